Background: an optimization exercise with open tools, aiming at small area. Do not read the settings as production practice.
Only simulation tests tie the RTL to the original design; equivalence was not proved.
Runs are listed by start time; runs that overlapped did not see each other's results, and the first one shown may already differ from the original design.
The series may have gaps, and a smaller design here may also do less where the tests do not look.
Power figures rest on the tool's default switching activity, not on a simulated workload.

**design/flow/run.sh**
```bash
#!/bin/bash
# synth_recipe.tcl (not shown) runs the flow's synth.tcl, then flattens the netlist and writes it again
# the make line also repeats each setting of config.mk as NAME=value (left out here)
make -C /OpenROAD-flow-scripts/flow DESIGN_CONFIG=/design/flow/config.mk WORK_HOME=/design/flow/orfs CLKGATE_MAP_FILE= SYNTH_SCRIPT=/design/flow/synth_recipe.tcl finish
```
**design/flow/config.mk**
```make
export PLATFORM = sky130hd
export DESIGN_NAME = pe_operand_stage
export DESIGN_NICKNAME = pe_operand_stage
export VERILOG_FILES = /design/flow/design.v
export SDC_FILE = /design/flow/constraint.sdc
export NUM_CORES = 4
export LEC_CHECK = 0
export CAP_MARGIN = 20
export CORE_MARGIN = 2
export CORE_UTILIZATION = 40
export SLEW_MARGIN = 20
```
**design/flow/constraint.sdc**
```tcl
create_clock -name core_clock -period 6.0 [get_ports {clk}]
set_input_delay 1.2000 -clock core_clock [delete_from_list [all_inputs] [get_ports {clk}]]
set_output_delay 1.2000 -clock core_clock [all_outputs]
set_load 0.01 [all_outputs]
```
**design/flow/design.v**
```verilog
package pe_cfg_pkg;
    localparam int unsigned PE_DATA_WIDTH = 32;
    localparam logic [2:0] SEL_FB   = 3'd4;
    localparam logic [2:0] SEL_IMM  = 3'd5;
    localparam logic [2:0] SEL_ZERO = 3'd7;
    localparam logic [5:0] OP_NOP  = 6'h00;
    localparam logic [5:0] OP_ADD  = 6'h01;
    localparam logic [5:0] OP_SUB  = 6'h02;
    localparam logic [5:0] OP_AND  = 6'h03;
    localparam logic [5:0] OP_OR   = 6'h04;
    localparam logic [5:0] OP_XOR  = 6'h05;
    localparam logic [5:0] OP_MOVC = 6'h20;
    typedef struct packed {
        logic [5:0]               opcode;
        logic [2:0]               lhs_sel;
        logic [2:0]               rhs_sel;
        logic [2:0]               pred_sel;
        logic                     pred_en;
        logic [PE_DATA_WIDTH-1:0] imm;
    } pe_cfg_t;
    localparam int unsigned CFG_W = 6 + 3 + 3 + 3 + 1 + PE_DATA_WIDTH;
endpackage
module pe_context_mem #(
    parameter  int unsigned CONTEXT_DEPTH = 16,
    localparam int unsigned AW            = $clog2(CONTEXT_DEPTH)
) (
    input  logic          clk,
    input  logic          reset,
    input  logic          we,
    input  logic [AW-1:0] waddr,
    input  pe_cfg_pkg::pe_cfg_t wdata,
    input  logic [AW-1:0] raddr,
    output pe_cfg_pkg::pe_cfg_t rdata
);
    logic [CONTEXT_DEPTH-1:0][pe_cfg_pkg::CFG_W-1:0] mem;
    for (genvar i = 0; i < CONTEXT_DEPTH; i++) begin : g_word
        always_ff @(posedge clk or posedge reset) begin
            if (reset) begin
                mem[i] <= '0;
            end else if (we && waddr == AW'(i)) begin
                mem[i] <= wdata;
            end
        end
    end
    assign rdata = mem[raddr];
endmodule
module pe_operand_stage #(
    parameter  int unsigned DATA_WIDTH    = 32,
    parameter  int unsigned N_IN          = 4,
    parameter  int unsigned CONTEXT_DEPTH = 16,
    localparam int unsigned AW            = $clog2(CONTEXT_DEPTH),
    localparam int unsigned IIW           = AW + 1,
    localparam int unsigned OW            = DATA_WIDTH + 1
) (
    input  logic                    clk,
    input  logic                    reset,
    input  logic                    run,
    input  logic                    stall,
    input  logic [IIW-1:0]          ii,
    input  logic                    cfg_we,
    input  logic [AW-1:0]           cfg_addr,
    input  logic [pe_cfg_pkg::CFG_W-1:0] cfg_data,
    input  logic [N_IN-1:0][OW-1:0] net_in,
    input  logic [DATA_WIDTH-1:0]   alu_fb,
    output logic [5:0]              alu_operation,
    output logic [OW-1:0]           alu_lhs,
    output logic [OW-1:0]           alu_rhs,
    output logic [OW-1:0]           alu_shift,
    output logic [DATA_WIDTH-1:0]   alu_predicate,
    output logic [AW-1:0]           ctx_ptr,
    output logic                    ctx_wrap
);
    logic [AW-1:0]  issue_ptr;
    logic           issue_wrap;
    logic [IIW-1:0] last;
    logic           at_last;
    pe_cfg_pkg::pe_cfg_t cur;
    logic [OW-1:0]  lhs_op, rhs_op, pred_op;
    logic           pred_true;
    logic [5:0]     op_eff;
    pe_context_mem #(.CONTEXT_DEPTH(CONTEXT_DEPTH)) u_mem (
        .clk   (clk),
        .reset (reset),
        .we    (cfg_we),
        .waddr (cfg_addr),
        .wdata (cfg_data),
        .raddr (issue_ptr),
        .rdata (cur)
    );
    function automatic logic [OW-1:0] pick(input logic [2:0] sel,
                                           input logic [N_IN-1:0][OW-1:0] net,
                                           input logic [DATA_WIDTH-1:0] fb,
                                           input logic [DATA_WIDTH-1:0] imm);
        logic [OW-1:0] v;
        v = '0;
        for (int unsigned k = 0; k < N_IN; k++) begin
            if (32'(sel) == k) v = net[k];
        end
        if (32'(sel) == N_IN)     v = {1'b1, fb};
        if (32'(sel) == N_IN + 1) v = {1'b1, imm};
        pick = v;
    endfunction
    localparam logic [IIW-1:0] II_DEPTH = CONTEXT_DEPTH;
    localparam logic [IIW-1:0] II_LAST  = CONTEXT_DEPTH - 1;
    always_comb begin
        last = '0;
        if (ii == '0)
            last = '0;
        else if (ii > II_DEPTH)
            last = II_LAST;
        else
            last = ii - 1'b1;
    end
    assign at_last   = {1'b0, issue_ptr} >= last;
    assign lhs_op    = pick(cur.lhs_sel,  net_in, alu_fb, cur.imm);
    assign rhs_op    = pick(cur.rhs_sel,  net_in, alu_fb, cur.imm);
    assign pred_op   = pick(cur.pred_sel, net_in, alu_fb, cur.imm);
    assign pred_true = pred_op[OW-1] & pred_op[0];
    assign op_eff = (cur.pred_en && !pred_true) ? pe_cfg_pkg::OP_NOP : cur.opcode;
    always_ff @(posedge clk or posedge reset) begin
        if (reset) begin
            issue_ptr     <= '0;
            issue_wrap    <= 1'b0;
            ctx_ptr       <= '0;
            ctx_wrap      <= 1'b0;
            alu_operation <= pe_cfg_pkg::OP_NOP;
            alu_lhs       <= '0;
            alu_rhs       <= '0;
            alu_shift     <= '0;
            alu_predicate <= '0;
        end else if (!stall) begin
            if (!run) begin
                issue_ptr     <= '0;
                issue_wrap    <= 1'b0;
                ctx_ptr       <= '0;
                ctx_wrap      <= 1'b0;
                alu_operation <= pe_cfg_pkg::OP_NOP;
                alu_lhs       <= '0;
                alu_rhs       <= '0;
                alu_shift     <= '0;
                alu_predicate <= '0;
            end else begin
                issue_ptr     <= at_last ? '0 : issue_ptr + 1'b1;
                issue_wrap    <= at_last;
                ctx_ptr       <= issue_ptr;
                ctx_wrap      <= issue_wrap;
                alu_operation <= op_eff;
                alu_lhs       <= lhs_op;
                alu_rhs       <= rhs_op;
                alu_shift     <= {1'b1, cur.imm};
                alu_predicate <= pred_op[DATA_WIDTH-1:0];
            end
        end
    end
endmodule
```
==> out/results.md, run 1 <==
| Group | Item | This run |
| --- | --- | --- |
| floorplanning | Die width | 337.9 µm |
| cts | CTS-repair resized insts | 0 |
| synth | Post-synthesis sequential area ratio | 51.33% |
| hold path | Min-delay worst type | reg -> reg |
| critical path | Peak per-stage delay on the critical path | 1.15 ns |
| floorplanning | Effective utilization at floorplan | 40.31% |
| timing | Upper clock frequency limit | 227.0 MHz |
| cells and area | Nets@finish | 3653 |
| routing | Antenna-violating nets left | 0 |
| power and ir drop | Gate power share | 30.0% |
| cts | CTS Root Cell | clkbuf_16 |
| cts | Postcts setup bufs | 0 |
| critical path | Crit path launch type | input port |
| global routing | Global-route track usage on met2 | 37.66% |
| job | Number of max-cap violations | 0 |
| routing | Count of vias placed by the detailed router | 29450 |
| synth | Count of cell types in the netlist | 66 |
| synth | Most used flip-flop cell after synthesis | dfrtp_1 |
| synth | Cell area after synthesis | 44610 µm² |
| timing | Slew Limit Fails | 0 |
| synth | Synth top area cells | dfrtp_1 51%, mux2_2 20%, mux4_2 13% |
| global routing | Combined global-route utilization of all metal layers | 24.50% |
| cells and area | Filler cells | 9641 |
| timing | Count of final setup violators | 0 |
| cts | Clock tree from TritonCTS | built |
| synth | Syn. warnings | 2 |
| synth | Top cell type by total area after synthesis | dfrtp_1 |
| floorplanning | Die outline area | 114200 µm² |
| routing | Number of iterations in the first detailed-routing pass | 5 |
| global routing | Global routing's busiest layer | met2 |
| power and ir drop | Internal Pwr Total | 0.01456 W |
| cells and area | Top library cells by usage in the layout, fill and taps aside | 912 x dfrtp_1, 788 x mux2_2, 366 x clkdlybuf4s50_1 |
| global routing | Met3 Usage GRT | 5.297% |
| synth | Gate count of the mapped netlist | 3158 |
| synth | Post-synthesis register bit count | 915 |
| cells and area | Ratio of cells with drive above 1 in the final layout | 37.50% |
| synth | Number of synthesized flops with an enable pin | 0 |
| timing | Hold Vio Cnt, Final | 0 |
| timing | Post-route minimum period | 4.405 ns |
| timing | Sum Neg Setup Slack | 0 ns |
| placement | Routability cong. | 0.9614 |
| cts | Number of levels the H-tree was split into | 3 |
| power and ir drop | Net Sw Frac | 30.40% |
| floorplanning | Core region area | 110700 µm² |
| outcome | Status | timing/DRC/antenna clean |
| global routing | Initial antenna violation count | 15 |
| cells and area | Leading cell type in the layout, fill and taps excluded | dfrtp_1 |
| cts | Cts-stage hold buffer count | 0 |
| timing | Measured slew at the worst slew-check pin | 1.221 ns |
| floorplanning | Vertical die dimension | 337.9 µm |
| routing | First DRT Iteration DRCs | 2366 |
| critical path | Maximum fanout count along the critical path | 33 |
| global routing | Met1 layer usage reported by global route | 33.75% |
| timing | Normalized max-slew margin | 16.29% |
| power and ir drop | Part of the power in registers | 40.9% |
| placement | Post-Place Cells | 4808 |
| floorplanning | # rows | 122 |
| timing | Period Utilization, post-route | 73.42% |
| global routing | Pin count of the biggest net entering global routing | 154 |
| power and ir drop | Peak supply drop | 0.2045 mV |
| timing | Post-route clock skew | 0.02563 ns |
| cells and area | Layout area overhead | 18.84% |
| cells and area | Fin cells | 4988 |
| critical path | Worst setup path class | in -> reg |
| cts | CTS clock-pin slew for the worst setup and hold paths | 0.06 ns |
| routing | Post-route DRC violation count | 0 |
| cts | TritonCTS Buffers | 98 |
| power and ir drop | Portion of total power attributed to the clock network | 29.1% |
| critical path | CP most frequent cell | o21ai_0 |
| cells and area | Sequential cell area | 22910 µm² |
| global routing | First-pass GRT wire length | 208100 µm |
| floorplanning | I/O pin count | 368 |
| cts | Number of sinks on the clock net | 915 |
| power and ir drop | Leakage power | 22.41 nW |
| critical path | Worst Path Required | 6.57 ns |
| cells and area | Total area of multi-input combinational cells | 20510 µm² |
| critical path | CP Data Arrival Time | 4.98 ns |
| power and ir drop | Ratio of total power to cell area | 394.5 nW/µm² |
| placement | HPWL after detailed placement | 88490 µm |
| synth | Post-synthesis average cell area | 14.12 µm² |
| power and ir drop | Power dissipated by switching net loads | 0.006357 W |
| placement | I/O Buffers | 367 |
| global routing | Via count of the first global-routing pass | 30280 |
| critical path | Type of destination of the critical path | flop |
| routing | Mean number of vias per cell | 5.904 |
| critical path | Critical-path cell with the highest stage delay | o22ai_1 |
| timing | Unrepaired setup endpoints after global routing | false |
| synth | Async set-reset flop share out of synthesis | 100.0% |
| global routing | Total congestion overflow | 0 |
| cts | Number of buffers on the longest clock path | 3 |
| critical path | Critical path cell sequence | clkdlybuf4s50_1, nor2b_4, buf_4, nand2_1, o22ai_1, o21ai_0, o21ai_0 |
| routing | Detail-routed net length per standard cell | 28.11 µm |
| cts | Later-pin clock latency in the skew report | 0.65 ns |
| routing | Routed Wire Length | 140200 µm |
| synth | Area fraction of the dominant cell type after synthesis | 51.33% |
-- layout make-up --
class                           count  area share (%)
Inverter                           22          0.1723
Multi-Input combinational cell   1945           38.68
Timing Repair Buffer              438           8.309
Clock inverter                     23          0.4438
Clock buffer                      153           5.644
Sequential cell                   915           43.22
Antenna cell                        4         0.01888
Tap cell                         1488           3.512
-- synth_stat cells (8+ instances only) --
library cell  count
nand2_1         235
nand3_1          42
a2bb2oi_1         9
clkbuf_1        133
dfrtp_1         915
o21a_1            8
o211ai_1          9
and2_1           11
mux4_2          250
a21o_1           31
o22ai_1          51
o221ai_1         42
buf_4            29
a211oi_1         31
a22oi_1          19
o21ai_0          39
nor2_1           61
buf_2            50
mux2_2          789
a21oi_1          46
nand2b_1          9
mux2i_1         122
o2bb2ai_1        26
o21ai_1          18
buf_6             8
buf_1            54
inv_1            18
a22o_1           13
-- per-stage QoR --
| stage | utilization, % | area [µm²] | total power (W) | worst slack (ns) | hold slack, ns |
|---|---|---|---|---|---|
| floorplan | - | 44610 | 0.01257 | -7.789 | 0.4671 |
| global placement | 44.97 | 49770 | 0.01477 | 0.9300 | 0.4610 |
| detailed placement | 44.97 | 49770 | 0.01487 | 0.9909 | 0.4663 |
| CTS | 47.89 | 53000 | 0.02101 | 1.673 | 0.4817 |
| global route | 47.89 | 53000 | 0.02187 | 1.571 | 0.4950 |
| finish | 47.90 | 53010 | 0.02091 | 1.595 | 0.4773 |
-- flip-flops by register name (all words and copies together) (netlist names) --
name / count
ctx_ptr: 4
alu_lhs: 33
ctx_wrap: 1
u_mem.mem: 768
alu_shift: 33
alu_predicate: 32
issue_wrap: 1
issue_ptr: 4
alu_operation: 6
alu_rhs: 33
-- worst paths after layout --
| kind | start | depth (start not counted) | to | slack [ns] |
|---|---|---|---|---|
| min reg2reg | alu_shift[18]$_DFFE_PP0N_ | 1 | alu_shift[18]$_DFFE_PP0N_ | 0.48 |
| max | run | 7 | alu_lhs[19]$_DFFE_PP0N_ | 1.59 |
| min | alu_shift[18]$_DFFE_PP0N_ | 1 | alu_shift[18]$_DFFE_PP0N_ | 0.48 |
| min in group asynchronous | reset | 2 | u_mem.mem[510]$_DFFE_PP0P_ | 1.14 |
| max in group asynchronous | reset | 3 | u_mem.mem[603]$_DFFE_PP0P_ | 3.44 |
| max reg2reg | issue_ptr[3]$_DFFE_PP0N_ | 9 | alu_predicate[21]$_DFFE_PP0N_ | 1.75 |
-- cells by family (layout without fill, tap and decap cells) --
group / Yosys count / after routing / share of synthesized area (%)
muxes: 1163 / 1163 / 35.40
DFF: 915 / 915 / 51.33
and+or+nand+nor: 389 / 389 / 3.753
AOI/OAI and AO/OA: 386 / 386 / 6.244
buffers and inverters: 298 / 636 / 3.077
adders and majority gates: 7 / 7 / 0.1963
other: 0 / 4 / 0
-- critical path, delay by kind of cell --
family,cells,cell delay [ns]
simple gates,2,1.07
buf+inv,2,1.09
compound gates,3,1.58
-- routing by layer --
layer,up-vias,wire length [µm],part of all wire [%]
met4,18,5648,4.0
met2,1071,63290,45
met3,297,10610,7.6
met5,-,115,0.082
li1,12410,-,-
met1,15650,60550,43
-- power groups by stage --
stage	Sequential, W	Clock (W)	Combinational (W)
finish	0.00855	0.00609	0.00627
global route	0.00872	0.00648	0.00667
CTS	0.00853	0.00623	0.00625
detailed placement	0.00863	0	0.00624
global placement	0.00860	0	0.00617
floorplan	0.00848	0	0.00409
==> inputs of run 2 (changes only) <==
--- a/design/flow/design.v
+++ b/design/flow/design.v
@@ -30,12 +30,11 @@
     input  logic [AW-1:0] waddr,
-    input  pe_cfg_pkg::pe_cfg_t wdata,
-    input  logic [AW-1:0] raddr,
-    output pe_cfg_pkg::pe_cfg_t rdata
+    input  logic [pe_cfg_pkg::CFG_W-1:0] wdata,
+    input  logic [CONTEXT_DEPTH-1:0] rsel,
+    output logic [pe_cfg_pkg::CFG_W-1:0] rdata
 );
     logic [CONTEXT_DEPTH-1:0][pe_cfg_pkg::CFG_W-1:0] mem;
+    logic [CONTEXT_DEPTH-1:0]                        vld;
     for (genvar i = 0; i < CONTEXT_DEPTH; i++) begin : g_word
-        always_ff @(posedge clk or posedge reset) begin
-            if (reset) begin
-                mem[i] <= '0;
-            end else if (we && waddr == AW'(i)) begin
+        always_ff @(posedge clk) begin
+            if (we && waddr == AW'(i)) begin
                 mem[i] <= wdata;
@@ -43,4 +42,16 @@
         end
+        always_ff @(posedge clk or posedge reset) begin
+            if (reset) begin
+                vld[i] <= 1'b0;
+            end else if (we && waddr == AW'(i)) begin
+                vld[i] <= 1'b1;
+            end
+        end
     end
-    assign rdata = mem[raddr];
+    always_comb begin
+        rdata = '0;
+        for (int unsigned i = 0; i < CONTEXT_DEPTH; i++) begin
+            rdata = rdata | (mem[i] & {pe_cfg_pkg::CFG_W{rsel[i] & vld[i]}});
+        end
+    end
 endmodule
@@ -72,10 +83,24 @@
 );
-    logic [AW-1:0]  issue_ptr;
-    logic           issue_wrap;
-    logic [IIW-1:0] last;
-    logic           at_last;
-    pe_cfg_pkg::pe_cfg_t cur;
-    logic [OW-1:0]  lhs_op, rhs_op, pred_op;
-    logic           pred_true;
-    logic [5:0]     op_eff;
+    logic                     issued;      
+    logic                     issue_wrap;
+    logic                     ptr_zero;    
+    logic [AW-1:0]            issue_ptr;
+    logic [CONTEXT_DEPTH-1:0] issue_oh;
+    logic [IIW-1:0]           last;
+    logic                     at_last;
+    pe_cfg_pkg::pe_cfg_t      cur;
+    logic [5:0]               lsel, rsel, psel;
+    logic [OW-1:0]            lhs_op, rhs_op, pred_op;
+    logic                     pred_true;
+    logic [5:0]               op_eff;
+    assign issued    = alu_shift[OW-1];
+    assign ptr_zero  = !issued || issue_wrap;
+    assign issue_ptr = ptr_zero ? '0 : ctx_ptr + 1'b1;
+    always_comb begin
+        issue_oh    = '0;
+        issue_oh[0] = ptr_zero & run;
+        for (int unsigned i = 1; i < CONTEXT_DEPTH; i++) begin
+            issue_oh[i] = !ptr_zero && run && ctx_ptr == AW'(i - 1);
+        end
+    end
     pe_context_mem #(.CONTEXT_DEPTH(CONTEXT_DEPTH)) u_mem (
@@ -86,6 +111,12 @@
         .wdata (cfg_data),
-        .raddr (issue_ptr),
+        .rsel  (issue_oh),
         .rdata (cur)
     );
-    function automatic logic [OW-1:0] pick(input logic [2:0] sel,
+    function automatic logic [5:0] dec(input logic [2:0] sel, input logic en);
+        dec = '0;
+        for (int unsigned k = 0; k < 6; k++) begin
+            dec[k] = en && sel == 3'(k);
+        end
+    endfunction
+    function automatic logic [OW-1:0] pick(input logic [5:0] s,
                                            input logic [N_IN-1:0][OW-1:0] net,
@@ -96,6 +127,6 @@
         for (int unsigned k = 0; k < N_IN; k++) begin
-            if (32'(sel) == k) v = net[k];
+            v = v | (net[k] & {OW{s[k]}});
         end
-        if (32'(sel) == N_IN)     v = {1'b1, fb};
-        if (32'(sel) == N_IN + 1) v = {1'b1, imm};
+        v = v | ({1'b1, fb}  & {OW{s[N_IN]}});
+        v = v | ({1'b1, imm} & {OW{s[N_IN+1]}});
         pick = v;
@@ -114,5 +145,8 @@
     assign at_last   = {1'b0, issue_ptr} >= last;
-    assign lhs_op    = pick(cur.lhs_sel,  net_in, alu_fb, cur.imm);
-    assign rhs_op    = pick(cur.rhs_sel,  net_in, alu_fb, cur.imm);
-    assign pred_op   = pick(cur.pred_sel, net_in, alu_fb, cur.imm);
+    assign lsel      = dec(cur.lhs_sel,  run);
+    assign rsel      = dec(cur.rhs_sel,  run);
+    assign psel      = dec(cur.pred_sel, run);
+    assign lhs_op    = pick(lsel, net_in, alu_fb, cur.imm);
+    assign rhs_op    = pick(rsel, net_in, alu_fb, cur.imm);
+    assign pred_op   = pick(psel, net_in, alu_fb, cur.imm);
     assign pred_true = pred_op[OW-1] & pred_op[0];
@@ -121,3 +155,2 @@
         if (reset) begin
-            issue_ptr     <= '0;
             issue_wrap    <= 1'b0;
@@ -131,23 +164,10 @@
         end else if (!stall) begin
-            if (!run) begin
-                issue_ptr     <= '0;
-                issue_wrap    <= 1'b0;
-                ctx_ptr       <= '0;
-                ctx_wrap      <= 1'b0;
-                alu_operation <= pe_cfg_pkg::OP_NOP;
-                alu_lhs       <= '0;
-                alu_rhs       <= '0;
-                alu_shift     <= '0;
-                alu_predicate <= '0;
-            end else begin
-                issue_ptr     <= at_last ? '0 : issue_ptr + 1'b1;
-                issue_wrap    <= at_last;
-                ctx_ptr       <= issue_ptr;
-                ctx_wrap      <= issue_wrap;
-                alu_operation <= op_eff;
-                alu_lhs       <= lhs_op;
-                alu_rhs       <= rhs_op;
-                alu_shift     <= {1'b1, cur.imm};
-                alu_predicate <= pred_op[DATA_WIDTH-1:0];
-            end
+            issue_wrap    <= run & at_last;
+            ctx_ptr       <= run ? issue_ptr : '0;
+            ctx_wrap      <= run & issue_wrap;
+            alu_operation <= op_eff;
+            alu_lhs       <= lhs_op;
+            alu_rhs       <= rhs_op;
+            alu_shift     <= {run, cur.imm};
+            alu_predicate <= pred_op[DATA_WIDTH-1:0];
         end
==> run 2 against run 1 <==
Clock skew increased by 0.0052 ns. Register-to-register slack got worse by 0.32 ns. Critical path type is now reg -> reg. Fmax decreased by 3.7%. Worst setup slack got worse by 0.17 ns. Count of clock-buffer cells in the layout decreased by 44. Die area decreased by 13%. Still clean on timing, DRC and antenna. Synthesized area decreased by 13%. Global-route usage increased by 3.6 points. Sequential share of layout area increased by 14 points. Non-clock buffer count increased by 39.
==> out/results.md, run 2 <==
| Group | Item | This run | Change |
| --- | --- | --- | --- |
| outcome | Status | timing/DRC/antenna clean |  |
| power and ir drop | Gate power share | 12.4% | -18 points |
| cts | Cts-stage hold buffer count | 0 | unchanged |
| timing | Count of final setup violators | 0 | unchanged |
| power and ir drop | Net Sw Frac | 25.14% | -5.3 points |
| placement | I/O Buffers | 367 | unchanged |
| cts | TritonCTS Buffers | 90 | -8.2% |
| synth | Most common cell in the synthesized netlist | edfxtp_1 |  |
| timing | Unrepaired setup endpoints after global routing | false |  |
| synth | Post-synthesis sequential area ratio | 69.63% | +18 points |
| critical path | Origin of the critical flop-to-flop path | ctx_ptr[2]$_DFFE_PP0N_ |  |
| power and ir drop | Peak supply drop | 0.2328 mV | +14% |
| synth | Most frequent cells after synthesis | 768 x edfxtp_1, 240 x a22oi_1, 159 x dfrtp_1 |  |
| placement | Post-Place Cells | 4212 | -12% |
| hold path | Critical hold path startpoint | u_mem.vld[0]$_DFFE_PP0P_ |  |
| routing | Mean number of vias per cell | 6.387 | +8.2% |
| hold path | Hold path cells | 1 | unchanged |
| placement | HPWL after detailed placement | 89230 µm | +0.83% |
| global routing | Initial antenna violation count | 19 | +4 |
| global routing | First-pass GRT wire length | 202100 µm | -2.9% |
| timing | Upper clock frequency limit | 218.6 MHz | -3.7% |
| cells and area | Max FFs per register | 768 | unchanged |
| job | Number of max-cap violations | 0 | unchanged |
| synth | Gate count of the mapped netlist | 2663 | -16% |
| timing | Sum Neg Setup Slack | 0 ns | unchanged |
| global routing | Via count of the first global-routing pass | 27650 | -8.7% |
| timing | Post-route minimum period | 4.574 ns | +0.1693 ns |
| synth | Post-synthesis register bit count | 927 | +1.3% |
| critical path | Worst Path Required | 6.55 ns | -0.02 ns |
| timing | Post-route clock skew | 0.03083 ns | +0.005193 ns |
| synth | Top cell type by total area after synthesis | edfxtp_1 |  |
| synth | Post-synthesis average cell area | 14.58 µm² | +3.2% |
| timing | Normalized max-slew margin | 24.13% | +7.8 points |
| routing | Count of vias placed by the detailed router | 28030 | -4.8% |
| timing | Period Utilization, post-route | 76.24% | +2.8 points |
| cts | Clock tree from TritonCTS | built |  |
| cells and area | End-of-flow core utilization | 49.09% | +1.2 points |
| timing | Slew Limit Fails | 0 | unchanged |
| timing | Hold Vio Cnt, Final | 0 | unchanged |
| placement | Worst setup slack before clock tree synthesis | 1.002 ns | +0.01120 ns |
| cells and area | Nets@finish | 3264 | -11% |
| cells and area | Filler cells | 8163 | -15% |
| timing | Worst-case setup margin in the final layout | 1.426 ns | -0.1693 ns |
| cts | Postcts setup bufs | 0 | unchanged |
| floorplanning | Die outline area | 99590 µm² | -13% |
| routing | First DRT Iteration DRCs | 4228 | +79% |
| global routing | Total congestion overflow | 0 | unchanged |
| hold path | Hold endpoint | u_mem.vld[0]$_DFFE_PP0P_ |  |
| cts | Number of levels the H-tree was split into | 3 | unchanged |
| routing | Detail-routed net length per standard cell | 32.71 µm | +16% |
| hold path | Min-delay worst type | reg -> reg |  |
| synth | Number of synthesized flops with an enable pin | 768 | +768 |
| routing | Routed Wire Length | 143500 µm | +2.4% |
| critical path | Register-to-Register Setup Slack | 1.43 ns | -0.32 ns |
| floorplanning | # rows | 114 | -6.6% |
| synth | Most used flip-flop cell after synthesis | edfxtp_1 |  |
| cts | CTS Root Cell | clkbuf_16 |  |
| cells and area | Ratio of cells with drive above 1 in the final layout | 12.47% | -25 points |
| critical path | Worst setup path class | reg -> reg |  |
| global routing | Pin count of the biggest net entering global routing | 96 | -38% |
| floorplanning | I/O pin count | 368 | unchanged |
| cts | CTS clock-pin slew for the worst setup and hold paths | 0.07 ns | about the same |
| floorplanning | Effective utilization at floorplan | 40.27% | about the same |
| cts | Number of sinks on the clock net | 927 | +1.3% |
| floorplanning | Vertical die dimension | 315.6 µm | -6.6% |
| critical path | CP Data Arrival Time | 5.13 ns | +0.15 ns |
| cells and area | Top library cells by usage in the layout, fill and taps aside | 768 x edfxtp_1, 366 x clkdlybuf4s50_1, 240 x a22oi_1 |  |
| cells and area | Sequential cell area | 27040 µm² | +18% |
| power and ir drop | Leakage power | 16.19 nW | -28% |
| synth | Async set-reset flop share out of synthesis | 17.15% | -83 points |
| critical path | Crit path launch type | flop |  |
| synth | Syn. warnings | 2 | unchanged |
| synth | Count of cell types in the netlist | 77 | +17% |
| power and ir drop | Internal Pwr Total | 0.01125 W | -23% |
| critical path | Worst R2R Path Depth | 10 | +1 |
| cells and area | Layout area overhead | 21.90% |  |
| routing | Number of iterations in the first detailed-routing pass | 8 | +3 |
| critical path | Maximum fanout count along the critical path | 39 | +18% |
| synth | Cell area after synthesis | 38830 µm² | -13% |
| cts | Number of buffers on the longest clock path | 3 | unchanged |
| cells and area | Leading cell type in the layout, fill and taps excluded | edfxtp_1 |  |
| power and ir drop | Part of the power in registers | 49.4% | +8.5 points |
| global routing | Combined global-route utilization of all metal layers | 28.11% | +3.6 points |
| critical path | Type of destination of the critical path | flop |  |
| routing | Antenna-violating nets left | 0 | unchanged |
| critical path | Worst flop-to-flop path endpoint | alu_predicate[18]$_DFFE_PP0N_ |  |
| power and ir drop | Power dissipated by switching net loads | 0.003778 W | -41% |
| floorplanning | Die width | 315.6 µm | -6.6% |
| synth | Synth top area cells | edfxtp_1 59%, dfrtp_1 10%, a22oi_1 4.6% |  |
| synth | Area fraction of the dominant cell type after synthesis | 59.39% | +8.1 points |
| floorplanning | Core region area | 96420 µm² | -13% |
| cells and area | Register with the highest flop count | u_mem.mem |  |
| cts | Later-pin clock latency in the skew report | 0.68 ns | +0.03 ns |
| power and ir drop | Ratio of total power to cell area | 317.4 nW/µm² | -20% |
| routing | Post-route DRC violation count | 0 | unchanged |
| cells and area | Total area of multi-input combinational cells | 11010 µm² | -46% |
| cts | CTS-repair resized insts | 0 | unchanged |
| placement | Routability cong. | 0.8721 | -9.3% |
| timing | Measured slew at the worst slew-check pin | 1.138 ns | -0.08260 ns |
| power and ir drop | Portion of total power attributed to the clock network | 38.2% | +9.1 points |
| cells and area | Fin cells | 4388 | -12% |
==> run 2: cell types whose count changed after synthesis, sizes merged, moves of 54 or more <==
cell    change
nand2     -129
buf        -54
a22oi     +221
a21oi      +57
o211ai     +89
dfrtp     -756
nor2       +75
mux2      -715
mux4      -252
edfxtp    +768
==> run 2: per-stage QoR <==
stage / cell area (µm²) / hold WS, ns / power, W
after global placement: 44370 / 0.4497 / 0.009354
final: 47340 / 0.4592 / 0.01503
after detailed placement: 44370 / 0.4476 / 0.009391
after floorplan: 38830 / 0.4302 / 0.008351
after global routing: 47330 / 0.4883 / 0.01542
after CTS: 47320 / 0.4619 / 0.01504
==> run 2: cells by family (layout without fill, tap and decap cells) <==
| kind of cell | after synthesis | count (layout) | synth area share [%] |
|---|---|---|---|
| simple gates | 516 | 516 | 6.866 |
| fa+ha+maj | 11 | 11 | 0.3480 |
| other cells | 0 | 8 | 0 |
| xor+xnor | 2 | 2 | 0.04512 |
| flops | 927 | 927 | 69.63 |
| mux | 207 | 207 | 5.584 |
| buf+inv | 218 | 659 | 2.561 |
| compound gates | 782 | 782 | 14.96 |
==> run 2: layout make-up <==
type / instances / area share (%)
antenna: 8 / 0.04229
clock buffer: 109 / 5.064
clock inverter: 59 / 1.166
inverter: 14 / 0.1269
multi-input combinational: 1518 / 23.26
sequential: 927 / 57.13
tap: 1276 / 3.373
timing repair buffer: 477 / 9.843
==> run 2: how the worst max path moves through the flow <==
stage	start	end	slack [ns]	cells past startpoint
2_1_floorplan	cfg_addr[3]	u_mem.mem[0]$_DFFE_PP_	0.46	2
3_5_place_dp	run	alu_predicate[18]$_DFFE_PP0N_	1.00	11
4_1_cts	ctx_ptr[2]$_DFFE_PP0N_	alu_predicate[18]$_DFFE_PP0N_	1.43	10
5_1_grt	ctx_ptr[2]$_DFFE_PP0N_	alu_predicate[18]$_DFFE_PP0N_	1.27	10
6_report	ctx_ptr[2]$_DFFE_PP0N_	alu_predicate[18]$_DFFE_PP0N_	1.43	10
3_3_place_gp	run	alu_predicate[17]$_DFFE_PP0N_	0.94	10
==> run 2: power groups by stage <==
stage          clock (W)  combinational, W  sequential (W)
2_1_floorplan          0          0.000807         0.00754
5_1_grt          0.00601           0.00196         0.00745
3_5_place_dp           0           0.00183         0.00756
3_3_place_gp           0           0.00181         0.00755
6_report         0.00573           0.00186         0.00743
4_1_cts          0.00578           0.00184         0.00742
==> run 2: critical path, cell delays in order (launching register included) <==
cell	delay (ns)
dfrtp_2	0.87
buf_4	0.43
and3b_1	0.43
and2_1	0.49
buf_12	0.28
a2111oi_0	0.59
and3_1	0.28
nand4_1	0.37
mux2_2	0.43
a21oi_1	0.15
a2bb2oi_1	0.07
==> run 2: routing by layer <==
layer | vias to the layer above | track usage (%) | part of all wire [%]
met1 | 14270 | 36.73 | 38
met5 | - | 0 | 0.091
met2 | 1928 | 44.94 | 46
li1 | 11480 | - | -
met4 | 20 | 10.83 | 3.7
met3 | 327 | 7.451 | 12
==> inputs of run 3 (changes only) <==
--- a/design/flow/design.v
+++ b/design/flow/design.v
@@ -50,8 +50,64 @@
     end
-    always_comb begin
-        rdata = '0;
-        for (int unsigned i = 0; i < CONTEXT_DEPTH; i++) begin
-            rdata = rdata | (mem[i] & {pe_cfg_pkg::CFG_W{rsel[i] & vld[i]}});
-        end
-    end
+    logic [CONTEXT_DEPTH-1:0] rs;
+    assign rs = rsel & vld;
+    for (genvar b = 0; b < pe_cfg_pkg::CFG_W; b++) begin : g_rd
+        logic [CONTEXT_DEPTH-1:0] col;
+        for (genvar i = 0; i < CONTEXT_DEPTH; i++) begin : g_col
+            assign col[i] = mem[i][b];
+        end
+        pe_sel_or16 u_rd (.s(rs), .d(col), .y(rdata[b]));
+    end
+endmodule
+module pe_sel_or #(
+    parameter int unsigned N = 16
+) (
+    input  logic [N-1:0] s,
+    input  logic [N-1:0] d,
+    output logic         y
+);
+    assign y = |(s & d);
+endmodule
+module pe_sel_or16 (
+    input  logic [15:0] s,
+    input  logic [15:0] d,
+    output logic        y
+);
+    logic [5:0] g;
+    for (genvar i = 0; i < 5; i++) begin : g_grp
+        pe_aoi3 u_g (.s(s[3*i +: 3]), .d(d[3*i +: 3]), .y(g[i]));
+    end
+    assign g[5] = ~(s[15] & d[15]);
+    pe_nand6 u_n (.a(g), .y(y));
+endmodule
+module pe_aoi3 (
+    input  logic [2:0] s,
+    input  logic [2:0] d,
+    output logic       y
+);
+    assign y = ~|(s & d);
+endmodule
+module pe_nand6 (
+    input  logic [5:0] a,
+    output logic       y
+);
+    assign y = ~&a;
+endmodule
+module pe_sel_or7 (
+    input  logic [6:0] s,
+    input  logic [6:0] d,
+    output logic       y
+);
+    logic [2:0] g;
+    pe_aoi3 u_g0 (.s(s[2:0]), .d(d[2:0]), .y(g[0]));
+    pe_aoi3 u_g1 (.s(s[5:3]), .d(d[5:3]), .y(g[1]));
+    assign g[2] = ~(s[6] & d[6]);
+    assign y    = ~&g;
+endmodule
+module pe_ao21 (
+    input  logic a,
+    input  logic b,
+    input  logic c,
+    output logic y
+);
+    assign y = (a & b) | c;
 endmodule
@@ -95,2 +151,3 @@
     logic [5:0]               op_eff;
+    logic [DATA_WIDTH-1:0]    shift_d;
     assign issued    = alu_shift[OW-1];
@@ -100,5 +157,5 @@
         issue_oh    = '0;
-        issue_oh[0] = ptr_zero & run;
+        issue_oh[0] = ptr_zero && run && !stall;
         for (int unsigned i = 1; i < CONTEXT_DEPTH; i++) begin
-            issue_oh[i] = !ptr_zero && run && ctx_ptr == AW'(i - 1);
+            issue_oh[i] = !ptr_zero && run && !stall && ctx_ptr == AW'(i - 1);
         end
@@ -120,14 +177,11 @@
     endfunction
-    function automatic logic [OW-1:0] pick(input logic [5:0] s,
-                                           input logic [N_IN-1:0][OW-1:0] net,
-                                           input logic [DATA_WIDTH-1:0] fb,
-                                           input logic [DATA_WIDTH-1:0] imm);
-        logic [OW-1:0] v;
-        v = '0;
-        for (int unsigned k = 0; k < N_IN; k++) begin
-            v = v | (net[k] & {OW{s[k]}});
-        end
-        v = v | ({1'b1, fb}  & {OW{s[N_IN]}});
-        v = v | ({1'b1, imm} & {OW{s[N_IN+1]}});
-        pick = v;
+    function automatic logic [5:0] src(input int unsigned b,
+                                       input logic [N_IN-1:0][OW-1:0] net,
+                                       input logic [DATA_WIDTH-1:0] fb,
+                                       input logic [DATA_WIDTH-1:0] imm);
+        logic [5:0] v;
+        for (int unsigned k = 0; k < N_IN; k++) v[k] = net[k][b];
+        v[N_IN]     = (b == DATA_WIDTH) ? 1'b1 : fb[b];
+        v[N_IN + 1] = (b == DATA_WIDTH) ? 1'b1 : imm[b];
+        src = v;
     endfunction
@@ -145,10 +199,32 @@
     assign at_last   = {1'b0, issue_ptr} >= last;
-    assign lsel      = dec(cur.lhs_sel,  run);
-    assign rsel      = dec(cur.rhs_sel,  run);
-    assign psel      = dec(cur.pred_sel, run);
-    assign lhs_op    = pick(lsel, net_in, alu_fb, cur.imm);
-    assign rhs_op    = pick(rsel, net_in, alu_fb, cur.imm);
-    assign pred_op   = pick(psel, net_in, alu_fb, cur.imm);
+    assign lsel      = dec(cur.lhs_sel,  run & !stall);
+    assign rsel      = dec(cur.rhs_sel,  run & !stall);
+    assign psel      = dec(cur.pred_sel, run & !stall);
+    for (genvar b = 0; b < OW; b++) begin : g_op
+        pe_sel_or7 u_l (.s({stall, lsel}), .d({alu_lhs[b], src(b, net_in, alu_fb, cur.imm)}), .y(lhs_op[b]));
+        pe_sel_or7 u_r (.s({stall, rsel}), .d({alu_rhs[b], src(b, net_in, alu_fb, cur.imm)}), .y(rhs_op[b]));
+        if (b < DATA_WIDTH) begin : g_p
+            pe_sel_or7 u_p (.s({stall, psel}), .d({alu_predicate[b], src(b, net_in, alu_fb, cur.imm)}), .y(pred_op[b]));
+        end else begin : g_p32
+            pe_sel_or #(.N(6)) u_p (.s(psel), .d(src(b, net_in, alu_fb, cur.imm)), .y(pred_op[b]));
+        end
+    end
     assign pred_true = pred_op[OW-1] & pred_op[0];
     assign op_eff = (cur.pred_en && !pred_true) ? pe_cfg_pkg::OP_NOP : cur.opcode;
+    for (genvar b = 0; b < DATA_WIDTH; b++) begin : g_sh
+        pe_ao21 u_sh (.a(stall), .b(alu_shift[b]), .c(cur.imm[b]), .y(shift_d[b]));
+    end
+    always_ff @(posedge clk or posedge reset) begin
+        if (reset) begin
+            alu_shift[DATA_WIDTH-1:0] <= '0;
+            alu_lhs       <= '0;
+            alu_rhs       <= '0;
+            alu_predicate <= '0;
+        end else begin
+            alu_shift[DATA_WIDTH-1:0] <= shift_d;
+            alu_lhs       <= lhs_op;
+            alu_rhs       <= rhs_op;
+            alu_predicate <= pred_op[DATA_WIDTH-1:0];
+        end
+    end
     always_ff @(posedge clk or posedge reset) begin
@@ -159,6 +235,3 @@
             alu_operation <= pe_cfg_pkg::OP_NOP;
-            alu_lhs       <= '0;
-            alu_rhs       <= '0;
-            alu_shift     <= '0;
-            alu_predicate <= '0;
+            alu_shift[OW-1] <= 1'b0;
         end else if (!stall) begin
@@ -168,8 +241,5 @@
             alu_operation <= op_eff;
-            alu_lhs       <= lhs_op;
-            alu_rhs       <= rhs_op;
-            alu_shift     <= {run, cur.imm};
-            alu_predicate <= pred_op[DATA_WIDTH-1:0];
-        end
-    end
-endmodule
+            alu_shift[OW-1] <= run;
+        end
+    end
+endmodule
==> design/flow/flow/run.sh (new file) <==
#!/bin/bash
# Layout flow: the standard ORFS flow (standard.sh, unchanged synthesis)
# with these layout knobs:
#  - port buffers use the smallest buffer cell (buf_1) instead of the
#    default pick;
#  - clock tree built from clkbuf_4/clkbuf_8 without dummy loads;
#  - power recovery (downsizing of gates on paths with slack) after global
#    routing.
# All of make's output (each ORFS step also keeps its own log under
# orfs/logs) goes to standard.log in this folder.
set -euo pipefail
bash standard.sh \
  "BUFFER_PORTS_ARGS=-buffer_cell sky130_fd_sc_hd__buf_1" \
  "CTS_ARGS=-sink_clustering_enable -repair_clock_nets -buf_list {sky130_fd_sc_hd__clkbuf_4 sky130_fd_sc_hd__clkbuf_8} -dont_use_dummy_load" \
  RECOVER_POWER=100 \
  finish > standard.log 2>&1
==> design/flow/standard.sh (new file) <==
#!/bin/bash
# synth_recipe.tcl (not shown) runs the flow's synth.tcl, then flattens the netlist and writes it again
# the make line also repeats each setting of config.mk as NAME=value (left out here)
make -C /OpenROAD-flow-scripts/flow DESIGN_CONFIG=/design/flow/config.mk WORK_HOME=/design/flow/orfs CLKGATE_MAP_FILE= SYNTH_SCRIPT=/design/flow/synth_recipe.tcl "${@:-finish}"
--- a/design/flow/config.mk
+++ b/design/flow/config.mk
@@ -11 +11,3 @@
 export SLEW_MARGIN = 20
+export SYNTH_HIERARCHICAL = 1
+export SYNTH_MINIMUM_KEEP_SIZE = 0
removed: design/flow/run.sh
==> run 3 against run 2 <==
The layout now fails its checks (max-capacitance violations, max-slew violations). Largest power group unchanged. Highest routed layer unchanged. Clock skew grew 0.053 ns. Die area decreased by 11%. Combinational power shrank 57%. Count of clock-buffer cells in the layout is 43 higher. Power down 17%. Final cell count shrank 16%.
==> out/results.md, run 3 <==
| Group | Item | This run | Change |
| --- | --- | --- | --- |
| floorplanning | I/O pin count | 368 | unchanged |
| global routing | Total congestion overflow | 0 | unchanged |
| timing | Hold Vio Cnt, Final | 0 | unchanged |
| global routing | Pin count of the biggest net entering global routing | 74 | -23% |
| cts | Number of levels the H-tree was split into | 4 | +1 |
| synth | Most used flip-flop cell after synthesis | edfxtp_1 |  |
| critical path | Origin of the critical flop-to-flop path | alu_shift[32]$_DFFE_PP0N_ |  |
| power and ir drop | Leakage power | 13.28 nW | -18% |
| timing | Normalized max-slew margin | -174.6% | -200 points |
| routing | Count of vias placed by the detailed router | 24490 | -13% |
| placement | I/O Buffers | 367 | unchanged |
| cells and area | Total area of multi-input combinational cells | 7645 µm² | -31% |
| synth | Top cell type by total area after synthesis | edfxtp_1 |  |
| routing | Number of iterations in the first detailed-routing pass | 14 | +6 |
| critical path | Crit path launch type | input port |  |
| timing | Unrepaired setup endpoints after global routing | false |  |
| floorplanning | Vertical die dimension | 298.1 µm | -5.6% |
| timing | Post-route clock skew | 0.08401 ns | +0.05319 ns |
| cells and area | Leading cell type in the layout, fill and taps excluded | edfxtp_1 |  |
| routing | Post-route DRC violation count | 0 | unchanged |
| routing | Antenna-violating nets left | 0 | unchanged |
| job | Number of max-cap violations | 25 | +25 |
| critical path | Worst Path Required | 6.65 ns | +0.10 ns |
| critical path | Worst R2R Path Depth | 12 | +2 |
| cells and area | Ratio of cells with drive above 1 in the final layout | 10.17% | -2.3 points |
| timing | Post-route minimum period | 5.187 ns | +0.6124 ns |
| hold path | Hold path cells | 1 | unchanged |
| cts | Postcts setup bufs | 0 | unchanged |
| power and ir drop | Peak supply drop | 0.1932 mV | -17% |
| global routing | Initial antenna violation count | 8 | -11 |
| cts | Number of buffers on the longest clock path | 3 | unchanged |
| hold path | Critical hold path startpoint | alu_shift[26]$_DFF_PP0_ |  |
| global routing | Combined global-route utilization of all metal layers | 25.77% | -2.3 points |
| cells and area | Max FFs per register | 768 | unchanged |
| routing | Mean number of vias per cell | 6.664 | +4.3% |
| critical path | CP Data Arrival Time | 5.84 ns | +0.71 ns |
| hold path | Hold endpoint | alu_shift[26]$_DFF_PP0_ |  |
| synth | Gate count of the mapped netlist | 1931 | -27% |
| cells and area | Layout area overhead | 16.31% |  |
| synth | Post-synthesis sequential area ratio | 78.18% | +8.5 points |
| outcome | Status | finished with violations |  |
| cts | Clock tree from TritonCTS | built |  |
| cts | CTS clock-pin slew for the worst setup and hold paths | 0.05 ns | -0.02 ns |
| synth | Count of cell types in the netlist | 44 | -43% |
| critical path | Maximum fanout count along the critical path | 17 | -56% |
| synth | Most common cell in the synthesized netlist | edfxtp_1 |  |
| critical path | Register-to-Register Setup Slack | 0.88 ns | -0.55 ns |
| cts | Number of sinks on the clock net | 927 | unchanged |
| placement | HPWL after detailed placement | 71560 µm | -20% |
| timing | Period Utilization, post-route | 86.45% | +10 points |
| power and ir drop | Total power draw | 0.01255 W | -17% |
| cts | Cts-stage hold buffer count | 0 | unchanged |
| placement | Routability cong. | 0.9107 | +4.4% |
| routing | Routed Wire Length | 117300 µm | -18% |
| synth | Async set-reset flop share out of synthesis | 17.15% | unchanged |
| floorplanning | Die outline area | 88840 µm² | -11% |
| cts | Later-pin clock latency in the skew report | 0.81 ns | +0.13 ns |
| outcome | Causes of the layout check failure | max-capacitance violations, max-slew violations |  |
| timing | Measured slew at the worst slew-check pin | 4.119 ns | +2.981 ns |
| floorplanning | Effective utilization at floorplan | 40.49% | +0.22 points |
| floorplanning | Die width | 298.1 µm | -5.6% |
| routing | Detail-routed net length per standard cell | 31.91 µm | -2.4% |
| synth | Post-synthesis average cell area | 17.91 µm² | +23% |
| synth | Syn. warnings | 8 | +6 |
| cells and area | Sequential cell area | 27040 µm² | about the same |
| cells and area | Register with the highest flop count | u_mem.mem |  |
| critical path | Worst setup path class | in -> reg |  |
| cts | TritonCTS Buffers | 152 | +69% |
| synth | Area fraction of the dominant cell type after synthesis | 66.68% | +7.3 points |
| critical path | Worst Setup SP | run |  |
| global routing | First-pass GRT wire length | 168100 µm | -17% |
| hold path | Min-delay worst type | reg -> reg |  |
| critical path | Worst flop-to-flop path endpoint | alu_rhs[3]$_DFF_PP0_ |  |
| floorplanning | Core region area | 85410 µm² | -11% |
| timing | Upper clock frequency limit | 192.8 MHz | -12% |
| synth | Cell area after synthesis | 34590 µm² | -11% |
| cells and area | Filler cells | 7460 | -8.6% |
| power and ir drop | Ratio of total power to cell area | 311.9 nW/µm² | -1.8% |
| cells and area | Top library cells by usage in the layout, fill and taps aside | 768 x edfxtp_1, 437 x a222oi_1, 318 x buf_1 |  |
| cts | CTS Root Cell | clkbuf_8 |  |
| timing | Sum Neg Setup Slack | 0 ns | unchanged |
| timing | Count of final setup violators | 0 | unchanged |
| synth | Most frequent cells after synthesis | 768 x edfxtp_1, 437 x a222oi_1, 163 x nand2_1 |  |
| cts | CTS-repair resized insts | 0 | unchanged |
| synth | Synth top area cells | edfxtp_1 67%, a222oi_1 13%, dfrtp_1 12% |  |
| cells and area | Nets@finish | 2764 | -15% |
| floorplanning | # rows | 107 | -6.1% |
| timing | Slew Limit Fails | 691 | +691 |
| routing | First DRT Iteration DRCs | 4998 | +18% |
| synth | Post-synthesis register bit count | 927 | unchanged |
| critical path | Type of destination of the critical path | flop |  |
| synth | Number of synthesized flops with an enable pin | 768 | unchanged |
| global routing | Via count of the first global-routing pass | 25050 | -9.4% |
[run 3: cell count changes in the layout (fill, tap and decap cells not counted), moves of 99 or more]
cell and delta:
a21oi_1 -99, a222oi_1 +393, a22oi_1 -237, buf_1 +318, clkbuf_8 +151, clkdlybuf4s50_1 -366
mux2i_1 -133, nor2_1 -100
[run 3: cells by family after synthesis]
| kind of cell | synth area share, % |
|---|---|
| DFF | 78.18 |
| AOI/OAI and AO/OA | 14.30 |
| xor gates and xnor gates | 0.05065 |
| and+or+nand+nor | 6.833 |
| buffers and inverters | 0.2387 |
| other | 0.01084 |
| adders and majority gates | 0.3907 |
[run 3: power by group]
part	internal, W	switching, W	total (W)
sequential	0.00723	0.000118	0.00735
combinational	0.000233	0.000560	0.000792
clock	0.00222	0.00218	0.00440
[run 3: area by class of cell]
type | instances | area share [%]
multi-input combinational | 990 | 19.00
inverter | 9 | 0.08708
sequential | 927 | 67.21
tap | 1144 | 3.558
clock buffer | 152 | 5.200
antenna | 5 | 0.03110
timing repair buffer | 448 | 4.908
[run 3: Yosys stat by module, one instance, submodules excluded, excerpt]
module            cell area, µm²  cells inside  flip-flops and latches  times used
pe_ao21                    7.507             1                       0          32
pe_aoi3                    10.01             1                       0         436
pe_sel_or16                3.754             1                       0          48
pe_sel_or7                 8.758             2                       0          98
pe_nand6                   13.76             2                       0          48
pe_operand_stage            4428           274                     143           1
[run 3: how the worst max path moves through the flow]
stage                                        end  cells after the start
global route            u_mem.mem[397]$_DFFE_PP_                      4
CTS                 alu_operation[2]$_DFFE_PP0N_                     14
detailed placement  alu_operation[2]$_DFFE_PP0N_                     15
global placement           alu_lhs[32]$_DFF_PP0_                     12
finish                      alu_rhs[3]$_DFF_PP0_                     13
floorplan                   alu_lhs[0]$_DFF_PP0_                     10
[run 3: routing by layer]
metal,global-route usage [%],part of all wire [%],vias up
met4,11.10,3.6,6
li1,-,-,9911
met1,32.80,37,12340
met3,6.395,11,332
met5,0,0.038,-
met2,42.00,48,1906
[run 3: worst max-delay path, cell delays in order]
cell and delay [ns]:
buf_1 0.10, nand3b_1 0.25, nor4_1 0.14, and2_0 0.17, and2_0 0.29, buf_4 0.29
a222oi_1 0.54, and4_1 0.32, nand3_1 0.19, nor4_2 0.60, clkbuf_1 1.23, a222oi_1 0.33
nand3_1 0.17
[run 3: stage by stage]
stage	std cells	setup WS [ns]	cell area (µm²)	hold slack, ns	util (%)
after floorplan	1936	0.09392	34650	0.4327	-
after global placement	3517	0.9627	38330	0.4609	44.87
after detailed placement	3517	0.8029	38330	0.4505	44.87
after CTS	3669	1.508	40420	0.4676	47.32
after global routing	3673	0.6712	40230	0.4829	47.10
final	3675	0.8131	40230	0.4722	47.10
==> inputs of run 4 (changes only) <==
==> design/flow/flow/run.sh (replaced) <==
#!/bin/bash
# Layout flow: the standard ORFS flow (standard.sh, unchanged synthesis)
# with these layout knobs:
#  - port buffers use the smallest buffer cell (buf_1) instead of the
#    default pick;
#  - clock tree built from clkbuf_4/clkbuf_8 without dummy loads, with
#    clusters of up to 18 registers.
# All of make's output (each ORFS step also keeps its own log under
# orfs/logs) goes to standard.log in this folder.
set -euo pipefail
bash standard.sh \
  "BUFFER_PORTS_ARGS=-buffer_cell sky130_fd_sc_hd__buf_1" \
  "CTS_ARGS=-sink_clustering_enable -repair_clock_nets -buf_list {sky130_fd_sc_hd__clkbuf_4 sky130_fd_sc_hd__clkbuf_8} -dont_use_dummy_load -sink_clustering_size 18 -sink_clustering_max_diameter 60" \
  finish > standard.log 2>&1
==> run 4 against run 3 <==
The run now finishes clean. Final area shrank 2.3%. Combinational power grew 0.9%. Non-clock buffer count is the same. Sequential cell count is the same. Core utilization shrank 1.1 points. Die area is the same. Critical path depth grew 1. Clock skew grew 0.0044 ns.
==> out/results.md, run 4 <==
| Group | Item | This run | Change |
| --- | --- | --- | --- |
| cts | Later-pin clock latency in the skew report | 0.72 ns | -0.09 ns |
| routing | First DRT Iteration DRCs | 4656 | -6.8% |
| timing | Hold Vio Cnt, Final | 0 | unchanged |
| routing | Routed Wire Length | 116100 µm | -1.0% |
| floorplanning | Die outline area | 88840 µm² | unchanged |
| synth | Syn. warnings | 8 | unchanged |
| cts | Cts-stage hold buffer count | 0 | unchanged |
| timing | Slew Limit Fails | 0 | -100% |
| cells and area | Max FFs per register | 768 | unchanged |
| timing | Worst Hold Slack | 0.4756 ns | +0.003405 ns |
| cts | CTS-repair resized insts | 0 | unchanged |
| routing | Mean number of vias per cell | 6.666 | about the same |
| timing | Period Utilization, post-route | 76.06% | -10 points |
| routing | Antenna-violating nets left | 0 | unchanged |
| critical path | Worst setup path class | reg -> reg |  |
| timing | Post-route minimum period | 4.564 ns | -0.6231 ns |
| placement | HPWL after detailed placement | 71560 µm | unchanged |
| timing | Upper clock frequency limit | 219.1 MHz | +14% |
| cells and area | Layout area overhead | 13.63% |  |
| power and ir drop | Ratio of total power to cell area | 281.5 nW/µm² | -9.7% |
| global routing | First-pass GRT wire length | 166100 µm | -1.2% |
| floorplanning | Die width | 298.1 µm | unchanged |
| timing | Post-route clock skew | 0.08843 ns | +0.004422 ns |
| cts | Clock tree from TritonCTS | built |  |
| synth | Post-synthesis sequential area ratio | 78.18% | unchanged |
| synth | Top cell type by total area after synthesis | edfxtp_1 |  |
| synth | Count of cell types in the netlist | 44 | unchanged |
| critical path | Crit path launch type | flop |  |
| hold path | Min-delay worst type | reg -> reg |  |
| synth | Number of synthesized flops with an enable pin | 768 | unchanged |
| synth | Most common cell in the synthesized netlist | edfxtp_1 |  |
| synth | Most used flip-flop cell after synthesis | edfxtp_1 |  |
| floorplanning | Core region area | 85410 µm² | unchanged |
| synth | Async set-reset flop share out of synthesis | 17.15% | unchanged |
| critical path | Gate family responsible for the most delay along the worst path | simple AND/OR/NAND/NOR gates |  |
| placement | Area after detailed placement | 38330 µm² | unchanged |
| global routing | Total congestion overflow | 0 | unchanged |
| synth | Post-synthesis register bit count | 927 | unchanged |
| power and ir drop | Leakage power | 12.78 nW | -3.7% |
| timing | Count of final setup violators | 0 | unchanged |
| cells and area | Register with the highest flop count | u_mem.mem |  |
| cts | CTS clock-pin slew for the worst setup and hold paths | 0.11 ns | +0.06 ns |
| timing | Sum Neg Setup Slack | 0 ns | unchanged |
| cts | TritonCTS Buffers | 69 | -55% |
| global routing | Pin count of the biggest net entering global routing | 74 | unchanged |
| cells and area | Fin cells | 3589 | -2.3% |
| global routing | Initial antenna violation count | 6 | -2 |
| critical path | Critical-path cell with the highest stage delay | nor4_4 |  |
| floorplanning | I/O pin count | 368 | unchanged |
| cells and area | Top library cells by usage in the layout, fill and taps aside | 768 x edfxtp_1, 437 x a222oi_1, 366 x buf_1 |  |
| critical path | Critical path cell sequence | inv_1, ha_1, and2_1, and2_2, buf_4, a222oi_1, and4_1, nand3_1, nor4_4, a222oi_1, nand3_1, nand2_1, a21oi_1, a22o_1 |  |
| placement | Routability cong. | 0.9107 | unchanged |
| synth | Cell area after synthesis | 34590 µm² | unchanged |
| floorplanning | Vertical die dimension | 298.1 µm | unchanged |
| critical path | CP Data Arrival Time | 5.19 ns | -0.65 ns |
| cells and area | Nets@finish | 2681 | -3.0% |
| synth | Area fraction of the dominant cell type after synthesis | 66.68% | unchanged |
| routing | Number of iterations in the first detailed-routing pass | 14 | unchanged |
| cts | Postcts setup bufs | 0 | unchanged |
| placement | Post-Place Cells | 3517 | unchanged |
| synth | Most frequent cells after synthesis | 768 x edfxtp_1, 437 x a222oi_1, 163 x nand2_1 |  |
| cells and area | Ratio of cells with drive above 1 in the final layout | 8.514% | -1.7 points |
| cells and area | Finished layout cell area | 39300 µm² | -2.3% |
| outcome | Status | timing/DRC/antenna clean |  |
| cts | Number of sinks on the clock net | 927 | unchanged |
| critical path | Count of buffering cells on the critical path with inverters included | 2 | -1 |
| critical path | Worst Path Required | 6.63 ns | -0.02 ns |
| global routing | Via count of the first global-routing pass | 24290 | -3.0% |
| cts | Number of levels the H-tree was split into | 3 | -1 |
| timing | Measured slew at the worst slew-check pin | 0.9785 ns | -3.141 ns |
| synth | Post-synthesis average cell area | 17.91 µm² | unchanged |
| global routing | Combined global-route utilization of all metal layers | 25.36% | -0.41 points |
| critical path | Maximum fanout count along the critical path | 20 | +3 |
| placement | I/O Buffers | 367 | unchanged |
| job | Number of max-cap violations | 0 | -100% |
| critical path | Type of destination of the critical path | flop |  |
| floorplanning | # rows | 107 | unchanged |
| cts | Number of buffers on the longest clock path | 3 | unchanged |
| routing | Post-route DRC violation count | 0 | unchanged |
| routing | Detail-routed net length per standard cell | 32.35 µm | +1.4% |
| cells and area | Leading cell type in the layout, fill and taps excluded | edfxtp_1 |  |
| synth | Synth top area cells | edfxtp_1 67%, a222oi_1 13%, dfrtp_1 12% |  |
| floorplanning | Effective utilization at floorplan | 40.49% | unchanged |
| power and ir drop | Peak supply drop | 0.1414 mV | -27% |
| cts | CTS Root Cell | clkbuf_8 |  |
| critical path | Peak per-stage delay on the critical path | 0.71 ns | -0.52 ns |
| timing | Unrepaired setup endpoints after global routing | false |  |
| synth | Gate count of the mapped netlist | 1931 | unchanged |
| power and ir drop | Total power draw | 0.01106 W | -12% |
| timing | Normalized max-slew margin | 34.61% | +210 points |
| routing | Count of vias placed by the detailed router | 23920 | -2.3% |
run 4: cell type report:
type / instances / area, µm²
Fill cell: 7497 / 46110
Sequential cell: 927 / 27040
Multi-Input combinational cell: 990 / 7772
Timing Repair Buffer: 448 / 2064
Tap cell: 1144 / 1431
Clock buffer: 69 / 949.7
Inverter: 9 / 38.79
Antenna cell: 2 / 5.005
run 4: where the power goes:
| group | total [W] | leakage [nW] | internal, W | switching [W] |
|---|---|---|---|---|
| Clock | 0.00294 | 0.496 | 0.00104 | 0.00190 |
| Combinational | 0.000799 | 3.30 | 0.000236 | 0.000563 |
| Sequential | 0.00733 | 8.98 | 0.00721 | 0.000117 |
run 4: metrics by stage:
stage	utilization, %	setup WS, ns
final	46.01	1.436
after global routing	46.01	1.124
after CTS	45.98	1.496
after detailed placement	44.87	0.8029
after global placement	44.87	0.9627
after floorplan	-	0.09392
run 4: cell families after synthesis:
family | Yosys count | synth area share (%)
fa+ha+maj | 11 | 0.3907
compound gates | 513 | 14.30
flops | 927 | 78.18
other cells | 1 | 0.01084
xor+xnor | 2 | 0.05065
buf+inv | 19 | 0.2387
simple gates | 458 | 6.833
run 4: worst reg2reg max path: stages, from the launching register on:
cell and delay [ns]:
dfrtp_1 0.50, inv_1 0.13, ha_1 0.30, and2_1 0.16, and2_2 0.21, buf_4 0.23
a222oi_1 0.40, and4_1 0.33, nand3_1 0.38, nor4_4 0.71, a222oi_1 0.25, nand3_1 0.15
nand2_1 0.12, a21oi_1 0.44, a22o_1 0.21
run 4: path summary, 6_finish.rpt:
path	to	depth (start not counted)	from	slack (ns)
max in group asynchronous	alu_shift[3]$_DFF_PP0_	3	reset	4.34
min in group asynchronous	ctx_ptr[3]$_DFFE_PP0N_	2	reset	0.64
hold / removal	alu_shift[3]$_DFF_PP0_	1	alu_shift[3]$_DFF_PP0_	0.48
setup / recovery	alu_operation[2]$_DFFE_PP0N_	14	ctx_ptr[0]$_DFFE_PP0N_	1.44
setup reg to reg	alu_operation[2]$_DFFE_PP0N_	14	ctx_ptr[0]$_DFFE_PP0N_	1.44
hold reg to reg	alu_shift[3]$_DFF_PP0_	1	alu_shift[3]$_DFF_PP0_	0.48
run 4: metal layers:
metal / part of all wire, % / vias to the layer above / routed length [µm] / GRT usage [%]
li1: - / 9750 / - / -
met1: 38 / 12150 / 43620 / 33.11
met2: 48 / 1689 / 55380 / 41.91
met3: 11 / 325 / 12720 / 5.382
met4: 3.7 / 6 / 4346 / 9.189
met5: 0.036 / - / 42 / 0
run 4: per-module statistics from Yosys (local to each module, per instance), a selection:
module	copies in the design	area (µm²)	cells inside
pe_sel_or7	98	8.758	2
pe_nand6	48	13.76	2
pe_sel_or16	48	3.754	1
pe_ao21	32	7.507	1
pe_operand_stage	1	4428	274
pe_aoi3	436	10.01	1
==> inputs of run 5 (changes only) <==
==> design/flow/run.sh (new file) <==
#!/bin/bash
# synth_recipe.tcl (not shown) runs the flow's synth.tcl, then flattens the netlist and writes it again
# the make line also repeats each setting of config.mk as NAME=value (left out here)
make -C /OpenROAD-flow-scripts/flow DESIGN_CONFIG=/design/flow/config.mk WORK_HOME=/design/flow/orfs CLKGATE_MAP_FILE= SYNTH_SCRIPT=/design/flow/synth_recipe.tcl finish
--- a/design/flow/config.mk
+++ b/design/flow/config.mk
@@ -10,2 +10,5 @@
 export CORE_UTILIZATION = 40
+export CTS_BUF_LIST = sky130_fd_sc_hd__clkbuf_4 sky130_fd_sc_hd__clkbuf_8
+export CTS_CLUSTER_DIAMETER = 60
+export CTS_CLUSTER_SIZE = 18
 export SLEW_MARGIN = 20
removed: design/flow/flow/run.sh
removed: design/flow/standard.sh
==> run 5 against run 4 <==
Still clean. Combinational power increased by about 30%. Routed wire length is 1.4% lower. Die area unchanged. Non-clock buffer count up 6. Register-to-register slack worse by 0.07 ns. Core utilization rose by 3.4 points. Clock power increased by 25%. Critical endpoint is now alu_lhs[9]$_DFF_PP0_.
==> out/results.md, run 5 <==
| Group | Item | This run | Change |
| --- | --- | --- | --- |
| global routing | First-pass GRT wire length | 165100 µm | -0.57% |
| cts | Number of sinks on the clock net | 927 | unchanged |
| critical path | Critical-path cell with the highest stage delay | nor4_2 |  |
| placement | HPWL after detailed placement | 72600 µm | +1.5% |
| critical path | Worst Path Required | 6.61 ns | -0.02 ns |
| synth | Gate count of the mapped netlist | 1931 | unchanged |
| power and ir drop | Leakage power | 14.07 nW | +10% |
| routing | Mean number of vias per cell | 6.591 | -1.1% |
| timing | Measured slew at the worst slew-check pin | 1.173 ns | +0.1941 ns |
| timing | Slew Limit Fails | 0 | unchanged |
| cells and area | Ratio of cells with drive above 1 in the final layout | 10.61% | +2.1 points |
| cts | Number of buffers on the longest clock path | 3 | unchanged |
| cells and area | End-of-flow core utilization | 49.44% | +3.4 points |
| placement | Routability cong. | 0.8854 | -2.8% |
| cells and area | Finished layout cell area | 42230 µm² | +7.4% |
| timing | Sum Neg Setup Slack | 0 ns | unchanged |
| critical path | CP Data Arrival Time | 5.68 ns | +0.49 ns |
| timing | Hold Vio Cnt, Final | 0 | unchanged |
| global routing | Combined global-route utilization of all metal layers | 24.95% | -0.42 points |
| cells and area | Layout area overhead | 22.08% |  |
| routing | Antenna-violating nets left | 0 | unchanged |
| synth | Top cell type by total area after synthesis | edfxtp_1 |  |
| synth | Synth top area cells | edfxtp_1 67%, a222oi_1 13%, dfrtp_1 12% |  |
| cts | Postcts setup bufs | 0 | unchanged |
| critical path | Maximum fanout count along the critical path | 28 | +40% |
| placement | Worst setup slack before clock tree synthesis | 0.4858 ns | -0.3171 ns |
| timing | Unrepaired setup endpoints after global routing | false |  |
| global routing | Initial antenna violation count | 4 | -2 |
| critical path | Peak per-stage delay on the critical path | 1.09 ns | +0.38 ns |
| timing | Post-route clock skew | 0.03606 ns | -0.05237 ns |
| cells and area | Total area of multi-input combinational cells | 7772 µm² | unchanged |
| timing | Worst-case setup margin in the final layout | 0.9265 ns | -0.5097 ns |
| cts | CTS Root Cell | clkbuf_8 |  |
| global routing | Total congestion overflow | 0 | unchanged |
| cts | Clock tree from TritonCTS | built |  |
| job | Number of max-cap violations | 0 | unchanged |
| global routing | Via count of the first global-routing pass | 24220 | -0.28% |
| timing | Worst Hold Slack | 0.4797 ns | +0.004088 ns |
| power and ir drop | Peak supply drop | 0.1440 mV | +1.8% |
| critical path | Worst R2R Path Depth | 12 | -2 |
| cts | CTS-repair resized insts | 0 | unchanged |
| cts | CTS clock-pin slew for the worst setup and hold paths | 0.10 ns | about the same |
| floorplanning | Core region area | 85410 µm² | unchanged |
| floorplanning | # rows | 107 | unchanged |
| routing | Number of iterations in the first detailed-routing pass | 14 | unchanged |
| outcome | Status | timing/DRC/antenna clean |  |
| floorplanning | Die width | 298.1 µm | unchanged |
| cells and area | Sequential cell area | 27040 µm² | unchanged |
| cells and area | Nets@finish | 2690 | +0.34% |
| synth | Syn. warnings | 8 | unchanged |
| synth | Most common cell in the synthesized netlist | edfxtp_1 |  |
| synth | Most used flip-flop cell after synthesis | edfxtp_1 |  |
| timing | Period Utilization, post-route | 84.56% | +8.5 points |
| floorplanning | Effective utilization at floorplan | 40.49% | unchanged |
| floorplanning | I/O pin count | 368 | unchanged |
| cts | Later-pin clock latency in the skew report | 0.70 ns | -0.02 ns |
| critical path | Crit path launch type | input port |  |
| synth | Count of cell types in the netlist | 44 | unchanged |
| critical path | Worst setup path class | in -> reg |  |
| routing | Count of vias placed by the detailed router | 24090 | +0.67% |
| floorplanning | Die outline area | 88840 µm² | unchanged |
| cts | Cts-stage hold buffer count | 0 | unchanged |
| cells and area | Top library cells by usage in the layout, fill and taps aside | 768 x edfxtp_1, 437 x a222oi_1, 366 x clkdlybuf4s50_1 |  |
| synth | Post-synthesis sequential area ratio | 78.18% | unchanged |
| placement | I/O Buffers | 367 | unchanged |
| timing | Post-route minimum period | 5.074 ns | +0.5097 ns |
| synth | Post-synthesis average cell area | 17.91 µm² | unchanged |
| cts | TritonCTS Buffers | 72 | +4.3% |
| power and ir drop | Ratio of total power to cell area | 285.1 nW/µm² | +1.3% |
| routing | Post-route DRC violation count | 0 | unchanged |
| timing | Normalized max-slew margin | 21.18% | -13 points |
| synth | Most frequent cells after synthesis | 768 x edfxtp_1, 437 x a222oi_1, 163 x nand2_1 |  |
| synth | Number of synthesized flops with an enable pin | 768 | unchanged |
| synth | Async set-reset flop share out of synthesis | 17.15% | unchanged |
| cells and area | Max FFs per register | 768 | unchanged |
| cells and area | Filler cells | 7129 | -4.9% |
| synth | Area fraction of the dominant cell type after synthesis | 66.68% | unchanged |
| synth | Post-synthesis register bit count | 927 | unchanged |
| synth | Cell area after synthesis | 34590 µm² | unchanged |
| critical path | Critical path cell sequence | clkdlybuf4s50_1, nand3b_4, nor4_1, and2_1, and2_2, buf_4, a222oi_1, and4_1, nand3_1, nor4_2, buf_4, a222oi_1, nand3_1 |  |
| timing | Upper clock frequency limit | 197.1 MHz | -10% |
| cells and area | Register with the highest flop count | u_mem.mem |  |
| routing | First DRT Iteration DRCs | 4671 | +0.32% |
| cts | Number of levels the H-tree was split into | 3 | unchanged |
| placement | Area after detailed placement | 40690 µm² | +6.2% |
| hold path | Min-delay worst type | reg -> reg |  |
| routing | Detail-routed net length per standard cell | 31.32 µm | -3.2% |
| routing | Routed Wire Length | 114500 µm | -1.4% |
| timing | Count of final setup violators | 0 | unchanged |
| floorplanning | Vertical die dimension | 298.1 µm | unchanged |
| hold path | Hold path cells | 1 | unchanged |
| critical path | Type of destination of the critical path | flop |  |
| cells and area | Leading cell type in the layout, fill and taps excluded | edfxtp_1 |  |
| global routing | Pin count of the biggest net entering global routing | 76 | +2.7% |
## run 5: changes by cell type in the layout (fill, tap and decap cells not counted), sizes merged
cell           previous run  this run
inv                       9        23
clkdlybuf4s50             0       366
clkinvlp                  0         2
bufinv                    0         3
clkinv                    0        15
buf                     447        88
clkbuf                   70        93
diode                     2         3
## run 5: metrics by stage
| step | power, W | cells |
|---|---|---|
| 3_3_place_gp | 0.008470 | 3522 |
| 5_1_grt | 0.01242 | 3652 |
| 3_5_place_dp | 0.008499 | 3524 |
| 6_report | 0.01204 | 3654 |
| 2_1_floorplan | 0.007777 | 1936 |
| 4_1_cts | 0.01211 | 3651 |
## run 5: kinds of logic (layout without fill, tap and decap cells)
family	after synthesis	count (layout)	share of synthesized area (%)
DFF	927	927	78.18
AOI/OAI and AO/OA	513	513	14.30
and+or+nand+nor	458	458	6.833
buffers and inverters	19	590	0.2387
adders and majority gates	11	11	0.3907
xor gates and xnor gates	2	2	0.05065
other	1	9	0.01084
## run 5: worst max-delay path, delay by kind of cell
family	cells	cell delay, ns
buf+inv	3	1.39
compound gates	2	0.48
simple gates	8	2.55
## run 5: cell type report
class	instances	area share, %
clock buffer	93	2.809
inverter	9	0.09185
tap	1144	3.390
timing repair buffer	454	10.42
multi-input combinational	990	18.41
clock inverter	34	0.8237
antenna	3	0.01778
sequential	927	64.04
## run 5: path summary, 6_finish.rpt
check                                                    end  slack [ns]                      start
min in group asynchronous             issue_wrap$_DFFE_PP0N_        0.99                      reset
worst max-delay path                    alu_lhs[9]$_DFF_PP0_        0.93                        run
worst min-delay path               u_mem.vld[15]$_DFFE_PP0P_        0.48  u_mem.vld[15]$_DFFE_PP0P_
worst max register to register          alu_lhs[9]$_DFF_PP0_        1.37     ctx_ptr[1]$_DFFE_PP0N_
max in group asynchronous       alu_operation[4]$_DFFE_PP0N_        3.88                      reset
worst min register to register     u_mem.vld[15]$_DFFE_PP0P_        0.48  u_mem.vld[15]$_DFFE_PP0P_
## run 5: per-layer routing
metal,GRT usage [%],wire length (µm),share of wire [%],vias up
met3,5.170,12640,11,266
li1,-,-,-,9834
met1,33.61,44300,39,12250
met4,8.543,3468,3.0,4
met2,40.38,54020,47,1733
met5,0,27,0.024,-
## run 5: Yosys stat by module (local to each module, per instance), excerpt
module	flops+latches	cells inside
pe_sel_or16	0	1
pe_aoi3	0	1
pe_ao21	0	1
pe_nand6	0	2
pe_operand_stage	143	274
pe_sel_or7	0	2
## run 5: power breakdown
group | total, W | internal, W | switching [W] | leakage (nW)
Sequential | 0.00733 | 0.00721 | 0.000118 | 8.98
Combinational | 0.00104 | 0.000475 | 0.000565 | 4.29
Clock | 0.00367 | 0.00150 | 0.00217 | 0.796
==> inputs of run 6 (changes only) <==
==> design/flow/flow/run.sh (new file) <==
#!/bin/bash
# Layout flow: the standard ORFS flow (standard.sh, unchanged synthesis)
# with these layout knobs:
#  - port buffers use the smallest buffer cell (buf_1) instead of the
#    default pick;
#  - clock tree built from clkbuf_4/clkbuf_8 without dummy loads, with
#    clusters of up to 18 registers.
# All of make's output (each ORFS step also keeps its own log under
# orfs/logs) goes to standard.log in this folder.
set -euo pipefail
bash standard.sh \
  "BUFFER_PORTS_ARGS=-buffer_cell sky130_fd_sc_hd__buf_1" \
  "CTS_ARGS=-sink_clustering_enable -repair_clock_nets -buf_list {sky130_fd_sc_hd__clkbuf_4 sky130_fd_sc_hd__clkbuf_8} -dont_use_dummy_load -sink_clustering_size 18 -sink_clustering_max_diameter 60" \
  finish > standard.log 2>&1
==> design/flow/standard.sh (new file) <==
#!/bin/bash
# synth_recipe.tcl (not shown) runs the flow's synth.tcl, then flattens the netlist and writes it again
# the make line also repeats each setting of config.mk as NAME=value (left out here)
make -C /OpenROAD-flow-scripts/flow DESIGN_CONFIG=/design/flow/config.mk WORK_HOME=/design/flow/orfs CLKGATE_MAP_FILE= SYNTH_SCRIPT=/design/flow/synth_recipe.tcl "${@:-finish}"
==> design/flow/config.mk (replaced) <==
export PLATFORM = sky130hd
export DESIGN_NAME = pe_operand_stage
export DESIGN_NICKNAME = pe_operand_stage
export VERILOG_FILES = /design/flow/design.v
export SDC_FILE = /design/flow/constraint.sdc
export NUM_CORES = 4
export LEC_CHECK = 0
export CAP_MARGIN = 5
export CORE_MARGIN = 2
export CORE_UTILIZATION = 40
export SLEW_MARGIN = 5
export SYNTH_HIERARCHICAL = 1
export SYNTH_MINIMUM_KEEP_SIZE = 0
removed: design/flow/run.sh
==> run 6 against run 5 <==
Still clean on timing, DRC and antenna. Synthesized cell count did not move. Non-clock buffer count fell by 7. Routed wire length rose by 1.5%. Sequential power barely moved. Via count fell by 0.11%. First-iteration DRC count fell by 3.2%. Sequential share of layout area rose by 4.8 points. Critical endpoint is now alu_operation[2]$_DFFE_PP0N_.
==> out/results.md, run 6 <==
| Group | Item | This run | Change |
| --- | --- | --- | --- |
| power and ir drop | Peak supply drop | 0.1404 mV | -2.5% |
| routing | Number of iterations in the first detailed-routing pass | 14 | unchanged |
| hold path | Min-delay worst type | reg -> reg |  |
| cts | Later-pin clock latency in the skew report | 0.73 ns | +0.03 ns |
| floorplanning | Die width | 298.1 µm | unchanged |
| outcome | Status | timing/DRC/antenna clean |  |
| cells and area | Max FFs per register | 768 | unchanged |
| cells and area | Ratio of cells with drive above 1 in the final layout | 8.477% | -2.1 points |
| synth | Number of synthesized flops with an enable pin | 768 | unchanged |
| timing | Post-route minimum period | 4.538 ns | -0.5360 ns |
| placement | Area after detailed placement | 38330 µm² | -5.8% |
| routing | Count of vias placed by the detailed router | 24060 | -0.11% |
| global routing | Pin count of the biggest net entering global routing | 74 | -2.6% |
| synth | Synth top area cells | edfxtp_1 67%, a222oi_1 13%, dfrtp_1 12% |  |
| floorplanning | I/O pin count | 368 | unchanged |
| timing | Hold Vio Cnt, Final | 0 | unchanged |
| floorplanning | Core region area | 85410 µm² | unchanged |
| synth | Most used flip-flop cell after synthesis | edfxtp_1 |  |
| cells and area | Layout area overhead | 13.57% |  |
| cts | TritonCTS Buffers | 69 | -4.2% |
| timing | Slew Limit Fails | 0 | unchanged |
| synth | Count of cell types in the netlist | 44 | unchanged |
| power and ir drop | Internal Pwr Total | 0.008481 W | -7.7% |
| cells and area | Register with the highest flop count | u_mem.mem |  |
| global routing | First-pass GRT wire length | 166100 µm | +0.58% |
| cts | Number of sinks on the clock net | 927 | unchanged |
| floorplanning | # rows | 107 | unchanged |
| global routing | Initial antenna violation count | 6 | +2 |
| cts | Number of buffers on the longest clock path | 3 | unchanged |
| synth | Top cell type by total area after synthesis | edfxtp_1 |  |
| placement | Worst setup slack before clock tree synthesis | 0.8029 ns | +0.3171 ns |
| cells and area | End-of-flow core utilization | 45.99% | -3.4 points |
| global routing | Total congestion overflow | 0 | unchanged |
| critical path | Register-to-Register Setup Slack | 1.46 ns | +0.09 ns |
| cells and area | Nets@finish | 2680 | -0.37% |
| routing | Post-route DRC violation count | 0 | unchanged |
| power and ir drop | Ratio of total power to cell area | 281.9 nW/µm² | -1.1% |
| timing | Normalized max-slew margin | 20.92% | -0.26 points |
| timing | Period Utilization, post-route | 75.63% | -8.9 points |
| cts | Cts-stage hold buffer count | 0 | unchanged |
| power and ir drop | Part of the power in registers | 66.2% | +5.3 points |
| power and ir drop | Net Sw Frac | 23.41% | -0.30 points |
| routing | Routed Wire Length | 116200 µm | +1.5% |
| placement | Routability cong. | 0.9107 | +2.9% |
| synth | Post-synthesis sequential area ratio | 78.18% | unchanged |
| cts | CTS clock-pin slew for the worst setup and hold paths | 0.11 ns | about the same |
| cells and area | Leading cell type in the layout, fill and taps excluded | edfxtp_1 |  |
| critical path | Crit path launch type | flop |  |
| critical path | Type of destination of the critical path | flop |  |
| power and ir drop | Gate power share | 7.2% | -1.4 points |
| synth | Most frequent cells after synthesis | 768 x edfxtp_1, 437 x a222oi_1, 163 x nand2_1 |  |
| timing | Worst-case setup margin in the final layout | 1.462 ns | +0.5360 ns |
| cells and area | Finished layout cell area | 39280 µm² | -7.0% |
| placement | I/O Buffers | 367 | unchanged |
| cts | CTS-repair resized insts | 0 | unchanged |
| global routing | Via count of the first global-routing pass | 24290 | +0.28% |
| routing | Antenna-violating nets left | 0 | unchanged |
| timing | Post-route clock skew | 0.09322 ns | +0.05716 ns |
| routing | Detail-routed net length per standard cell | 32.38 µm | +3.4% |
| timing | Measured slew at the worst slew-check pin | 1.183 ns | +0.01087 ns |
| synth | Most common cell in the synthesized netlist | edfxtp_1 |  |
| synth | Syn. warnings | 8 | unchanged |
| timing | Sum Neg Setup Slack | 0 ns | unchanged |
| timing | Count of final setup violators | 0 | unchanged |
| critical path | Worst Path Required | 6.63 ns | +0.02 ns |
| power and ir drop | Leakage power | 12.77 nW | -9.2% |
| floorplanning | Effective utilization at floorplan | 40.49% | unchanged |
| cts | Clock tree from TritonCTS | built |  |
| cts | CTS Root Cell | clkbuf_8 |  |
| synth | Gate count of the mapped netlist | 1931 | unchanged |
| power and ir drop | Portion of total power attributed to the clock network | 26.6% | -3.9 points |
| cells and area | Filler cells | 7499 | +5.2% |
| timing | Unrepaired setup endpoints after global routing | false |  |
| critical path | Maximum fanout count along the critical path | 20 | -29% |
| floorplanning | Die outline area | 88840 µm² | unchanged |
| cts | Postcts setup bufs | 0 | unchanged |
| synth | Post-synthesis average cell area | 17.91 µm² | unchanged |
| synth | Cell area after synthesis | 34590 µm² | unchanged |
| power and ir drop | Power dissipated by switching net loads | 0.002592 W | -9.2% |
| routing | Mean number of vias per cell | 6.705 | +1.7% |
| routing | First DRT Iteration DRCs | 4520 | -3.2% |
| job | Number of max-cap violations | 0 | unchanged |
| critical path | CP Data Arrival Time | 5.17 ns | -0.51 ns |
| placement | HPWL after detailed placement | 71560 µm | -1.4% |
| timing | Upper clock frequency limit | 220.4 MHz | +12% |
| synth | Post-synthesis register bit count | 927 | unchanged |
| floorplanning | Vertical die dimension | 298.1 µm | unchanged |
| cts | Number of levels the H-tree was split into | 3 | unchanged |
| synth | Async set-reset flop share out of synthesis | 17.15% | unchanged |
| cells and area | Top library cells by usage in the layout, fill and taps aside | 768 x edfxtp_1, 437 x a222oi_1, 366 x buf_1 |  |
| global routing | Combined global-route utilization of all metal layers | 25.36% | +0.42 points |
| synth | Area fraction of the dominant cell type after synthesis | 66.68% | unchanged |
| critical path | Worst setup path class | reg -> reg |  |
run 6: stage by stage:
| stage | total power [W] | instances | hold WS [ns] |
|---|---|---|---|
| CTS | 0.01111 | 3586 | 0.4805 |
| detailed placement | 0.008256 | 3517 | 0.4505 |
| global route | 0.01142 | 3587 | 0.4929 |
| global placement | 0.008229 | 3517 | 0.4609 |
| floorplan | 0.007777 | 1936 | 0.4327 |
| finish | 0.01107 | 3588 | 0.4773 |
run 6: layer usage:
metal	up-vias	GRT usage, %	part of all wire, %	wire, µm
met5	-	0	0.036	42
met4	6	9.189	3.7	4341
met3	328	5.382	11	12660
met2	1733	41.91	48	55440
met1	12240	33.11	38	43680
li1	9749	-	-	-
run 6: critical path, stage by stage, from the launching register on:
cell,delay (ns)
dfrtp_1,0.51
inv_1,0.13
ha_1,0.30
and2_1,0.16
and2_2,0.21
buf_4,0.23
a222oi_1,0.37
and4_1,0.32
nand3_1,0.38
nor4_4,0.70
a222oi_1,0.24
nand3_1,0.14
nand2_1,0.12
a21oi_1,0.46
a22o_1,0.22
run 6: kinds of logic after synthesis:
group,count (synthesis),share of synthesized area (%)
fa+ha+maj,11,0.3907
compound gates,513,14.30
other cells,1,0.01084
xor+xnor,2,0.05065
simple gates,458,6.833
flops,927,78.18
buf+inv,19,0.2387
run 6: final timing paths:
check	cells past startpoint	from	endpoint
worst max register to register	14	ctx_ptr[0]$_DFFE_PP0N_	alu_operation[2]$_DFFE_PP0N_
worst max-delay path	14	ctx_ptr[0]$_DFFE_PP0N_	alu_operation[2]$_DFFE_PP0N_
max in group asynchronous	3	reset	alu_shift[3]$_DFF_PP0_
min in group asynchronous	2	reset	ctx_ptr[3]$_DFFE_PP0N_
worst min register to register	1	alu_shift[3]$_DFF_PP0_	alu_shift[3]$_DFF_PP0_
worst min-delay path	1	alu_shift[3]$_DFF_PP0_	alu_shift[3]$_DFF_PP0_
run 6: power groups by stage:
stage / clock network [W] / logic, W / registers, W
after floorplan: 0 / 0.000288 / 0.00749
after global placement: 0 / 0.000770 / 0.00746
after detailed placement: 0 / 0.000790 / 0.00747
after CTS: 0.00300 / 0.000792 / 0.00732
after global routing: 0.00322 / 0.000855 / 0.00735
final: 0.00295 / 0.000800 / 0.00733
run 6: per-module statistics from Yosys, one instance, submodules excluded, a selection:
module            flip-flops and latches  copies in the design  cells  cell area [µm²]
pe_aoi3                                0                   436      1            10.01
pe_ao21                                0                    32      1            7.507
pe_nand6                               0                    48      2            13.76
pe_sel_or16                            0                    48      1            3.754
pe_sel_or7                             0                    98      2            8.758
pe_operand_stage                     143                     1    274             4428
run 6: final cells by class:
type                    count  area [µm²]  share of cell area [%]
diodes                      2       5.005                 0.01274
clock buffers              69       949.7                   2.418
multi-input cells         990        7772                   19.79
well taps                1144        1431                   3.644
inverters                   9       38.79                 0.09874
repair buffers            447        2044                   5.204
flip-flops and latches    927       27040                   68.84
==> inputs of run 7 (changes only) <==
--- a/design/flow/config.mk
+++ b/design/flow/config.mk
@@ -9,3 +9,3 @@
 export CORE_MARGIN = 2
-export CORE_UTILIZATION = 40
+export CORE_UTILIZATION = 60
 export SLEW_MARGIN = 5
==> run 7 against run 6 <==
Still clean. Power decreased by 0.89%. Worst hold slack gained 0.0058 ns. Final area is 1.3% lower. Via count up 0.59%. Sequential share of layout area is 0.88 points higher. Synthesized area unchanged. Combinational power decreased by 0.9%. Critical path depth rose by 1. Die area decreased by 33%. First-iteration DRC count rose by 19%. Highest routed layer unchanged.
==> out/results.md, run 7 <==
| Group | Item | This run | Change |
| --- | --- | --- | --- |
| outcome | Status | timing/DRC/antenna clean |  |
| timing | Hold Vio Cnt, Final | 0 | unchanged |
| hold path | Min-delay worst type | reg -> reg |  |
| routing | Antenna-violating nets left | 0 | unchanged |
| cells and area | Finished layout cell area | 38790 µm² | -1.3% |
| placement | HPWL after detailed placement | 67260 µm | -6.0% |
| placement | Area after detailed placement | 37870 µm² | -1.2% |
| routing | Number of iterations in the first detailed-routing pass | 17 | +3 |
| synth | Most common cell in the synthesized netlist | edfxtp_1 |  |
| critical path | Maximum fanout count along the critical path | 33 | +65% |
| cts | Number of sinks on the clock net | 927 | unchanged |
| floorplanning | # rows | 88 | -18% |
| critical path | Type of destination of the critical path | flop |  |
| cts | CTS clock-pin slew for the worst setup and hold paths | 0.10 ns | about the same |
| routing | Count of vias placed by the detailed router | 24200 | +0.59% |
| cells and area | Filler cells | 3998 | -47% |
| global routing | First-pass GRT wire length | 157200 µm | -5.4% |
| timing | Period Utilization, post-route | 86.01% | +10 points |
| synth | Top cell type by total area after synthesis | edfxtp_1 |  |
| timing | Sum Neg Setup Slack | 0 ns | unchanged |
| timing | Count of final setup violators | 0 | unchanged |
| floorplanning | Effective utilization at floorplan | 60.29% | +20 points |
| cts | Postcts setup bufs | 0 | unchanged |
| job | Number of max-cap violations | 0 | unchanged |
| critical path | Worst setup path class | in -> reg |  |
| power and ir drop | Part of the power in registers | 66.8% | +0.6 points |
| power and ir drop | Power dissipated by switching net loads | 0.002534 W | -2.2% |
| timing | Post-route minimum period | 5.161 ns | +0.6232 ns |
| cells and area | Max FFs per register | 768 | unchanged |
| routing | Mean number of vias per cell | 7.528 | +12% |
| cts | CTS-repair resized insts | 0 | unchanged |
| cells and area | Sequential cell area | 27040 µm² | unchanged |
| synth | Post-synthesis average cell area | 17.91 µm² | unchanged |
| synth | Count of cell types in the netlist | 44 | unchanged |
| power and ir drop | Portion of total power attributed to the clock network | 26.0% | -0.6 points |
| cts | TritonCTS Buffers | 66 | -4.3% |
| power and ir drop | Net Sw Frac | 23.09% | -0.32 points |
| cells and area | Total area of multi-input combinational cells | 7772 µm² | unchanged |
| floorplanning | I/O pin count | 368 | unchanged |
| floorplanning | Core region area | 57370 µm² | -33% |
| power and ir drop | Internal Pwr Total | 0.008440 W | -0.48% |
| synth | Post-synthesis register bit count | 927 | unchanged |
| synth | Gate count of the mapped netlist | 1931 | unchanged |
| global routing | Pin count of the biggest net entering global routing | 84 | +14% |
| placement | I/O Buffers | 367 | unchanged |
| critical path | CP Data Arrival Time | 5.78 ns | +0.61 ns |
| placement | Routability cong. | 0.9723 | +6.8% |
| floorplanning | Vertical die dimension | 244.1 µm | -18% |
| synth | Area fraction of the dominant cell type after synthesis | 66.68% | unchanged |
| routing | Post-route DRC violation count | 0 | unchanged |
| synth | Cell area after synthesis | 34590 µm² | unchanged |
| synth | Post-synthesis sequential area ratio | 78.18% | unchanged |
| timing | Post-route clock skew | 0.05785 ns | -0.03538 ns |
| timing | Measured slew at the worst slew-check pin | 1.279 ns | +0.09567 ns |
| global routing | Total congestion overflow | 0 | unchanged |
| routing | Routed Wire Length | 109400 µm | -5.8% |
| power and ir drop | Leakage power | 12.78 nW | about the same |
| power and ir drop | Peak supply drop | 0.2404 mV | +71% |
| timing | Upper clock frequency limit | 193.8 MHz | -12% |
| floorplanning | Die outline area | 59580 µm² | -33% |
| synth | Synth top area cells | edfxtp_1 67%, a222oi_1 13%, dfrtp_1 12% |  |
| cts | Later-pin clock latency in the skew report | 0.70 ns | -0.03 ns |
| synth | Syn. warnings | 8 | unchanged |
| global routing | Via count of the first global-routing pass | 23700 | -2.4% |
| floorplanning | Die width | 244.1 µm | -18% |
| routing | First DRT Iteration DRCs | 5376 | +19% |
| synth | Async set-reset flop share out of synthesis | 17.15% | unchanged |
| timing | Unrepaired setup endpoints after global routing | false |  |
| cells and area | Nets@finish | 2684 | +0.15% |
| global routing | Combined global-route utilization of all metal layers | 36.33% | +11 points |
| global routing | Initial antenna violation count | 8 | +2 |
| cts | Number of buffers on the longest clock path | 3 | unchanged |
| cts | Number of levels the H-tree was split into | 3 | unchanged |
| cells and area | Layout area overhead | 12.14% |  |
| routing | Detail-routed net length per standard cell | 34.03 µm | +5.1% |
| critical path | Crit path launch type | input port |  |
| cells and area | Ratio of cells with drive above 1 in the final layout | 8.626% | +0.15 points |
| cells and area | Top library cells by usage in the layout, fill and taps aside | 768 x edfxtp_1, 437 x a222oi_1, 366 x buf_1 |  |
| cells and area | Leading cell type in the layout, fill and taps excluded | edfxtp_1 |  |
| cts | Clock tree from TritonCTS | built |  |
| cells and area | Register with the highest flop count | u_mem.mem |  |
| cts | CTS Root Cell | clkbuf_8 |  |
| synth | Most used flip-flop cell after synthesis | edfxtp_1 |  |
| synth | Number of synthesized flops with an enable pin | 768 | unchanged |
| power and ir drop | Ratio of total power to cell area | 282.9 nW/µm² | +0.37% |
| timing | Normalized max-slew margin | 14.52% | -6.4 points |
| critical path | Worst Path Required | 6.62 ns | about the same |
| synth | Most frequent cells after synthesis | 768 x edfxtp_1, 437 x a222oi_1, 163 x nand2_1 |  |
| cts | Cts-stage hold buffer count | 0 | unchanged |
| timing | Slew Limit Fails | 0 | unchanged |
| power and ir drop | Gate power share | 7.2% | about the same |
==> run 7: cell families (layout without fill, tap and decap cells) <==
kind of cell,after synthesis,in the layout,share of synthesized area [%]
compound gates,513,513,14.30
flops,927,927,78.18
simple gates,458,458,6.833
fa+ha+maj,11,11,0.3907
buf+inv,19,529,0.2387
xor+xnor,2,2,0.05065
other cells,1,10,0.01084
==> run 7: metal layers <==
layer | global-route usage, % | wire [µm] | up-vias
li1 | - | - | 9749
met1 | 50.53 | 40000 | 12170
met2 | 57.11 | 51630 | 2004
met3 | 8.505 | 14520 | 272
met4 | 12.79 | 3199 | 10
met5 | 0 | 60 | -
==> run 7: stage by stage <==
stage	total power (W)	setup slack [ns]	hold slack (ns)	utilization, %	instances
floorplan	0.007777	0.09392	0.4327	-	1936
global placement	0.008221	0.4493	0.4596	66.01	3145
detailed placement	0.008246	0.4089	0.4549	66.01	3145
CTS	0.01099	1.125	0.4822	67.60	3211
global route	0.01130	0.7668	0.4928	67.61	3214
finish	0.01097	0.8393	0.4832	67.61	3215
==> run 7: power by group through the flow <==
stage	combinational (W)	clock, W	sequential, W
4_1_cts	0.000780	0.00288	0.00732
2_1_floorplan	0.000288	0	0.00749
6_report	0.000793	0.00285	0.00733
3_5_place_dp	0.000778	0	0.00747
3_3_place_gp	0.000759	0	0.00746
5_1_grt	0.000851	0.00310	0.00735
==> run 7: cell type report <==
| cell class | instances | area share, % |
|---|---|---|
| flip-flops and latches | 927 | 69.72 |
| multi-input cells | 990 | 20.04 |
| repair buffers | 454 | 5.310 |
| well taps | 765 | 2.468 |
| clock buffers | 66 | 2.342 |
| inverters | 9 | 0.1000 |
| diodes | 4 | 0.02581 |
==> run 7: Yosys stat by module, one instance, submodules excluded, excerpt <==
module	flops+latches	cells	area, µm²	copies in the design
pe_operand_stage	143	274	4428	1
pe_ao21	0	1	7.507	32
pe_sel_or16	0	1	3.754	48
pe_sel_or7	0	2	8.758	98
pe_aoi3	0	1	10.01	436
pe_nand6	0	2	13.76	48
==> run 7: critical path, cell delays in order <==
cell	delay, ns
buf_1	0.20
nand3b_4	0.16
nor4_1	0.33
and2_1	0.18
and2_2	0.64
a222oi_1	0.18
and4_1	0.23
nand3_1	0.36
and4b_2	1.07
a222oi_1	0.22
nand3_1	0.14
nand2_1	0.08
a21oi_1	0.39
buf_4	0.24
a22o_1	0.13
==> run 7: path summary, 6_finish.rpt <==
| kind | from | endpoint | slack [ns] | cells after the start |
|---|---|---|---|---|
| setup / recovery | run | alu_operation[3]$_DFFE_PP0N_ | 0.84 | 15 |
| setup reg to reg | ctx_ptr[2]$_DFFE_PP0N_ | alu_operation[3]$_DFFE_PP0N_ | 1.03 | 14 |
| hold / removal | alu_shift[20]$_DFF_PP0_ | alu_shift[20]$_DFF_PP0_ | 0.48 | 1 |
| max in group asynchronous | reset | alu_rhs[10]$_DFF_PP0_ | 4.07 | 3 |
| min in group asynchronous | reset | issue_wrap$_DFFE_PP0N_ | 0.58 | 2 |
| hold reg to reg | alu_shift[20]$_DFF_PP0_ | alu_shift[20]$_DFF_PP0_ | 0.48 | 1 |

## port drivers added, routing unchanged
No port has a modelled driver above. Below, the same layouts with a new extraction and two added sets of constraints. Step 1 sets driving cells, clkbuf_16 on the clock port and buf_2 on the other inputs (assumed; they add their load-dependent delay and slew). Step 2 also shifts input and output timing later by t, the mid clock arrival at the registers, as if the neighbouring blocks saw the same clock. Three values: no drivers, after step 1, after step 2; two values: the first two.
run	shift t [ns]	setup WS [ns]	worst slew at a driven data input, ns
run 1	0.716	1.595 / 1.617 / 0.901	0.20
run 2	0.742	1.426 / 1.426 / 1.001	0.30
run 3	0.827	0.813 / 0.838 / 0.011	0.17
run 4	0.729	1.436 / 1.436 / 0.739	0.16
run 5	0.744	0.926 / 0.960 / 0.217	0.17
run 6	0.732	1.462 / 1.462 / 0.756	0.16
run 7	0.728	0.839 / 0.872 / 0.144	0.12
For run 3, which loses most, drivers alone change the setup slack by +0.025 ns; drivers and shift together by -0.802 ns.
